Source: an optimization exercise on an open RTL-to-GDS flow (aim: small area). Production flows keep margins and buffers that such runs may drop. The RTL was checked by simulation tests, not by an equivalence proof against the original design. Runs are listed by start time; runs that overlapped did not see each other's results, and the first one shown may already differ from the original design. Some runs may be left out. An edit can pass the tests and still lose a function that they never use. No driver is modelled on the clock port, so clocking that relies on it looks cheaper here than on a real chip. Power and IR drop assume default switching activity.

==> flow/design.v <==
package rf_pkg;
  parameter int unsigned DataWidth = 32;
  parameter int unsigned MaxRegAddrWidth = 5;
  parameter int unsigned MaxNumRegs = 2 ** MaxRegAddrWidth;
  parameter int unsigned NumIrqFast = 15;
  typedef logic [MaxRegAddrWidth-1:0] reg_addr_t;
  typedef logic [DataWidth-1:0] reg_data_t;
endpackage
`timescale 1ns/10ps
module rf_clock_ctrl (
  input  logic                          clk_i,
  input  logic                          rst_ni,
  input  logic                          fetch_enable_i,
  input  logic                          core_busy_i,
  input  logic                          debug_req_i,
  input  logic                          irq_pending_i,
  input  logic                          irq_nm_i,
  input  logic [rf_pkg::NumIrqFast-1:0] irq_fast_i,
  output logic                          clock_en_o,
  output logic                          core_sleep_o
);
  logic fetch_enable_q;
  logic core_busy_q;
  logic irq_any;
  logic wake;
  always_ff @(posedge clk_i or negedge rst_ni) begin
    if (!rst_ni) begin
      fetch_enable_q <= 1'b0;
    end else if (fetch_enable_i) begin
      fetch_enable_q <= 1'b1;
    end
  end
  always_ff @(posedge clk_i or negedge rst_ni) begin
    if (!rst_ni) begin
      core_busy_q <= 1'b0;
    end else begin
      core_busy_q <= core_busy_i;
    end
  end
  assign irq_any = irq_pending_i | irq_nm_i | (|irq_fast_i);
  assign wake = fetch_enable_q & (core_busy_q | debug_req_i | irq_any);
  assign clock_en_o   = wake;
  assign core_sleep_o = ~wake;
endmodule
`timescale 1ns/10ps
module rf_register_file #(
  parameter bit RV32E = 1'b0
) (
  input  logic              clk_i,
  input  logic              rst_ni,
  input  logic              clock_en_i,
  input  logic              we_i,
  input  rf_pkg::reg_addr_t waddr_i,
  input  rf_pkg::reg_data_t wdata_i,
  input  rf_pkg::reg_addr_t raddr_a_i,
  output rf_pkg::reg_data_t rdata_a_o,
  input  rf_pkg::reg_addr_t raddr_b_i,
  output rf_pkg::reg_data_t rdata_b_o
);
  localparam int unsigned NumRegs   = RV32E ? 16 : rf_pkg::MaxNumRegs;
  localparam int unsigned AddrWidth = RV32E ? 4 : rf_pkg::MaxRegAddrWidth;
  rf_pkg::reg_data_t    rf_reg [NumRegs];
  logic [NumRegs-1:1]   we_dec;
  logic                 write_valid;
  logic                 raddr_a_valid;
  logic                 raddr_b_valid;
  assign write_valid = we_i & clock_en_i;
  always_comb begin
    for (int unsigned i = 1; i < NumRegs; i++) begin
      we_dec[i] = write_valid & (waddr_i == rf_pkg::reg_addr_t'(i));
    end
  end
  for (genvar i = 1; i < NumRegs; i++) begin : gen_regs
    always_ff @(posedge clk_i or negedge rst_ni) begin
      if (!rst_ni) begin
        rf_reg[i] <= '0;
      end else if (we_dec[i]) begin
        rf_reg[i] <= wdata_i;
      end
    end
  end
  assign rf_reg[0] = '0;
  assign raddr_a_valid = (raddr_a_i < rf_pkg::reg_addr_t'(NumRegs - 1)) |
                         (raddr_a_i == rf_pkg::reg_addr_t'(NumRegs - 1));
  assign raddr_b_valid = (raddr_b_i < rf_pkg::reg_addr_t'(NumRegs - 1)) |
                         (raddr_b_i == rf_pkg::reg_addr_t'(NumRegs - 1));
  always_comb begin
    if (raddr_a_valid) begin
      rdata_a_o = rf_reg[raddr_a_i[AddrWidth-1:0]];
    end else begin
      rdata_a_o = '0;
    end
  end
  always_comb begin
    if (raddr_b_valid) begin
      rdata_b_o = rf_reg[raddr_b_i[AddrWidth-1:0]];
    end else begin
      rdata_b_o = '0;
    end
  end
endmodule
`timescale 1ns/10ps
module rf_top #(
  parameter bit RV32E = 1'b0
) (
  input  logic                          clk_i,
  input  logic                          rst_ni,
  input  logic                          fetch_enable_i,
  input  logic                          core_busy_i,
  input  logic                          debug_req_i,
  input  logic                          irq_pending_i,
  input  logic                          irq_nm_i,
  input  logic [rf_pkg::NumIrqFast-1:0] irq_fast_i,
  input  logic                          we_i,
  input  rf_pkg::reg_addr_t             waddr_i,
  input  rf_pkg::reg_data_t             wdata_i,
  input  rf_pkg::reg_addr_t             raddr_a_i,
  output rf_pkg::reg_data_t             rdata_a_o,
  input  rf_pkg::reg_addr_t             raddr_b_i,
  output rf_pkg::reg_data_t             rdata_b_o,
  output logic                          core_sleep_o
);
  logic clock_en;
  rf_clock_ctrl u_clock_ctrl (
    .clk_i          ( clk_i          ),
    .rst_ni         ( rst_ni         ),
    .fetch_enable_i ( fetch_enable_i ),
    .core_busy_i    ( core_busy_i    ),
    .debug_req_i    ( debug_req_i    ),
    .irq_pending_i  ( irq_pending_i  ),
    .irq_nm_i       ( irq_nm_i       ),
    .irq_fast_i     ( irq_fast_i     ),
    .clock_en_o     ( clock_en       ),
    .core_sleep_o   ( core_sleep_o   )
  );
  rf_register_file #(
    .RV32E ( RV32E )
  ) u_register_file (
    .clk_i      ( clk_i     ),
    .rst_ni     ( rst_ni    ),
    .clock_en_i ( clock_en  ),
    .we_i       ( we_i      ),
    .waddr_i    ( waddr_i   ),
    .wdata_i    ( wdata_i   ),
    .raddr_a_i  ( raddr_a_i ),
    .rdata_a_o  ( rdata_a_o ),
    .raddr_b_i  ( raddr_b_i ),
    .rdata_b_o  ( rdata_b_o )
  );
endmodule
==> flow/run.sh <==
#!/bin/bash
# synth_recipe.tcl (not shown) runs the flow's synth.tcl, then flattens the netlist and writes it again
# the make line also repeats each setting of config.mk as NAME=value (left out here)
make -C /OpenROAD-flow-scripts/flow DESIGN_CONFIG=/design/flow/config.mk WORK_HOME=/design/flow/orfs CLKGATE_MAP_FILE= SYNTH_SCRIPT=/design/flow/synth_recipe.tcl finish
==> flow/config.mk <==
export PLATFORM = sky130hd
export DESIGN_NAME = rf_top
export DESIGN_NICKNAME = rf_top
export VERILOG_FILES = /design/flow/design.v
export SDC_FILE = /design/flow/constraint.sdc
export NUM_CORES = 4
export LEC_CHECK = 0
export CAP_MARGIN = 20
export CORE_MARGIN = 2
export CORE_UTILIZATION = 35
export SETUP_SLACK_MARGIN = 0.5
export SLEW_MARGIN = 20
==> flow/constraint.sdc <==
create_clock -name core_clock -period 7.0 [get_ports {clk_i}]
set_input_delay 1.4000 -clock core_clock [delete_from_list [all_inputs] [get_ports {clk_i}]]
set_output_delay 1.4000 -clock core_clock [all_outputs]
set_load 0.01 [all_outputs]
==> results of run 1 <==
[Yosys cell counts (8+ instances only)]
cell / count
mux2_2: 997
dfrtp_1: 994
a22oi_1: 579
clkbuf_1: 287
and3_1: 194
nand3_1: 148
buf_2: 104
nand4_1: 99
mux2i_1: 93
a22o_1: 87
nand2_1: 70
or4_1: 68
nor2_1: 65
a2111oi_0: 55
buf_1: 41
o2bb2ai_1: 33
and2_1: 31
nor3_1: 24
a21oi_1: 20
a2bb2oi_1: 19
o21ai_0: 19
a222oi_1: 18
o22ai_1: 17
nor2b_1: 14
nor3b_1: 13
nand2b_1: 12
nand3b_1: 12
o22a_1: 12
a32oi_1: 10
o2111ai_1: 9
a221o_1: 8
a221oi_1: 8
nor4_1: 8
[repair_timing]
action | 4_1_cts | 5_1_grt
hold buffers | 0 | 0
setup buffers | 0 | 5
pin swaps | 0 | 1
gates resized for setup | 1 | 3
endpoints found under the setup margin | 9 | 7
cloned | 0 | 0
[worst paths after layout]
check                                                from                             end  slack [ns]  depth (start not counted)
setup / recovery                             raddr_b_i[0]                   rdata_b_o[16]        0.52                          9
hold / removal             u_register_file.rf_reg[29][21]  u_register_file.rf_reg[29][21]        0.53                          1
setup reg to reg                 u_clock_ctrl.core_busy_q  u_register_file.rf_reg[13][11]        3.59                          5
hold reg to reg            u_register_file.rf_reg[29][21]  u_register_file.rf_reg[29][21]        0.53                          1
max in group asynchronous                          rst_ni   u_register_file.rf_reg[16][9]        4.82                          2
min in group asynchronous                          rst_ni  u_register_file.rf_reg[15][16]        0.70                          1
[through the flow]
| stage | area (sq um) | hold WS (ns) |
|---|---|---|
| floorplan | 50900 | 0.485 |
| global placement | 55000 | 0.502 |
| detailed placement | 55100 | 0.509 |
| CTS | 58900 | 0.523 |
| global route | 59000 | 0.535 |
| finish | 59100 | 0.526 |
[cells by family after synthesis]
group	count (synthesis)	synth area share, %
compound gates	920	14.2
simple gates	803	9.24
flops	994	48.9
mux	1092	24.0
buf+inv	451	3.73
[report_power, final]
group | switching (W) | internal (W)
Clock | 0.00261 | 0.00372
Sequential | 0.00106 | 0.00685
Combinational | 0.00127 | 0.00132
Total | 0.00494 | 0.0119
[per-layer routing]
layer  up-vias  routed length (um)  global-route usage, %
met4        18               18600                   20.1
li1      16542                   -                      -
met1     22461               94100                   42.9
met5         -                 160                      0
met2      3945              103000                   46.6
met3      1170               35000                   11.9
[final cells by class]
class | instances | area share, %
flip-flops and latches | 994 | 42.1
multi-input cells | 2815 | 41.8
repair buffers | 342 | 5.38
clock buffers | 151 | 5.24
well taps | 1903 | 4.03
clock inverters | 50 | 1.32
diodes | 12 | 0.0508
inverters | 6 | 0.0381
==> impl_results.md, run 1 <==
- Outcome: finished clean
- Num ports: 135
- Total die area: 0.148 sq mm
- Worst setup margin: 0.524 ns
- CTS tree: built
- Post-layout nets: 4337
- Kind of cell adding the most delay to the critical path: buffers and inverters
- VDD IR max: 0.267 mV
- Total power: 0.0168 W
- Core area: 0.144 sq mm
- Tmin final: 6.48 ns
- Clock skew: 0.0581 ns
- # port buffers: 134
- DP Worst Slack: 0.408 ns
- Fin crit share: 92.5%
- Yosys synthesis warning count: 4
- Synthesized area: 0.0509 sq mm
- Rel. slew slack: 14.1%
- Fin. Hold Viols: 0
- Share of post-route cells with drive strength above 1: 35.0%
- Max-slew violations: 0
- Crit-path max cell delay: 0.82 ns
- Top post-synthesis cells by area: dfrtp_1 49%, mux2_2 22%, a22oi_1 8.5%
- Routed via count: 44136
- Reg area: 0.0249 sq mm
- Clock sink total: 994
- Post-synth ARST share: 100%
- Max-cap viol count: 0
- Die H: 385 um
- Critical path's slowest cell: nor2_4
- Number of global-route vias before repair: 42141
- Cell variety after synth: 65
- GP Congestion: 0.972
- DP Cell Count: 6051
- First-pass GRT wire length: 343 mm
- Critical Path RT: 5.60 ns
- F_max: 154 MHz
- Initial antenna violation count: 16
- FF+latch count, synth: 994
- RSZ-0062 raised after global routing: false
- Drt total wl: 251 mm
- Remaining DRCs: 0
- Synth Instances: 4260
- Worst hold path type: register to register
- Synth area leader: dfrtp_1
- Post-DRT Antenna Nets: 0
- Multi-input logic area: 0.0247 sq mm
- Core Util, Final: 41.0%
- Initial Util: 35.3%
- Worst-Skew Late Latency: 0.75 ns
- Final setup fails: 0
- Clock slew at reported path FFs: 0.06 ns
- EDFF count, synth: 0
- Sequential share of the synthesized area: 48.9%
- Leading cell type in the layout, fill and taps excluded: mux2_2
- Crit-path cells: clkdlybuf4s50_1 > buf_4 > nand2_1 > nor2_4 > buf_4 > a2111oi_0 > nand4_1 > or3_1 > clkdlybuf4s50_1
- Clk root buf: clkbuf_16
- Fillers: 13686
- Die X: 385 um
- P&R area growth vs syn: 16.1%
- Iteration count of the initial detailed-routing pass: 6
- Syn nets: 4330
- Avg Cell Area, Syn: 11.9 sq um
- WP buf/inv: 4
- Worst setup SP type: input port
- Ys flop type: dfrtp_1
- Total CTS buffers: 108
- Critical Path Sink Type: output port
- Wirelength per Cell: 40.0 um
- CP arrival: 5.08 ns
- Tot GR Track Use: 33.0%
- Initial DRC count: 7770
- P_leak: 26.4 nW
- Cell Pwr Density: 285 mW/mm^2
- Pin count of the biggest net entering global routing: 160
- Clk buf depth: 3
- Crit path kind: input port to output port
- Remaining Overflow, GRT: 0
- Largest register FFs: 992
- Synth top area share: 48.9%
- CP max FO: 15
- Number of H-tree levels: 3
- Hpwl dp: 145 mm
- Row count: 139
- Final instance count without filler cells: 6273
- Slew @ Worst Pin: 1.29 ns
- Drt via density: 7.04
- TNS Setup: 0 ns
- Most frequent cells in the layout: 997 x mux2_2, 994 x dfrtp_1, 579 x a22oi_1, 193 x and3_1, 184 x buf_4
==> run 2, diff against run 1 <==
--- a/flow/design.v
+++ b/flow/design.v
@@ -59,9 +59,9 @@
 );
-  localparam int unsigned NumRegs   = RV32E ? 16 : rf_pkg::MaxNumRegs;
-  localparam int unsigned AddrWidth = RV32E ? 4 : rf_pkg::MaxRegAddrWidth;
+  localparam int unsigned NumRegs = RV32E ? 16 : rf_pkg::MaxNumRegs;
   rf_pkg::reg_data_t    rf_reg [NumRegs];
+  logic [NumRegs-1:1]   valid_q;
   logic [NumRegs-1:1]   we_dec;
+  logic [NumRegs-1:1]   sel_a;
+  logic [NumRegs-1:1]   sel_b;
   logic                 write_valid;
-  logic                 raddr_a_valid;
-  logic                 raddr_b_valid;
   assign write_valid = we_i & clock_en_i;
@@ -75,4 +75,9 @@
       if (!rst_ni) begin
-        rf_reg[i] <= '0;
+        valid_q[i] <= 1'b0;
       end else if (we_dec[i]) begin
+        valid_q[i] <= 1'b1;
+      end
+    end
+    always_ff @(posedge clk_i) begin
+      if (we_dec[i]) begin
         rf_reg[i] <= wdata_i;
@@ -82,20 +87,78 @@
   assign rf_reg[0] = '0;
-  assign raddr_a_valid = (raddr_a_i < rf_pkg::reg_addr_t'(NumRegs - 1)) |
-                         (raddr_a_i == rf_pkg::reg_addr_t'(NumRegs - 1));
-  assign raddr_b_valid = (raddr_b_i < rf_pkg::reg_addr_t'(NumRegs - 1)) |
-                         (raddr_b_i == rf_pkg::reg_addr_t'(NumRegs - 1));
   always_comb begin
-    if (raddr_a_valid) begin
-      rdata_a_o = rf_reg[raddr_a_i[AddrWidth-1:0]];
-    end else begin
-      rdata_a_o = '0;
-    end
-  end
-  always_comb begin
-    if (raddr_b_valid) begin
-      rdata_b_o = rf_reg[raddr_b_i[AddrWidth-1:0]];
-    end else begin
-      rdata_b_o = '0;
-    end
-  end
+    for (int unsigned i = 1; i < NumRegs; i++) begin
+      sel_a[i] = valid_q[i] & (raddr_a_i == rf_pkg::reg_addr_t'(i));
+      sel_b[i] = valid_q[i] & (raddr_b_i == rf_pkg::reg_addr_t'(i));
+    end
+  end
+  for (genvar j = 0; j < rf_pkg::DataWidth; j++) begin : gen_read_bits
+    logic [NumRegs-1:1] col;
+    for (genvar i = 1; i < NumRegs; i++) begin : gen_col
+      assign col[i] = rf_reg[i][j];
+    end
+    rf_read_bit #(.NumRegs(NumRegs)) u_read_a (.sel_i(sel_a), .data_i(col), .data_o(rdata_a_o[j]));
+    rf_read_bit #(.NumRegs(NumRegs)) u_read_b (.sel_i(sel_b), .data_i(col), .data_o(rdata_b_o[j]));
+  end
+endmodule
+module rf_read_bit #(
+  parameter int unsigned NumRegs = 32
+) (
+  input  logic [NumRegs-1:1] sel_i,
+  input  logic [NumRegs-1:1] data_i,
+  output logic               data_o
+);
+  localparam int unsigned NumIn     = NumRegs - 1;
+  localparam int unsigned NumFull   = NumIn / 3;
+  localparam int unsigned NumRem    = NumIn % 3;
+  localparam int unsigned NumGroups = NumFull + ((NumRem != 0) ? 1 : 0);
+  logic [NumGroups-1:0] group_n;
+  for (genvar g = 0; g < NumFull; g++) begin : gen_groups
+    rf_aoi222 u_aoi (
+      .a0_i ( sel_i[3*g+1] ), .b0_i ( data_i[3*g+1] ),
+      .a1_i ( sel_i[3*g+2] ), .b1_i ( data_i[3*g+2] ),
+      .a2_i ( sel_i[3*g+3] ), .b2_i ( data_i[3*g+3] ),
+      .y_no ( group_n[g]   )
+    );
+  end
+  if (NumRem == 2) begin : gen_rem2
+    rf_aoi22 u_aoi (
+      .a0_i ( sel_i[3*NumFull+1] ), .b0_i ( data_i[3*NumFull+1] ),
+      .a1_i ( sel_i[3*NumFull+2] ), .b1_i ( data_i[3*NumFull+2] ),
+      .y_no ( group_n[NumFull]   )
+    );
+  end else if (NumRem == 1) begin : gen_rem1
+    rf_nand2 u_nand (
+      .a_i  ( sel_i[3*NumFull+1]  ),
+      .b_i  ( data_i[3*NumFull+1] ),
+      .y_no ( group_n[NumFull]    )
+    );
+  end
+  assign data_o = ~(&group_n);
+endmodule
+module rf_aoi222 (
+  input  logic a0_i,
+  input  logic b0_i,
+  input  logic a1_i,
+  input  logic b1_i,
+  input  logic a2_i,
+  input  logic b2_i,
+  output logic y_no
+);
+  assign y_no = ~((a0_i & b0_i) | (a1_i & b1_i) | (a2_i & b2_i));
+endmodule
+module rf_aoi22 (
+  input  logic a0_i,
+  input  logic b0_i,
+  input  logic a1_i,
+  input  logic b1_i,
+  output logic y_no
+);
+  assign y_no = ~((a0_i & b0_i) | (a1_i & b1_i));
+endmodule
+module rf_nand2 (
+  input  logic a_i,
+  input  logic b_i,
+  output logic y_no
+);
+  assign y_no = ~(a_i & b_i);
 endmodule
--- a/flow/config.mk
+++ b/flow/config.mk
@@ -9,4 +9,5 @@
 export CORE_MARGIN = 2
-export CORE_UTILIZATION = 35
-export SETUP_SLACK_MARGIN = 0.5
+export CORE_UTILIZATION = 50
 export SLEW_MARGIN = 20
+export SYNTH_HIERARCHICAL = 1
+export SYNTH_MINIMUM_KEEP_SIZE = 0
==> run 2 against run 1 <==
  * Sequential cell count up 31
  * Count of clock-buffer cells in the layout down 16
  * Synthesized cell count down 49%
  * Largest power group unchanged
  * Die area down 44%
  * Routed wire length down 40%
  * Via count down 33%
==> impl_results.md, run 2 <==
- Clk root buf: clkbuf_16 (unchanged)
- F_max: 155 MHz (was 154 MHz)
- Total CTS buffers: 105 (was 108)
- Remaining Overflow, GRT: 0 (unchanged)
- Row count: 103 (was 139)
- Syn nets: 2259 (was 4330)
- Max-slew violations: 0 (unchanged)
- Clock skew: 0.0155 ns (was 0.0581 ns)
- Synthesized area: 0.0401 sq mm (was 0.0509 sq mm)
- Hold Path Stages: 1 (unchanged)
- CTS tree: built (unchanged)
- R2R depth: 6 (was 5)
- Sequential share of the synthesized area: 76.3% (was 48.9%)
- Tmin final: 6.46 ns (was 6.48 ns)
- Hpwl dp: 86.1 mm (was 145 mm)
- Initial antenna violation count: 6 (was 16)
- Critical Path Sink Type: output port (unchanged)
- Tot GR Track Use: 35.7% (was 33.0%)
- Num ports: 135 (unchanged)
- Wirelength per Cell: 41.3 um (was 40.0 um)
- Post-CTS Setup Bufs: 0 (unchanged)
- Fin. Hold Viols: 0 (unchanged)
- Clock sink total: 1025 (was 994)
- WP buf/inv: 3 (was 4)
- Slew @ Worst Pin: 1.29 ns (about the same)
- Total die area: 0.0825 sq mm (was 0.148 sq mm)
- Max-cap viol count: 0 (unchanged)
- CP arrival: 5.06 ns (was 5.08 ns)
- Remaining DRCs: 0 (unchanged)
- Crit-path cells: clkdlybuf4s50_1 > nor3b_1 > and3_2 > buf_4 > a222oi_1 > nand4_1 > or3_1 > clkdlybuf4s50_1 (was clkdlybuf4s50_1 > buf_4 > nand2_1 > nor2_4 > buf_4 > a2111oi_0 > nand4_1 > or3_1 > clkdlybuf4s50_1)
- Met2 WL: 66.9 mm (was 103 mm)
- Core area: 0.0793 sq mm (was 0.144 sq mm)
- Leading cell type in the layout, fill and taps excluded: edfxtp_1 (was mux2_2)
- Kind of cell adding the most delay to the critical path: simple AND/OR/NAND/NOR gates (was buffers and inverters)
- Post-CTS resize count: 0 (was 1)
- Drt total wl: 151 mm (was 251 mm)
- Initial Util: 50.6% (was 35.3%)
- Hold WS: 0.490 ns (was 0.526 ns)
- Crit-path max cell delay: 0.69 ns (was 0.82 ns)
- Crit path depth: 8 (was 9)
- Worst R2R Setup Slack: 3.76 ns (was 3.59 ns)
- Placed Area: 0.0438 sq mm (was 0.0551 sq mm)
- P_leak: 14.9 nW (was 26.4 nW)
- Worst setup SP type: input port (unchanged)
- Critical path endpoint: rdata_a_o[17] (was rdata_b_o[16])
- Fin crit share: 92.3% (was 92.5%)
- Post-DRT Antenna Nets: 0 (unchanged)
- Drt via density: 8.14 (was 7.04)
- Avg Cell Area, Syn: 18.3 sq um (was 11.9 sq um)
- Iteration count of the initial detailed-routing pass: 11 (was 6)
- Worst-Skew Late Latency: 0.67 ns (was 0.75 ns)
- Met3 WL: 23.6 mm (was 35.0 mm)
- Finished Cell Area: 0.0469 sq mm (was 0.0591 sq mm)
- CP max FO: 12 (was 15)
- Worst setup margin: 0.542 ns (was 0.524 ns)
- Die H: 287 um (was 385 um)
- Die X: 287 um (was 385 um)
- Most used cell, CP: clkdlybuf4s50_1
- Count leader, synth: edfxtp_1 (was mux2_2)
- VDD IR max: 0.218 mV (was 0.267 mV)
- Core Util, Final: 59.2% (was 41.0%)
- EDFF count, synth: 992 (was 0)
- Post-CTS Hold Buffers: 0 (unchanged)
- First-pass GRT wire length: 208 mm (was 343 mm)
- TNS Setup: 0 ns (unchanged)
- Top layer in use: met5 (unchanged)
- Top post-synthesis cells by area: edfxtp_1 74%, a222oi_1 16%, dfrtp_1 2.1% (was dfrtp_1 49%, mux2_2 22%, a22oi_1 8.5%)
- Clk buf depth: 3 (unchanged)
- P&R area growth vs syn: 17.0% (was 16.1%)
- DP Worst Slack: 0.748 ns (was 0.408 ns)
- Cell variety after synth: 33 (was 65)
- Worst hold path type: register to register (unchanged)
- # port buffers: 134 (unchanged)
- Cell Pwr Density: 275 mW/mm^2 (was 285 mW/mm^2)
- CP startpoint: raddr_a_i[1] (was raddr_b_i[0])
- Worst r2r dst: u_register_file.rf_reg[9][16] (was u_register_file.rf_reg[13][11])
- Share of post-route cells with drive strength above 1: 13.1% (was 35.0%)
- Yosys synthesis warning count: 10 (was 4)
- Ys flop type: edfxtp_1 (was dfrtp_1)
- Crit path kind: input port to output port (unchanged)
- Post-synth ARST share: 3.22% (was 100%)
- RSZ-0062 raised after global routing: false (unchanged)
- Synth Instances: 2189 (was 4260)
- Synth area leader: edfxtp_1 (was dfrtp_1)
- Critical Path RT: 5.60 ns (about the same)
- Number of global-route vias before repair: 28331 (was 42141)
- Rel. slew slack: 14.0% (was 14.1%)
- Clock slew at reported path FFs: 0.06 ns (about the same)
- Largest register FFs: 992 (unchanged)
- Number of H-tree levels: 3 (unchanged)
- GP Congestion: 1.01 (was 0.972)
- FF+latch count, synth: 1025 (was 994)
- Final setup fails: 0 (unchanged)
- Outcome: finished clean (unchanged)
- Synth top area share: 74.3% (was 48.9%)
- Critical path's slowest cell: and3_2 (was nor2_4)
- Top cells by count, synth: 992 x edfxtp_1, 640 x a222oi_1, 129 x nand4_1, 68 x nand2_1, 66 x and3_1 (was 997 x mux2_2, 994 x dfrtp_1, 579 x a22oi_1, 287 x clkbuf_1, 194 x and3_1)
- Routed via count: 29725 (was 44136)
- WL met1: 51.8 mm (was 94.1 mm)
- R2R Path Start: u_clock_ctrl.core_busy_q (unchanged)
- Post-layout nets: 2589 (was 4337)
- Most frequent cells in the layout: 992 x edfxtp_1, 640 x a222oi_1, 129 x nand4_1, 113 x clkdlybuf4s50_1, 105 x clkbuf_16 (was 997 x mux2_2, 994 x dfrtp_1, 579 x a22oi_1, 193 x and3_1, 184 x buf_4)
- Pin count of the biggest net entering global routing: 34 (was 160)
- Initial DRC count: 8722 (was 7770)
## run 2: changes by cell type after synthesis, moves of 128 or more
| cell | delta |
|---|---|
| clkbuf_1 | -283 |
| and3_1 | -128 |
| dfrtp_1 | -961 |
| mux2_2 | -997 |
| a222oi_1 | +622 |
| edfxtp_1 | +992 |
| a22oi_1 | -579 |
## run 2: final cells by class
cell class              instances  area [sq um]
diodes                          5          12.5
clock buffers                 135          2770
clock inverters                48           355
fillers                      5905         32300
inverters                       4          15.0
multi-input cells            1147          9680
flip-flops and latches       1025         30600
well taps                    1050          1310
repair buffers                236          2150
## run 2: how the worst min path moves through the flow
stage / startpoint / to / slack (ns)
finish: u_register_file.valid_q[27] / u_register_file.valid_q[27] / 0.49
global route: u_register_file.valid_q[12] / u_register_file.valid_q[12] / 0.50
CTS: u_register_file.valid_q[27] / u_register_file.valid_q[27] / 0.49
detailed placement: u_register_file.valid_q[27] / u_register_file.valid_q[27] / 0.47
global placement: u_register_file.valid_q[27] / u_register_file.valid_q[27] / 0.47
floorplan: u_register_file.valid_q[12] / u_register_file.valid_q[12] / 0.44
## run 2: cell families (layout without fill, tap and decap cells)
kind of cell,after synthesis,in the layout,share of synthesized area (%)
DFF,1025,1025,76.3
AOI/OAI and AO/OA,673,673,16.7
and+or+nand+nor,474,474,6.77
buffers and inverters,17,423,0.218
other,0,5,0
## run 2: power by group
part | switching [W] | internal [W] | leakage, nW
Combinational | 0.000543 | 0.000295 | 4.05
Clock | 0.00227 | 0.00295 | 1.52
Sequential | 0.0000455 | 0.00681 | 9.30
Total | 0.00285 | 0.0101 | 14.9
## run 2: routing by layer
layer  GRT usage, %  vias to the layer above
met3           9.89                      433
met5              0                        -
met2           53.2                     2960
met4           18.5                        4
met1           48.2                    14849
li1               -                    11479
## run 2: worst register-to-register path, cell delays in order (launching register included)
cell and delay (ns):
dfrtp_1 0.33, or3_4 0.12, o31a_1 0.19, nand3b_1 0.65, buf_12 0.45, nor2_4 0.68
buf_4 0.49
## run 2: Yosys stat by module, one instance, submodules excluded, a selection
module	cells	cell area (sq um)
rf_nand2	1	3.75
rf_clock_ctrl	12	116
rf_aoi222	1	10.0
## run 2: per-stage QoR
step | total power, W | instances
after global placement | 0.00779 | 3462
after CTS | 0.0129 | 3645
after floorplan | 0.00726 | 2189
after detailed placement | 0.00780 | 3462
after global routing | 0.0132 | 3647
final | 0.0129 | 3650
==> run 3, diff against run 2 <==
==> flow/flow/run.sh (new file) <==
#!/bin/bash
# The standard layout, with small port buffers and a clock tree built from
# small clock buffers without dummy loads. Everything else is the standard
# flow (standard.sh, which also runs the standard synthesis unchanged).
set -euo pipefail
export BUFFER_PORTS_ARGS="-buffer_cell sky130_fd_sc_hd__buf_1"
export CTS_ARGS="-sink_clustering_enable -repair_clock_nets -dont_use_dummy_load -buf_list {sky130_fd_sc_hd__clkbuf_4 sky130_fd_sc_hd__clkbuf_8}"
bash standard.sh > standard.log 2>&1
==> flow/standard.sh (new file) <==
#!/bin/bash
# synth_recipe.tcl (not shown) runs the flow's synth.tcl, then flattens the netlist and writes it again
# the make line also repeats each setting of config.mk as NAME=value (left out here)
make -C /OpenROAD-flow-scripts/flow DESIGN_CONFIG=/design/flow/config.mk WORK_HOME=/design/flow/orfs CLKGATE_MAP_FILE= SYNTH_SCRIPT=/design/flow/synth_recipe.tcl "${@:-finish}"
removed: flow/run.sh
==> run 3 against run 2 <==
  * Utilization is 2.2 points lower
  * Clock power is about 20% lower
  * Via count is 1.4% lower
  * Global-route usage is 1.5 points lower
  * Routed wire length is 4.2% lower
  * Final cell count is 0.82% lower
  * Critical path type unchanged
  * Largest cell class unchanged
  * Largest power group unchanged
==> impl_results.md, run 3 <==
- Critical Path RT: 5.60 ns (about the same)
- Die X: 287 um (unchanged)
- EDFF count, synth: 992 (unchanged)
- Clk buf depth: 3 (unchanged)
- Top post-synthesis cells by area: edfxtp_1 74%, a222oi_1 16%, dfrtp_1 2.1% (unchanged)
- Reg area: 0.0306 sq mm (unchanged)
- Post-synthesis simple-gate area fraction: 6.77% (unchanged)
- Synth Instances: 2189 (unchanged)
- Fin crit share: 83.3% (was 92.3%)
- Remaining DRCs: 0 (unchanged)
- VDD IR max: 0.154 mV (was 0.218 mV)
- Cell variety after synth: 33 (unchanged)
- Drt via density: 8.10 (was 8.14)
- Multi-input logic area: 0.00970 sq mm (was 0.00968 sq mm)
- Initial Util: 50.6% (unchanged)
- Critical Path Sink Type: output port (unchanged)
- Worst-Skew Late Latency: 0.81 ns (was 0.67 ns)
- Post-CTS Setup Bufs: 0 (unchanged)
- Total CTS buffers: 168 (was 105)
- Crit-path max cell delay: 0.97 ns (was 0.69 ns)
- Routed via count: 29305 (was 29725)
- Adder-Cell Fraction of Synth Area: 0% (unchanged)
- WP buf/inv: 2 (was 3)
- Comb power frac: 6.2% (was 6.5%)
- Share of post-route cells with drive strength above 1: 14.0% (was 13.1%)
- Pin count of the biggest net entering global routing: 34 (unchanged)
- Drt total wl: 145 mm (was 151 mm)
- Most frequent cells in the layout: 992 x edfxtp_1, 640 x a222oi_1, 168 x clkbuf_8, 129 x nand4_1, 126 x buf_1 (was 992 x edfxtp_1, 640 x a222oi_1, 129 x nand4_1, 113 x clkdlybuf4s50_1, 105 x clkbuf_16)
- Largest register FFs: 992 (unchanged)
- TNS Setup: 0 ns (unchanged)
- Tot GR Track Use: 34.2% (was 35.7%)
- Most used cell, CP: buf_1 (was clkdlybuf4s50_1)
- Total die area: 0.0825 sq mm (unchanged)
- Worst hold path type: register to register (unchanged)
- Top cells by count, synth: 992 x edfxtp_1, 640 x a222oi_1, 129 x nand4_1, 68 x nand2_1, 66 x and3_1 (unchanged)
- WL met1: 49.0 mm (was 51.8 mm)
- Core area: 0.0793 sq mm (unchanged)
- Switching power: 0.00265 W (was 0.00285 W)
- DP Cell Count: 3447 (was 3462)
- Kind of cell adding the most delay to the critical path: simple AND/OR/NAND/NOR gates (unchanged)
- Initial DRC count: 8003 (was 8722)
- Final setup fails: 0 (unchanged)
- Clock skew: 0.0459 ns (was 0.0155 ns)
- Sw frac: 22.6% (was 22.1%)
- Met2 WL: 64.5 mm (was 66.9 mm)
- Yosys synthesis warning count: 10 (unchanged)
- P&R area growth vs syn: 12.6% (was 17.0%)
- Pint: 0.00912 W (was 0.0101 W)
- Finished Cell Area: 0.0452 sq mm (was 0.0469 sq mm)
- Met3 WL: 22.5 mm (was 23.6 mm)
- Count leader, synth: edfxtp_1 (unchanged)
- Seq pwr share: 58.3% (was 53.1%)
- Placed Area: 0.0428 sq mm (was 0.0438 sq mm)
- Ys flop type: edfxtp_1 (unchanged)
- Synth top area share: 74.3% (unchanged)
- Remaining Overflow, GRT: 0 (unchanged)
- Post-layout nets: 2637 (was 2589)
- Post-CTS Hold Buffers: 0 (unchanged)
- Avg Cell Area, Syn: 18.3 sq um (unchanged)
- Clk root buf: clkbuf_8 (was clkbuf_16)
- CP max FO: 32 (was 12)
- Iteration count of the initial detailed-routing pass: 17 (was 11)
- Initial antenna violation count: 3 (was 6)
- Syn nets: 2259 (unchanged)
- Top layer in use: met4 (was met5)
- Outcome: finished clean (unchanged)
- Synth area leader: edfxtp_1 (unchanged)
- Multiplexer share of the synthesized area: 0% (unchanged)
- Post-CTS resize count: 0 (unchanged)
- Leading cell type in the layout, fill and taps excluded: edfxtp_1 (unchanged)
- Critical path's slowest cell: and3_2 (unchanged)
- Num ports: 135 (unchanged)
- Crit path kind: input port to output port (unchanged)
- CP arrival: 4.43 ns (was 5.06 ns)
- Post-synthesis xor/xnor area fraction: 0% (unchanged)
- Post-DRT Antenna Nets: 0 (unchanged)
- Clock sink total: 1025 (unchanged)
- Sequential share of the synthesized area: 76.3% (unchanged)
- Rel. slew slack: 19.7% (was 14.0%)
- P_leak: 14.1 nW (was 14.9 nW)
- Synthesized area: 0.0401 sq mm (unchanged)
- F_max: 171 MHz (was 155 MHz)
- Fillers: 6123 (was 5905)
- Post-synthesis compound-gate area fraction: 16.7% (unchanged)
- RSZ-0062 raised after global routing: false (unchanged)
- Worst setup SP type: input port (unchanged)
- Crit-path cells: buf_1 > nor3b_1 > and3_2 > a222oi_1 > nand4_1 > or3_1 > buf_1 (was clkdlybuf4s50_1 > nor3b_1 > and3_2 > buf_4 > a222oi_1 > nand4_1 > or3_1 > clkdlybuf4s50_1)
- Wirelength per Cell: 39.9 um (was 41.3 um)
- CTS tree: built (unchanged)
- Tmin final: 5.83 ns (was 6.46 ns)
- Clock slew at reported path FFs: 0.05 ns (was 0.06 ns)
- Final instance count without filler cells: 3620 (was 3650)
- Hpwl dp: 79.5 mm (was 86.1 mm)
- Post-synth ARST share: 3.22% (unchanged)
- Max-cap viol count: 0 (unchanged)
- Slew @ Worst Pin: 1.20 ns (was 1.29 ns)
- Number of global-route vias before repair: 28576 (was 28331)
- # port buffers: 134 (unchanged)
- Core Util, Final: 57.0% (was 59.2%)
- FF+latch count, synth: 1025 (unchanged)
- Cell Pwr Density: 261 mW/mm^2 (was 275 mW/mm^2)
- Max-slew violations: 0 (unchanged)
- Fin. Hold Viols: 0 (unchanged)
- GP Congestion: 1.01 (about the same)
- First-pass GRT wire length: 199 mm (was 208 mm)
- Number of H-tree levels: 4 (was 3)
- Row count: 103 (unchanged)
- Clock power share: 35.5% (was 40.4%)
- Combinational family with the most area after synthesis: compound AO/OA/AOI/OAI gates (unchanged)
- Die H: 287 um (unchanged)
## run 3: cell types whose count changed in the layout (fill, tap and decap cells not counted), sizes merged
cell / delta
clkdlybuf4s50: -113
buf: +93
clkbuf: +38
clkinv: -36
bufinv: -5
inv: -5
clkinvlp: -2
## run 3: logic make-up (layout without fill, tap and decap cells)
| family | after synthesis | in the layout |
|---|---|---|
| other cells | 0 | 5 |
| flops | 1025 | 1025 |
| simple gates | 474 | 474 |
| buf+inv | 17 | 393 |
| compound gates | 673 | 673 |
## run 3: final cells by class
cell class | instances | area share [%]
sequential | 1025 | 67.8
inverter | 4 | 0.0332
clock buffer | 168 | 5.12
multi-input combinational | 1147 | 21.5
timing repair buffer | 221 | 2.66
tap | 1050 | 2.91
antenna | 5 | 0.0277
## run 3: power by group through the flow
stage / Clock, W / Sequential [W] / Combinational (W)
3_3_place_gp: 0 / 0.00698 / 0.000689
3_5_place_dp: 0 / 0.00698 / 0.000701
2_1_floorplan: 0 / 0.00696 / 0.000297
6_report: 0.00418 / 0.00686 / 0.000729
4_1_cts: 0.00423 / 0.00686 / 0.000701
5_1_grt: 0.00448 / 0.00686 / 0.000746
## run 3: per-module statistics from Yosys, one instance, submodules excluded, a selection
module | cells | flops+latches | area, sq um | times used
rf_clock_ctrl | 12 | 2 | 116 | 1
rf_aoi222 | 1 | 0 | 10.0 | 640
rf_nand2 | 1 | 0 | 3.75 | 64
## run 3: worst min-delay path, stage by stage (launching register included)
cell     delay, ns
dfrtp_1       0.35
inv_1         0.05
o41ai_1       0.05
## run 3: final timing paths
kind                       slack (ns)  depth (start not counted)                   startpoint                              to
hold reg to reg                  0.48                          2  u_register_file.valid_q[12]     u_register_file.valid_q[12]
max in group asynchronous        5.64                          1                       rst_ni     u_register_file.valid_q[18]
setup / recovery                 1.17                          7                 raddr_a_i[0]                   rdata_a_o[25]
setup reg to reg                 4.47                          6     u_clock_ctrl.core_busy_q  u_register_file.rf_reg[12][19]
hold / removal                   0.48                          2  u_register_file.valid_q[12]     u_register_file.valid_q[12]
min in group asynchronous        0.75                          1                       rst_ni      u_register_file.valid_q[8]
## run 3: per-stage QoR
step | worst slack (ns) | hold slack [ns] | power (W)
detailed placement | 1.43 | 0.471 | 0.00768
floorplan | 1.39 | 0.436 | 0.00726
global route | 1.13 | 0.496 | 0.0121
finish | 1.17 | 0.483 | 0.0118
CTS | 1.42 | 0.484 | 0.0118
global placement | 1.45 | 0.470 | 0.00767
## run 3: metal layers
layer | GRT usage [%] | vias up
li1 | - | 11444
met1 | 45.9 | 14474
met2 | 51.2 | 2960
met3 | 8.63 | 427
met4 | 19.6 | 0
met5 | 0 | -
==> run 4, diff against run 3 <==
--- a/flow/flow/run.sh
+++ b/flow/flow/run.sh
@@ -6,3 +6,3 @@
 export BUFFER_PORTS_ARGS="-buffer_cell sky130_fd_sc_hd__buf_1"
-export CTS_ARGS="-sink_clustering_enable -repair_clock_nets -dont_use_dummy_load -buf_list {sky130_fd_sc_hd__clkbuf_4 sky130_fd_sc_hd__clkbuf_8}"
+export CTS_ARGS="-sink_clustering_enable -repair_clock_nets -dont_use_dummy_load -buf_list {sky130_fd_sc_hd__clkbuf_8 sky130_fd_sc_hd__clkbuf_16} -root_buf sky130_fd_sc_hd__clkbuf_16 -sink_clustering_buffer sky130_fd_sc_hd__clkbuf_8 -sink_clustering_size 16 -sink_clustering_max_diameter 60"
 bash standard.sh > standard.log 2>&1
==> run 4 against run 3 <==
  * Setup slack lost 0.0037 ns
  * Combinational power about the same
  * Total power is 9.8% lower
  * Fmax barely moved
  * Routed wire length down 0.84%
  * Die area is the same
  * Synthesized cell count is the same
  * Design area shrank 2.3%
  * Largest power group unchanged
==> impl_results.md, run 4 <==
- Outcome: finished clean (unchanged)
- Number of H-tree levels: 3 (was 4)
- Avg Cell Area, Syn: 18.3 sq um (unchanged)
- Most used cell, CP: buf_1 (unchanged)
- CP max FO: 23 (was 32)
- Worst hold path type: register to register (unchanged)
- GP Congestion: 1.01 (unchanged)
- First-pass GRT wire length: 198 mm (was 199 mm)
- Sequential share of the synthesized area: 76.3% (unchanged)
- F_max: 171 MHz (about the same)
- Leading cell type in the layout, fill and taps excluded: edfxtp_1 (unchanged)
- Max-slew violations: 0 (unchanged)
- CTS tree: built (unchanged)
- Crit-path max cell delay: 0.92 ns (was 0.97 ns)
- Initial antenna violation count: 4 (was 3)
- Cell Pwr Density: 241 mW/mm^2 (was 261 mW/mm^2)
- P_leak: 13.5 nW (was 14.1 nW)
- Rel. slew slack: 20.5% (was 19.7%)
- Cell variety after synth: 33 (unchanged)
- Critical path's slowest cell: and3_2 (unchanged)
- Clock skew: 0.0280 ns (was 0.0459 ns)
- Kind of cell adding the most delay to the critical path: simple AND/OR/NAND/NOR gates (unchanged)
- Count leader, synth: edfxtp_1 (unchanged)
- Clock slew at reported path FFs: 0.07 ns (was 0.05 ns)
- FF+latch count, synth: 1025 (unchanged)
- TNS Setup: 0 ns (unchanged)
- Wirelength per Cell: 40.5 um (was 39.9 um)
- Fin crit share: 83.4% (was 83.3%)
- Total die area: 0.0825 sq mm (unchanged)
- Hpwl dp: 79.5 mm (unchanged)
- Pin count of the biggest net entering global routing: 34 (unchanged)
- Ys flop type: edfxtp_1 (unchanged)
- Routed via count: 28697 (was 29305)
- Crit-path cells: buf_1 > nor3b_1 > and3_2 > buf_4 > a222oi_1 > nand4_1 > or3_1 > buf_1 (was buf_1 > nor3b_1 > and3_2 > a222oi_1 > nand4_1 > or3_1 > buf_1)
- VDD IR max: 0.172 mV (was 0.154 mV)
- Crit path kind: input port to output port (unchanged)
- Syn nets: 2259 (unchanged)
- Most frequent cells in the layout: 992 x edfxtp_1, 640 x a222oi_1, 129 x nand4_1, 126 x buf_1, 84 x buf_4 (was 992 x edfxtp_1, 640 x a222oi_1, 168 x clkbuf_8, 129 x nand4_1, 126 x buf_1)
- Drt via density: 8.11 (was 8.10)
- Post-CTS resize count: 0 (unchanged)
- Total CTS buffers: 83 (was 168)
- Tmin final: 5.84 ns (was 5.83 ns)
- Synth area leader: edfxtp_1 (unchanged)
- Final setup fails: 0 (unchanged)
- Hold WS: 0.497 ns (was 0.483 ns)
- Clk root buf: clkbuf_16 (was clkbuf_8)
- Post-DRT Antenna Nets: 0 (unchanged)
- Post-CTS Hold Buffers: 0 (unchanged)
- CP arrival: 4.44 ns (was 4.43 ns)
- Core area: 0.0793 sq mm (unchanged)
- Tot GR Track Use: 33.9% (was 34.2%)
- Iteration count of the initial detailed-routing pass: 14 (was 17)
- Synth top area share: 74.3% (unchanged)
- # port buffers: 134 (unchanged)
- Number of global-route vias before repair: 27756 (was 28576)
- RSZ-0062 raised after global routing: false (unchanged)
- Slew @ Worst Pin: 1.19 ns (was 1.20 ns)
- Row count: 103 (unchanged)
- EDFF count, synth: 992 (unchanged)
- Share of post-route cells with drive strength above 1: 11.1% (was 14.0%)
- Fin. Hold Viols: 0 (unchanged)
- Worst-Skew Late Latency: 0.60 ns (was 0.81 ns)
- Total power: 0.0106 W (was 0.0118 W)
- WP buf/inv: 3 (was 2)
- Critical Path RT: 5.60 ns (about the same)
- Synthesized area: 0.0401 sq mm (unchanged)
- P&R area growth vs syn: 9.95% (was 12.6%)
- Die H: 287 um (unchanged)
- Clock sink total: 1025 (unchanged)
- Fillers: 6183 (was 6123)
- Post-CTS Setup Bufs: 0 (unchanged)
- Remaining Overflow, GRT: 0 (unchanged)
- Max-cap viol count: 0 (unchanged)
- Initial Util: 50.6% (unchanged)
- Synth Instances: 2189 (unchanged)
- Die X: 287 um (unchanged)
- Top cells by count, synth: 992 x edfxtp_1, 640 x a222oi_1, 129 x nand4_1, 68 x nand2_1, 66 x and3_1 (unchanged)
- Num ports: 135 (unchanged)
- Top post-synthesis cells by area: edfxtp_1 74%, a222oi_1 16%, dfrtp_1 2.1% (unchanged)
- Remaining DRCs: 0 (unchanged)
- Yosys synthesis warning count: 10 (unchanged)
- Clk buf depth: 3 (unchanged)
- Largest register FFs: 992 (unchanged)
- Initial DRC count: 7723 (was 8003)
- Worst setup SP type: input port (unchanged)
- Drt total wl: 143 mm (was 145 mm)
- Critical Path Sink Type: output port (unchanged)
- Post-synth ARST share: 3.22% (unchanged)
- Post-layout nets: 2552 (was 2637)
[run 4: cell type report]
cell class | instances | area (sq um) | share of cell area, %
Clock buffer | 83 | 1240 | 2.82
Antenna cell | 8 | 20.0 | 0.0454
Multi-Input combinational cell | 1147 | 9700 | 22.0
Sequential cell | 1025 | 30600 | 69.4
Tap cell | 1050 | 1310 | 2.98
Inverter | 4 | 15.0 | 0.0340
Timing Repair Buffer | 221 | 1200 | 2.73
[run 4: cells by family (layout without fill, tap and decap cells)]
group / count (synthesis) / after routing / share of synthesized area [%]
flip-flops: 1025 / 1025 / 76.3
buffers and inverters: 17 / 308 / 0.218
other: 0 / 8 / 0
AND/OR/NAND/NOR: 474 / 474 / 6.77
AO/OA/AOI/OAI: 673 / 673 / 16.7
[run 4: worst paths after layout]
path                                        startpoint                              to  cells after the start  slack (ns)
max                                       raddr_a_i[0]                   rdata_a_o[10]                      8        1.16
min                        u_register_file.valid_q[12]     u_register_file.valid_q[12]                      2        0.50
max reg2reg                   u_clock_ctrl.core_busy_q  u_register_file.rf_reg[20][14]                      6        4.45
min reg2reg                u_register_file.valid_q[12]     u_register_file.valid_q[12]                      2        0.50
max in group asynchronous                       rst_ni     u_register_file.valid_q[26]                      1        5.49
min in group asynchronous                       rst_ni     u_register_file.valid_q[11]                      1        0.89
[run 4: per-module statistics from Yosys (local to each module, per instance), excerpt]
module	cells	cell area, sq um
rf_clock_ctrl	12	116
rf_nand2	1	3.75
rf_aoi222	1	10.0
[run 4: power breakdown]
group | internal, W | switching [W] | leakage, nW
Sequential | 0.00680 | 0.0000482 | 9.30
Combinational | 0.000199 | 0.000528 | 3.60
Clock | 0.00118 | 0.00186 | 0.643
Total | 0.00818 | 0.00244 | 13.5
[run 4: layer usage]
| layer | vias up | wire (um) | global-route usage [%] |
|---|---|---|---|
| met5 | - | 30 | 0 |
| met4 | 4 | 8250 | 17.8 |
| met3 | 366 | 21100 | 8.13 |
| met1 | 14374 | 49900 | 46.1 |
| met2 | 2678 | 64100 | 51.1 |
| li1 | 11275 | - | - |
[run 4: worst register-to-register path, delay by kind of cell (launching register included)]
family | cells | cell delay [ns]
buffers and inverters | 2 | 0.85
AND/OR/NAND/NOR | 3 | 0.58
flip-flops | 1 | 0.37
AO/OA/AOI/OAI | 1 | 0.34
[run 4: metrics by stage]
step | utilization, % | worst slack, ns | cells | cell area [sq um]
after floorplan | - | 1.39 | 2189 | 40100
after global placement | 54.0 | 1.45 | 3444 | 42800
after detailed placement | 54.0 | 1.43 | 3447 | 42800
after CTS | 55.6 | 1.42 | 3530 | 44100
after global routing | 55.6 | 1.16 | 3531 | 44100
final | 55.6 | 1.16 | 3538 | 44100
==> run 5, diff against run 4 <==
==> flow/flow/run.sh (replaced) <==
#!/bin/bash
# The standard layout, with small port buffers and a clock tree built from
# small clock buffers without dummy loads. Everything else is the standard
# flow (standard.sh, which also runs the standard synthesis unchanged).
set -euo pipefail
export BUFFER_PORTS_ARGS="-buffer_cell sky130_fd_sc_hd__buf_1"
export CTS_ARGS="-sink_clustering_enable -repair_clock_nets -dont_use_dummy_load -buf_list {sky130_fd_sc_hd__clkbuf_8 sky130_fd_sc_hd__clkbuf_16} -root_buf sky130_fd_sc_hd__clkbuf_16 -sink_clustering_buffer sky130_fd_sc_hd__clkbuf_8 -sink_clustering_size 14 -sink_clustering_max_diameter 80"
bash standard.sh > standard.log 2>&1
==> run 5 against run 4 <==
  * Still clean
  * Fmax increased by 0.97%
  * Routed wire length increased by 0.22%
  * Sequential share of layout area about the same
  * Critical path type unchanged
==> impl_results.md, run 5 <==
- Outcome: finished clean (unchanged)
- Die H: 287 um (unchanged)
- Drt total wl: 144 mm (was 143 mm)
- First-pass GRT wire length: 198 mm (about the same)
- Pint: 0.00818 W (about the same)
- Clock skew: 0.0314 ns (was 0.0280 ns)
- Sequential share of the synthesized area: 76.3% (unchanged)
- P&R area growth vs syn: 9.91% (was 9.95%)
- TNS Setup: 0 ns (unchanged)
- Critical Path RT: 5.60 ns (about the same)
- Hpwl dp: 79.5 mm (unchanged)
- Post-DRT Antenna Nets: 0 (unchanged)
- Pin count of the biggest net entering global routing: 34 (unchanged)
- Clock sink total: 1025 (unchanged)
- Cell Pwr Density: 241 mW/mm^2 (about the same)
- Crit-path max cell delay: 0.97 ns (was 0.92 ns)
- Num ports: 135 (unchanged)
- Syn nets: 2259 (unchanged)
- Synth area leader: edfxtp_1 (unchanged)
- Fin. Hold Viols: 0 (unchanged)
- Number of H-tree levels: 3 (unchanged)
- Core area: 0.0793 sq mm (unchanged)
- Total CTS buffers: 83 (unchanged)
- Count leader, synth: edfxtp_1 (unchanged)
- Die X: 287 um (unchanged)
- Clk root buf: clkbuf_16 (unchanged)
- Clock power share: 28.8% (was 28.7%)
- Critical path's slowest cell: and3_2 (unchanged)
- Initial Util: 50.6% (unchanged)
- VDD IR max: 0.145 mV (was 0.172 mV)
- Worst setup SP type: input port (unchanged)
- P_leak: 13.5 nW (unchanged)
- Worst hold path type: register to register (unchanged)
- Worst-Skew Late Latency: 0.61 ns (was 0.60 ns)
- Most used cell, CP: buf_1 (unchanged)
- Crit-path cells: buf_1 > nor3b_1 > and3_2 > a222oi_1 > nand4_1 > or3_1 > buf_1 (was buf_1 > nor3b_1 > and3_2 > buf_4 > a222oi_1 > nand4_1 > or3_1 > buf_1)
- GP Congestion: 1.01 (unchanged)
- Max-slew violations: 0 (unchanged)
- Final setup fails: 0 (unchanged)
- Iteration count of the initial detailed-routing pass: 14 (unchanged)
- Yosys synthesis warning count: 10 (unchanged)
- Synth top area share: 74.3% (unchanged)
- CP arrival: 4.38 ns (was 4.44 ns)
- Most frequent cells in the layout: 992 x edfxtp_1, 640 x a222oi_1, 129 x nand4_1, 126 x buf_1, 84 x buf_4 (unchanged)
- Avg Cell Area, Syn: 18.3 sq um (unchanged)
- Fillers: 6178 (was 6183)
- Drt via density: 8.15 (was 8.11)
- Clk buf depth: 3 (unchanged)
- Post-CTS Hold Buffers: 0 (unchanged)
- Ys flop type: edfxtp_1 (unchanged)
- Reg area: 0.0306 sq mm (unchanged)
- Total die area: 0.0825 sq mm (unchanged)
- Clock slew at reported path FFs: 0.09 ns (was 0.07 ns)
- Post-layout nets: 2552 (unchanged)
- FF+latch count, synth: 1025 (unchanged)
- Fin crit share: 82.6% (was 83.4%)
- Row count: 103 (unchanged)
- Top post-synthesis cells by area: edfxtp_1 74%, a222oi_1 16%, dfrtp_1 2.1% (unchanged)
- Wirelength per Cell: 40.7 um (was 40.5 um)
- Slew @ Worst Pin: 1.21 ns (was 1.19 ns)
- Comb power frac: 6.8% (was 6.9%)
- Synth Instances: 2189 (unchanged)
- Multi-input logic area: 0.00970 sq mm (unchanged)
- Switching power: 0.00246 W (was 0.00244 W)
- CTS tree: built (unchanged)
- Tmin final: 5.78 ns (was 5.84 ns)
- Crit path kind: input port to output port (unchanged)
- Number of global-route vias before repair: 27702 (was 27756)
- Largest register FFs: 992 (unchanged)
- Top cells by count, synth: 992 x edfxtp_1, 640 x a222oi_1, 129 x nand4_1, 68 x nand2_1, 66 x and3_1 (unchanged)
- EDFF count, synth: 992 (unchanged)
- Post-CTS Setup Bufs: 0 (unchanged)
- Tot GR Track Use: 33.9% (about the same)
- Max-cap viol count: 0 (unchanged)
- Critical Path Sink Type: output port (unchanged)
- Seq pwr share: 64.3% (was 64.5%)
- Leading cell type in the layout, fill and taps excluded: edfxtp_1 (unchanged)
- Post-synth ARST share: 3.22% (unchanged)
- Core Util, Final: 55.6% (about the same)
- Post-CTS resize count: 0 (unchanged)
- Synthesized area: 0.0401 sq mm (unchanged)
- Cell variety after synth: 33 (unchanged)
- Share of post-route cells with drive strength above 1: 11.1% (unchanged)
- Routed via count: 28785 (was 28697)
- Remaining DRCs: 0 (unchanged)
- Rel. slew slack: 19.6% (was 20.5%)
- Initial antenna violation count: 1 (was 4)
- Sw frac: 23.1% (was 23.0%)
- Initial DRC count: 8256 (was 7723)
- CP max FO: 32 (was 23)
- RSZ-0062 raised after global routing: false (unchanged)
- # port buffers: 134 (unchanged)
- F_max: 173 MHz (was 171 MHz)
- Remaining Overflow, GRT: 0 (unchanged)
## run 5: cell count changes in the layout (fill, tap and decap cells not counted)
cell	before	now
diode_2	8	1
## run 5: worst paths after layout
check | from | end | slack [ns] | depth (start not counted)
worst max-delay path | raddr_a_i[0] | rdata_a_o[25] | 1.22 | 7
worst min-delay path | u_register_file.valid_q[24] | u_register_file.valid_q[24] | 0.50 | 1
worst max register to register | u_clock_ctrl.core_busy_q | u_register_file.rf_reg[12][6] | 4.47 | 6
worst min register to register | u_register_file.valid_q[24] | u_register_file.valid_q[24] | 0.50 | 1
max in group asynchronous | rst_ni | u_register_file.valid_q[9] | 5.55 | 1
min in group asynchronous | rst_ni | u_register_file.valid_q[19] | 0.88 | 1
## run 5: logic make-up (layout without fill, tap and decap cells)
kind of cell / after synthesis / after routing / synth area share, %
AO/OA/AOI/OAI: 673 / 673 / 16.7
flip-flops: 1025 / 1025 / 76.3
buffers and inverters: 17 / 308 / 0.218
AND/OR/NAND/NOR: 474 / 474 / 6.77
other: 0 / 1 / 0
## run 5: power by group through the flow
stage	logic, W	registers [W]	clock network (W)
finish	0.000728	0.00684	0.00307
global route	0.000744	0.00685	0.00331
CTS	0.000702	0.00684	0.00308
detailed placement	0.000701	0.00698	0
global placement	0.000689	0.00698	0
floorplan	0.000297	0.00696	0
## run 5: through the flow
stage          instance area (sq um)  hold WS, ns  cells  total power, W  worst slack, ns
2_1_floorplan                  40100        0.436   2189         0.00726             1.39
3_3_place_gp                   42800        0.470   3444         0.00767             1.45
3_5_place_dp                   42800        0.471   3447         0.00768             1.43
4_1_cts                        44100        0.495   3530          0.0106             1.42
5_1_grt                        44100        0.509   3530          0.0109             1.21
6_report                       44100        0.501   3531          0.0106             1.22
## run 5: Yosys stat by module (local to each module, per instance), a selection
| module | area (sq um) | flops+latches | copies in the design | cells inside |
|---|---|---|---|---|
| rf_clock_ctrl | 116 | 2 | 1 | 12 |
| rf_aoi222 | 10.0 | 0 | 640 | 1 |
| rf_nand2 | 3.75 | 0 | 64 | 1 |
## run 5: cell type report
type,instances,area share (%)
Sequential cell,1025,69.4
Tap cell,1050,2.98
Inverter,4,0.0341
Timing Repair Buffer,221,2.73
Antenna cell,1,0.00568
Clock buffer,83,2.82
Multi-Input combinational cell,1147,22.0
## run 5: routing by layer
layer  part of all wire [%]  track usage, %  wire length, um  vias to the layer above
li1                       -               -                -                    11275
met1                     35            46.1            49800                    14407
met2                     45            51.2            64200                     2712
met3                     15            7.58            21200                      391
met4                    5.9            17.9             8450                        0
met5                      0               0                0                        -
## run 5: worst max-delay path: cells and delay by family
family	cells	cell delay, ns
compound gates	1	0.30
buf+inv	2	0.42
simple gates	4	2.18
==> run 6, diff against run 5 <==
--- a/flow/design.v
+++ b/flow/design.v
@@ -67,8 +67,22 @@
   assign write_valid = we_i & clock_en_i;
-  always_comb begin
-    for (int unsigned i = 1; i < NumRegs; i++) begin
-      we_dec[i] = write_valid & (waddr_i == rf_pkg::reg_addr_t'(i));
-    end
-  end
+  logic [3:0] wlo_n;
+  logic [7:0] whi_n;
+  rf_predec_n u_wdec (
+    .en_i   ( write_valid ),
+    .addr_i ( waddr_i     ),
+    .lo_no  ( wlo_n       ),
+    .hi_no  ( whi_n       )
+  );
   for (genvar i = 1; i < NumRegs; i++) begin : gen_regs
+    logic valid_d;
+    rf_nor2 u_we (
+      .a_i ( wlo_n[i % 4] ),
+      .b_i ( whi_n[i / 4] ),
+      .y_o ( we_dec[i]    )
+    );
+    rf_or2 u_valid_d (
+      .a_i ( valid_q[i] ),
+      .b_i ( we_dec[i]  ),
+      .y_o ( valid_d    )
+    );
     always_ff @(posedge clk_i or negedge rst_ni) begin
@@ -76,4 +90,4 @@
         valid_q[i] <= 1'b0;
-      end else if (we_dec[i]) begin
-        valid_q[i] <= 1'b1;
+      end else begin
+        valid_q[i] <= valid_d;
       end
@@ -87,7 +101,27 @@
   assign rf_reg[0] = '0;
-  always_comb begin
-    for (int unsigned i = 1; i < NumRegs; i++) begin
-      sel_a[i] = valid_q[i] & (raddr_a_i == rf_pkg::reg_addr_t'(i));
-      sel_b[i] = valid_q[i] & (raddr_b_i == rf_pkg::reg_addr_t'(i));
-    end
+  logic [3:0] ralo, rblo;
+  logic [7:0] rahi, rbhi;
+  rf_predec u_rdec_a (
+    .addr_i ( raddr_a_i ),
+    .lo_o   ( ralo      ),
+    .hi_o   ( rahi      )
+  );
+  rf_predec u_rdec_b (
+    .addr_i ( raddr_b_i ),
+    .lo_o   ( rblo      ),
+    .hi_o   ( rbhi      )
+  );
+  for (genvar i = 1; i < NumRegs; i++) begin : gen_sel
+    rf_and3 u_sel_a (
+      .a_i ( valid_q[i]  ),
+      .b_i ( ralo[i % 4] ),
+      .c_i ( rahi[i / 4] ),
+      .y_o ( sel_a[i]    )
+    );
+    rf_and3 u_sel_b (
+      .a_i ( valid_q[i]  ),
+      .b_i ( rblo[i % 4] ),
+      .c_i ( rbhi[i / 4] ),
+      .y_o ( sel_b[i]    )
+    );
   end
@@ -163,2 +197,45 @@
   assign y_no = ~(a_i & b_i);
+endmodule
+module rf_predec (
+  input  rf_pkg::reg_addr_t addr_i,
+  output logic [3:0]        lo_o,
+  output logic [7:0]        hi_o
+);
+  always_comb begin
+    for (int unsigned k = 0; k < 4; k++) lo_o[k] = (addr_i[1:0] == 2'(k));
+    for (int unsigned m = 0; m < 8; m++) hi_o[m] = (addr_i[4:2] == 3'(m));
+  end
+endmodule
+module rf_predec_n (
+  input  logic              en_i,
+  input  rf_pkg::reg_addr_t addr_i,
+  output logic [3:0]        lo_no,
+  output logic [7:0]        hi_no
+);
+  always_comb begin
+    for (int unsigned k = 0; k < 4; k++) lo_no[k] = ~(en_i & (addr_i[1:0] == 2'(k)));
+    for (int unsigned m = 0; m < 8; m++) hi_no[m] = ~(addr_i[4:2] == 3'(m));
+  end
+endmodule
+module rf_nor2 (
+  input  logic a_i,
+  input  logic b_i,
+  output logic y_o
+);
+  assign y_o = ~(a_i | b_i);
+endmodule
+module rf_or2 (
+  input  logic a_i,
+  input  logic b_i,
+  output logic y_o
+);
+  assign y_o = a_i | b_i;
+endmodule
+module rf_and3 (
+  input  logic a_i,
+  input  logic b_i,
+  input  logic c_i,
+  output logic y_o
+);
+  assign y_o = a_i & b_i & c_i;
 endmodule
==> run 6 against run 5 <==
  * Still clean
  * Clock power hardly changed
  * Setup slack better by 0.052 ns
  * Non-clock buffer count is 43 higher
  * Synthesized area is 0.74% lower
==> impl_results.md, run 6 <==
- Worst-Skew Late Latency: 0.62 ns (was 0.61 ns)
- Sequential share of the synthesized area: 76.9% (was 76.3%)
- Largest register FFs: 992 (unchanged)
- CP arrival: 4.33 ns (was 4.38 ns)
- Total power: 0.0107 W (was 0.0106 W)
- Total CTS buffers: 83 (unchanged)
- Clock skew: 0.0414 ns (was 0.0314 ns)
- Worst setup margin: 1.27 ns (was 1.22 ns)
- Hold path start: u_register_file.valid_q[25] (was u_register_file.valid_q[24])
- Reg area: 0.0306 sq mm (unchanged)
- Post-CTS Setup Bufs: 0 (unchanged)
- Number of H-tree levels: 3 (unchanged)
- Cell variety after synth: 23 (was 33)
- Critical Path RT: 5.60 ns (about the same)
- Hold Path Stages: 1 (unchanged)
- Remaining Overflow, GRT: 0 (unchanged)
- CTS tree: built (unchanged)
- Yosys synthesis warning count: 12 (was 10)
- Number of global-route vias before repair: 28136 (was 27702)
- Initial Util: 50.5% (was 50.6%)
- Initial antenna violation count: 2 (was 1)
- TNS Setup: 0 ns (unchanged)
- Max-slew violations: 0 (unchanged)
- Synthesized area: 0.0398 sq mm (was 0.0401 sq mm)
- Hold WS: 0.483 ns (was 0.501 ns)
- VDD IR max: 0.147 mV (was 0.145 mV)
- Total die area: 0.0819 sq mm (was 0.0825 sq mm)
- Critical Path Sink Type: output port (unchanged)
- RSZ-0062 raised after global routing: false (unchanged)
- Syn nets: 2226 (was 2259)
- Synth Instances: 2156 (was 2189)
- Row count: 103 (unchanged)
- Leading cell type in the layout, fill and taps excluded: edfxtp_1 (unchanged)
- Post-layout nets: 2575 (was 2552)
- Clk buf depth: 3 (unchanged)
- Clk root buf: clkbuf_16 (unchanged)
- Max-cap viol count: 0 (unchanged)
- Ys flop type: edfxtp_1 (unchanged)
- R2R depth: 6 (unchanged)
- Remaining DRCs: 0 (unchanged)
- Synth area leader: edfxtp_1 (unchanged)
- # port buffers: 134 (unchanged)
- Top cells by count, synth: 992 x edfxtp_1, 640 x a222oi_1, 128 x nand4_1, 66 x nand2_1, 66 x nand3_1 (was 992 x edfxtp_1, 640 x a222oi_1, 129 x nand4_1, 68 x nand2_1, 66 x and3_1)
- Final setup fails: 0 (unchanged)
- Count leader, synth: edfxtp_1 (unchanged)
- GP Congestion: 0.960 (was 1.01)
- Core area: 0.0789 sq mm (was 0.0793 sq mm)
- Routed via count: 29227 (was 28785)
- Clock sink total: 1025 (unchanged)
- Hpwl dp: 80.1 mm (was 79.5 mm)
- P_leak: 13.7 nW (was 13.5 nW)
- Avg Cell Area, Syn: 18.5 sq um (was 18.3 sq um)
- First-pass GRT wire length: 203 mm (was 198 mm)
- CP max FO: 32 (unchanged)
- Top post-synthesis cells by area: edfxtp_1 75%, a222oi_1 16%, dfrtp_1 2.1% (was edfxtp_1 74%, a222oi_1 16%, dfrtp_1 2.1%)
- Pin count of the biggest net entering global routing: 34 (unchanged)
- Post-synth ARST share: 3.22% (unchanged)
- Drt total wl: 147 mm (was 144 mm)
- F_max: 175 MHz (was 173 MHz)
- Slew @ Worst Pin: 1.25 ns (was 1.21 ns)
- EDFF count, synth: 992 (unchanged)
- Fin. Hold Viols: 0 (unchanged)
- Cell Pwr Density: 242 mW/mm^2 (was 241 mW/mm^2)
- Die H: 286 um (was 287 um)
- Num ports: 135 (unchanged)
- Drt via density: 8.22 (was 8.15)
- FF+latch count, synth: 1025 (unchanged)
- Crit path kind: input port to output port (unchanged)
- CP startpoint: raddr_a_i[0] (unchanged)
- Post-CTS Hold Buffers: 0 (unchanged)
- Tmin final: 5.73 ns (was 5.78 ns)
- Wirelength per Cell: 41.3 um (was 40.7 um)
- Iteration count of the initial detailed-routing pass: 13 (was 14)
- Clock slew at reported path FFs: 0.09 ns (about the same)
- Rel. slew slack: 16.5% (was 19.6%)
- Synth top area share: 74.8% (was 74.3%)
- Tot GR Track Use: 34.9% (was 33.9%)
- Worst hold path type: register to register (unchanged)
- Most frequent cells in the layout: 992 x edfxtp_1, 640 x a222oi_1, 129 x buf_1, 128 x nand4_1, 128 x buf_4 (was 992 x edfxtp_1, 640 x a222oi_1, 129 x nand4_1, 126 x buf_1, 84 x buf_4)
- Die X: 286 um (was 287 um)
- Worst setup SP type: input port (unchanged)
- Post-DRT Antenna Nets: 0 (unchanged)
- Post-CTS resize count: 0 (unchanged)
- Multi-input logic area: 0.00945 sq mm (was 0.00970 sq mm)
- Fin crit share: 81.8% (was 82.6%)
- Fillers: 6200 (was 6178)
- Share of post-route cells with drive strength above 1: 10.8% (was 11.1%)
- Outcome: finished clean (unchanged)
- P&R area growth vs syn: 10.8% (was 9.91%)
- DP Worst Slack: 1.52 ns (was 1.43 ns)
- Initial DRC count: 7896 (was 8256)
- R2R Path Start: u_clock_ctrl.core_busy_q (unchanged)
[run 6: cell types whose count changed after synthesis, moves of 6 or more]
| cell | delta |
|---|---|
| buf_2 | -7 |
| and3b_2 | +6 |
| or2_1 | +31 |
| and3b_1 | -6 |
| o21bai_2 | -8 |
| o21bai_1 | -16 |
[run 6: path summary, 6_finish.rpt]
path	to	slack [ns]
setup reg to reg	u_register_file.rf_reg[7][25]	3.66
max in group asynchronous	u_register_file.valid_q[4]	5.51
hold / removal	u_register_file.valid_q[25]	0.48
hold reg to reg	u_register_file.valid_q[25]	0.48
min in group asynchronous	u_clock_ctrl.fetch_enable_q	0.90
setup / recovery	rdata_a_o[15]	1.27
[run 6: routing by layer]
layer	track usage (%)	routed length [um]
met3	9.99	22600
met2	51.8	64600
met5	0.407	0
met4	18.5	8690
met1	47.1	50900
[run 6: final cells by class]
| cell class | count | share of cell area (%) |
|---|---|---|
| timing repair buffer | 264 | 3.38 |
| clock buffer | 83 | 2.82 |
| multi-input combinational | 1131 | 21.4 |
| tap | 1050 | 2.98 |
| antenna | 3 | 0.0170 |
| sequential | 1025 | 69.4 |
[run 6: critical path, cell delays in order]
cell and delay (ns):
buf_1 0.14, nor2b_1 0.61, and3_2 1.12, a222oi_1 0.25
nand4_1 0.26, or3_1 0.31, buf_1 0.20
[run 6: cell families after synthesis]
logic type	Yosys count	synth area share, %
flip-flops	1025	76.9
AND/OR/NAND/NOR	489	6.98
AO/OA/AOI/OAI	642	16.1
[run 6: power breakdown]
group / switching [W] / internal (W) / leakage, nW / total [W]
registers: 0.0000449 / 0.00680 / 9.32 / 0.00685
logic: 0.000550 / 0.000200 / 3.75 / 0.000750
clock network: 0.00189 / 0.00119 / 0.643 / 0.00308
[run 6: per-stage QoR]
| step | utilization [%] | instances | area, sq um |
|---|---|---|---|
| after floorplan | - | 2156 | 39800 |
| after global placement | 54.3 | 3468 | 42800 |
| after detailed placement | 54.4 | 3470 | 42900 |
| after CTS | 55.9 | 3553 | 44100 |
| after global routing | 55.9 | 3553 | 44100 |
| final | 55.9 | 3556 | 44100 |
[run 6: Yosys stat by module, one instance, submodules excluded, a selection]
module | copies in the design | area [sq um] | cells inside | flip-flops and latches
rf_predec_n | 1 | 88.8 | 12 | 0
rf_nor2 | 31 | 3.75 | 1 | 0
rf_nand2 | 64 | 3.75 | 1 | 0
rf_and3 | 62 | 6.26 | 1 | 0
rf_predec | 2 | 87.6 | 12 | 0
rf_aoi222 | 640 | 10.0 | 1 | 0
rf_or2 | 31 | 6.26 | 1 | 0
rf_clock_ctrl | 1 | 116 | 12 | 2
==> run 7, diff against run 6 <==
==> flow/design.v: back to that of run 2 <==
==> flow/flow/run.sh (replaced) <==
#!/bin/bash
# The standard layout, with small port buffers, a clock tree built from
# small clock buffers without dummy loads, and an area recovery pass after
# CTS (post_cts.tcl). Everything else is the standard flow (standard.sh,
# which also runs the standard synthesis unchanged).
set -euo pipefail
export BUFFER_PORTS_ARGS="-buffer_cell sky130_fd_sc_hd__buf_1"
export CTS_ARGS="-sink_clustering_enable -repair_clock_nets -dont_use_dummy_load -buf_list {sky130_fd_sc_hd__clkbuf_8 sky130_fd_sc_hd__clkbuf_16} -root_buf sky130_fd_sc_hd__clkbuf_16 -sink_clustering_buffer sky130_fd_sc_hd__clkbuf_8 -sink_clustering_size 14 -sink_clustering_max_diameter 80"
export POST_CTS_TCL="$PWD/flow/post_cts.tcl"
bash standard.sh > standard.log 2>&1
==> flow/flow/mcap.tcl (new file) <==
set ::mcap(sky130_fd_sc_hd__a2111o_1) 0.1757910000
set ::mcap(sky130_fd_sc_hd__a2111oi_0) 0.0210670000
set ::mcap(sky130_fd_sc_hd__a2111oi_1) 0.0311380000
set ::mcap(sky130_fd_sc_hd__a211o_1) 0.1767070000
set ::mcap(sky130_fd_sc_hd__a211oi_1) 0.0476170000
set ::mcap(sky130_fd_sc_hd__a21bo_1) 0.1831150000
set ::mcap(sky130_fd_sc_hd__a21boi_0) 0.0485330000
set ::mcap(sky130_fd_sc_hd__a21boi_1) 0.0759990000
set ::mcap(sky130_fd_sc_hd__a21o_1) 0.1776220000
set ::mcap(sky130_fd_sc_hd__a21oi_1) 0.0741680000
set ::mcap(sky130_fd_sc_hd__a221o_1) 0.1583960000
set ::mcap(sky130_fd_sc_hd__a221oi_1) 0.0549420000
set ::mcap(sky130_fd_sc_hd__a222oi_1) 0.0659280000
set ::mcap(sky130_fd_sc_hd__a22o_1) 0.1593120000
set ::mcap(sky130_fd_sc_hd__a22oi_1) 0.0888160000
set ::mcap(sky130_fd_sc_hd__a2bb2o_1) 0.1583960000
set ::mcap(sky130_fd_sc_hd__a2bb2oi_1) 0.0695900000
set ::mcap(sky130_fd_sc_hd__a311o_1) 0.1428320000
set ::mcap(sky130_fd_sc_hd__a311oi_1) 0.0439550000
set ::mcap(sky130_fd_sc_hd__a31o_1) 0.1602270000
set ::mcap(sky130_fd_sc_hd__a31oi_1) 0.0659280000
set ::mcap(sky130_fd_sc_hd__a32o_1) 0.1510720000
set ::mcap(sky130_fd_sc_hd__a32oi_1) 0.0851540000
set ::mcap(sky130_fd_sc_hd__a41o_1) 0.1657200000
set ::mcap(sky130_fd_sc_hd__a41oi_1) 0.0659280000
set ::mcap(sky130_fd_sc_hd__and2_0) 0.1089580000
set ::mcap(sky130_fd_sc_hd__and2_1) 0.1583960000
set ::mcap(sky130_fd_sc_hd__and2b_1) 0.1693830000
set ::mcap(sky130_fd_sc_hd__and3_1) 0.1574810000
set ::mcap(sky130_fd_sc_hd__and3b_1) 0.1574810000
set ::mcap(sky130_fd_sc_hd__and4_1) 0.1611430000
set ::mcap(sky130_fd_sc_hd__and4b_1) 0.1556500000
set ::mcap(sky130_fd_sc_hd__and4bb_1) 0.1565650000
set ::mcap(sky130_fd_sc_hd__buf_1) 0.1300150000
set ::mcap(sky130_fd_sc_hd__clkbuf_1) 0.1300150000
set ::mcap(sky130_fd_sc_hd__clkdlybuf4s15_1) 0.1602270000
set ::mcap(sky130_fd_sc_hd__clkdlybuf4s18_1) 0.1602270000
set ::mcap(sky130_fd_sc_hd__clkdlybuf4s25_1) 0.1519870000
set ::mcap(sky130_fd_sc_hd__clkdlybuf4s50_1) 0.1565650000
set ::mcap(sky130_fd_sc_hd__clkinv_1) 0.1904400000
set ::mcap(sky130_fd_sc_hd__conb_1) 1.9038000000
set ::mcap(sky130_fd_sc_hd__dfbbn_1) 0.1684670000
set ::mcap(sky130_fd_sc_hd__dfbbp_1) 0.1684670000
set ::mcap(sky130_fd_sc_hd__dfrbp_1) 0.1657200000
set ::mcap(sky130_fd_sc_hd__dfrtn_1) 0.1748760000
set ::mcap(sky130_fd_sc_hd__dfrtp_1) 0.1748760000
set ::mcap(sky130_fd_sc_hd__dfsbp_1) 0.1666360000
set ::mcap(sky130_fd_sc_hd__dfstp_1) 0.1675510000
set ::mcap(sky130_fd_sc_hd__dfxbp_1) 0.1593120000
set ::mcap(sky130_fd_sc_hd__dfxtp_1) 0.1620580000
set ::mcap(sky130_fd_sc_hd__dlclkp_1) 0.1529030000
set ::mcap(sky130_fd_sc_hd__dlrbn_1) 0.1620580000
set ::mcap(sky130_fd_sc_hd__dlrbp_1) 0.1611430000
set ::mcap(sky130_fd_sc_hd__dlrtn_1) 0.1583960000
set ::mcap(sky130_fd_sc_hd__dlrtp_1) 0.1574810000
set ::mcap(sky130_fd_sc_hd__dlxbn_1) 0.1611430000
set ::mcap(sky130_fd_sc_hd__dlxbp_1) 0.1611430000
set ::mcap(sky130_fd_sc_hd__dlxtn_1) 0.1620580000
set ::mcap(sky130_fd_sc_hd__dlxtp_1) 0.1602270000
set ::mcap(sky130_fd_sc_hd__dlygate4sd1_1) 0.1593120000
set ::mcap(sky130_fd_sc_hd__dlygate4sd2_1) 0.1593120000
set ::mcap(sky130_fd_sc_hd__dlygate4sd3_1) 0.1547340000
set ::mcap(sky130_fd_sc_hd__dlymetal6s2s_1) 0.1574810000
set ::mcap(sky130_fd_sc_hd__dlymetal6s4s_1) 0.1565650000
set ::mcap(sky130_fd_sc_hd__dlymetal6s6s_1) 0.1602270000
set ::mcap(sky130_fd_sc_hd__ebufn_1) 0.0759990000
set ::mcap(sky130_fd_sc_hd__edfxbp_1) 0.1702980000
set ::mcap(sky130_fd_sc_hd__edfxtp_1) 0.1712140000
set ::mcap(sky130_fd_sc_hd__einvn_0) 0.0503640000
set ::mcap(sky130_fd_sc_hd__einvn_1) 0.0741680000
set ::mcap(sky130_fd_sc_hd__einvp_1) 0.0769140000
set ::mcap(sky130_fd_sc_hd__fa_1) 0.1565650000
set ::mcap(sky130_fd_sc_hd__fah_1) 0.1629740000
set ::mcap(sky130_fd_sc_hd__fahcin_1) 0.0714210000
set ::mcap(sky130_fd_sc_hd__fahcon_1) 0.0686750000
set ::mcap(sky130_fd_sc_hd__ha_1) 0.1574810000
set ::mcap(sky130_fd_sc_hd__inv_1) 0.1812840000
set ::mcap(sky130_fd_sc_hd__maj3_1) 0.1556500000
set ::mcap(sky130_fd_sc_hd__mux2_1) 0.1730450000
set ::mcap(sky130_fd_sc_hd__mux2i_1) 0.0686750000
set ::mcap(sky130_fd_sc_hd__mux4_1) 0.1611430000
set ::mcap(sky130_fd_sc_hd__nand2_1) 0.1666360000
set ::mcap(sky130_fd_sc_hd__nand2b_1) 0.1501560000
set ::mcap(sky130_fd_sc_hd__nand3_1) 0.1464940000
set ::mcap(sky130_fd_sc_hd__nand3b_1) 0.1437480000
set ::mcap(sky130_fd_sc_hd__nand4_1) 0.1245220000
set ::mcap(sky130_fd_sc_hd__nand4b_1) 0.1245220000
set ::mcap(sky130_fd_sc_hd__nand4bb_1) 0.1236060000
set ::mcap(sky130_fd_sc_hd__nor2_1) 0.0860700000
set ::mcap(sky130_fd_sc_hd__nor2b_1) 0.0824070000
set ::mcap(sky130_fd_sc_hd__nor3_1) 0.0521950000
set ::mcap(sky130_fd_sc_hd__nor3b_1) 0.0494480000
set ::mcap(sky130_fd_sc_hd__nor4_1) 0.0366310000
set ::mcap(sky130_fd_sc_hd__nor4b_1) 0.0338840000
set ::mcap(sky130_fd_sc_hd__nor4bb_1) 0.0366310000
set ::mcap(sky130_fd_sc_hd__o2111a_1) 0.1611430000
set ::mcap(sky130_fd_sc_hd__o2111ai_1) 0.0714210000
set ::mcap(sky130_fd_sc_hd__o211a_1) 0.1831150000
set ::mcap(sky130_fd_sc_hd__o211ai_1) 0.0741680000
set ::mcap(sky130_fd_sc_hd__o21a_1) 0.1629740000
set ::mcap(sky130_fd_sc_hd__o21ai_0) 0.0503640000
set ::mcap(sky130_fd_sc_hd__o21ai_1) 0.0805760000
set ::mcap(sky130_fd_sc_hd__o21ba_1) 0.1565650000
set ::mcap(sky130_fd_sc_hd__o21bai_1) 0.0778300000
set ::mcap(sky130_fd_sc_hd__o221a_1) 0.1529030000
set ::mcap(sky130_fd_sc_hd__o221ai_1) 0.0705060000
set ::mcap(sky130_fd_sc_hd__o22a_1) 0.1620580000
set ::mcap(sky130_fd_sc_hd__o22ai_1) 0.0732520000
set ::mcap(sky130_fd_sc_hd__o2bb2a_1) 0.1565650000
set ::mcap(sky130_fd_sc_hd__o2bb2ai_1) 0.0759990000
set ::mcap(sky130_fd_sc_hd__o311a_1) 0.1556500000
set ::mcap(sky130_fd_sc_hd__o311ai_0) 0.0293070000
set ::mcap(sky130_fd_sc_hd__o311ai_1) 0.0457860000
set ::mcap(sky130_fd_sc_hd__o31a_1) 0.1492410000
set ::mcap(sky130_fd_sc_hd__o31ai_1) 0.0476170000
set ::mcap(sky130_fd_sc_hd__o32a_1) 0.1501560000
set ::mcap(sky130_fd_sc_hd__o32ai_1) 0.0467020000
set ::mcap(sky130_fd_sc_hd__o41a_1) 0.1474100000
set ::mcap(sky130_fd_sc_hd__o41ai_1) 0.0338840000
set ::mcap(sky130_fd_sc_hd__or2_0) 0.1007180000
set ::mcap(sky130_fd_sc_hd__or2_1) 0.1648050000
set ::mcap(sky130_fd_sc_hd__or2b_1) 0.1693830000
set ::mcap(sky130_fd_sc_hd__or3_1) 0.1675510000
set ::mcap(sky130_fd_sc_hd__or3b_1) 0.1675510000
set ::mcap(sky130_fd_sc_hd__or4_1) 0.1675510000
set ::mcap(sky130_fd_sc_hd__or4b_1) 0.1675510000
set ::mcap(sky130_fd_sc_hd__or4bb_1) 0.1675510000
set ::mcap(sky130_fd_sc_hd__sdfbbn_1) 0.1684670000
set ::mcap(sky130_fd_sc_hd__sdfbbp_1) 0.1684670000
set ::mcap(sky130_fd_sc_hd__sdfrbp_1) 0.1812840000
set ::mcap(sky130_fd_sc_hd__sdfrtn_1) 0.1822000000
set ::mcap(sky130_fd_sc_hd__sdfrtp_1) 0.1831150000
set ::mcap(sky130_fd_sc_hd__sdfsbp_1) 0.1684670000
set ::mcap(sky130_fd_sc_hd__sdfstp_1) 0.1675510000
set ::mcap(sky130_fd_sc_hd__sdfxbp_1) 0.1593120000
set ::mcap(sky130_fd_sc_hd__sdfxtp_1) 0.1629740000
set ::mcap(sky130_fd_sc_hd__sdlclkp_1) 0.1547340000
set ::mcap(sky130_fd_sc_hd__sedfxbp_1) 0.1702980000
set ::mcap(sky130_fd_sc_hd__sedfxtp_1) 0.1712140000
set ::mcap(sky130_fd_sc_hd__xnor2_1) 0.0695900000
set ::mcap(sky130_fd_sc_hd__xnor3_1) 0.1547340000
set ::mcap(sky130_fd_sc_hd__xor2_1) 0.0769140000
set ::mcap(sky130_fd_sc_hd__xor3_1) 0.1510720000
==> flow/flow/post_cts.tcl (new file) <==
# Area recovery after CTS: a gate or buffer (not a clock buffer or register)
# whose output load is under 30% of the max capacitance of the same function's
# smallest size is swapped to that size. The smaller cell sits inside the old
# footprint, so placement stays legal; global routing's repairs follow.
source [file join [file dirname [info script]] mcap.tcl]
estimate_parasitics -placement
set n 0
set saved 0.0
foreach inst [get_cells *] {
  set ref [get_property $inst ref_name]
  if {![regexp {^(sky130_fd_sc_hd__[a-z0-9]+)_([0-9]+)$} $ref -> base drive]} { continue }
  if {$drive <= 1} { continue }
  if {[string match "*clk*" $base] || [string match "*df*" $base] || [string match "*dl*" $base]} { continue }
  set out [get_pins -of $inst -filter "direction == output"]
  if {[llength $out] != 1} { continue }
  set net [get_nets -of $out]
  if {$net eq ""} { continue }
  set cap [expr {[$net pin_capacitance [sta::cmd_scene] max] + [$net wire_capacitance [sta::cmd_scene] max]}]
  set cand ""
  foreach d {1 0} {
    if {[info exists ::mcap(${base}_$d)] && [get_lib_cells -quiet ${base}_$d] ne ""} {
      set cand ${base}_$d
      break
    }
  }
  if {$cand eq ""} { continue }
  if {$cap < 0.3 * $::mcap($cand) * 1e-12} {
    set a0 [get_property [get_lib_cells $ref] area]
    set a1 [get_property [get_lib_cells $cand] area]
    replace_cell $inst [get_lib_cells $cand]
    set saved [expr {$saved + $a0 - $a1}]
    incr n
  }
}
puts "post_cts: downsized $n cells, $saved um2"
estimate_parasitics -placement
report_worst_slack
report_check_types -max_slew -max_capacitance
==> run 7 against run 6 <==
  * Synthesized cell count grew 1.5%
  * Combinational power shrank 4.9%
  * Final cell count shrank 0.62%
  * First-iteration DRC count grew 2.6%
  * Critical endpoint is now rdata_a_o[25]
  * Count of clock-buffer cells in the layout is the same
  * Synthesized area grew 0.74%
  * Setup slack lost 0.11 ns
  * Largest power group unchanged
  * Clock skew shrank 0.0028 ns
==> impl_results.md, run 7 <==
- Die H: 287 um (was 286 um)
- Initial Util: 50.6% (was 50.5%)
- Clock skew: 0.0386 ns (was 0.0414 ns)
- Die X: 287 um (was 286 um)
- Post-synth ARST share: 3.22% (unchanged)
- Ys flop type: edfxtp_1 (unchanged)
- Clock power share: 28.8% (about the same)
- Initial DRC count: 8100 (was 7896)
- VDD IR max: 0.143 mV (was 0.147 mV)
- Multi-input logic area: 0.00944 sq mm (was 0.00945 sq mm)
- F_max: 171 MHz (was 175 MHz)
- Routed via count: 28746 (was 29227)
- Sequential share of the synthesized area: 76.3% (was 76.9%)
- Adder-Cell Fraction of Synth Area: 0% (unchanged)
- Seq pwr share: 64.5% (was 64.2%)
- Syn nets: 2259 (was 2226)
- GP Congestion: 1.01 (was 0.960)
- Crit-path max cell delay: 1.07 ns (was 1.12 ns)
- Sw frac: 23.0% (was 23.3%)
- Total power: 0.0106 W (was 0.0107 W)
- Avg Cell Area, Syn: 18.3 sq um (was 18.5 sq um)
- Post-synthesis xor/xnor area fraction: 0% (unchanged)
- Largest register FFs: 992 (unchanged)
- Drt total wl: 144 mm (was 147 mm)
- Critical path's slowest cell: and3_2 (unchanged)
- Most used cell, CP: buf_1 (unchanged)
- Tmin final: 5.84 ns (was 5.73 ns)
- Synthesized area: 0.0401 sq mm (was 0.0398 sq mm)
- Fillers: 6238 (was 6200)
- Rel. slew slack: 20.2% (was 16.5%)
- # port buffers: 134 (unchanged)
- Comb power frac: 6.7% (was 7.0%)
- Share of post-route cells with drive strength above 1: 9.03% (was 10.8%)
- Remaining DRCs: 0 (unchanged)
- FF+latch count, synth: 1025 (unchanged)
- Tot GR Track Use: 33.8% (was 34.9%)
- Clock slew at reported path FFs: 0.10 ns (was 0.09 ns)
- Count leader, synth: edfxtp_1 (unchanged)
- Synth top area share: 74.3% (was 74.8%)
- Synth Instances: 2189 (was 2156)
- Switching power: 0.00244 W (was 0.00248 W)
- Num ports: 135 (unchanged)
- Crit-path cells: buf_1 > nor3b_1 > and3_2 > a222oi_1 > nand4_1 > or3_1 > buf_1 (was buf_1 > nor2b_1 > and3_2 > a222oi_1 > nand4_1 > or3_1 > buf_1)
- Critical Path Sink Type: output port (unchanged)
- Cell Pwr Density: 242 mW/mm^2 (about the same)
- Post-DRT Antenna Nets: 0 (unchanged)
- Synth area leader: edfxtp_1 (unchanged)
- Worst hold path type: register to register (unchanged)
- Pint: 0.00817 W (was 0.00819 W)
- Remaining Overflow, GRT: 0 (unchanged)
- Fin. Hold Viols: 0 (unchanged)
- Cell variety after synth: 33 (was 23)
- Crit path kind: input port to output port (unchanged)
- Post-layout nets: 2552 (was 2575)
- Post-synthesis compound-gate area fraction: 16.7% (was 16.1%)
- RSZ-0062 raised after global routing: false (unchanged)
- Post-synthesis simple-gate area fraction: 6.77% (was 6.98%)
- Iteration count of the initial detailed-routing pass: 13 (unchanged)
- WP buf/inv: 2 (unchanged)
- Top post-synthesis cells by area: edfxtp_1 74%, a222oi_1 16%, dfrtp_1 2.1% (was edfxtp_1 75%, a222oi_1 16%, dfrtp_1 2.1%)
- Core Util, Final: 55.3% (was 55.9%)
- First-pass GRT wire length: 198 mm (was 203 mm)
- P&R area growth vs syn: 9.26% (was 10.8%)
- P_leak: 13.5 nW (was 13.7 nW)
- Multiplexer share of the synthesized area: 0% (unchanged)
- CP arrival: 4.44 ns (was 4.33 ns)
- Critical Path RT: 5.60 ns (about the same)
- Most frequent cells in the layout: 992 x edfxtp_1, 640 x a222oi_1, 130 x buf_1, 129 x nand4_1, 80 x buf_4 (was 992 x edfxtp_1, 640 x a222oi_1, 129 x buf_1, 128 x nand4_1, 128 x buf_4)
- Yosys synthesis warning count: 10 (was 12)
- Leading cell type in the layout, fill and taps excluded: edfxtp_1 (unchanged)
- CP max FO: 32 (unchanged)
- Top cells by count, synth: 992 x edfxtp_1, 640 x a222oi_1, 129 x nand4_1, 68 x nand2_1, 66 x and3_1 (was 992 x edfxtp_1, 640 x a222oi_1, 128 x nand4_1, 66 x nand2_1, 66 x nand3_1)
- Kind of cell adding the most delay to the critical path: simple AND/OR/NAND/NOR gates (unchanged)
- Wirelength per Cell: 40.6 um (was 41.3 um)
- Initial antenna violation count: 0 (was 2)
- Outcome: finished clean (unchanged)
- Fin crit share: 83.4% (was 81.8%)
- Reg area: 0.0306 sq mm (unchanged)
- Worst setup SP type: input port (unchanged)
- EDFF count, synth: 992 (unchanged)
- TNS Setup: 0 ns (unchanged)
- Combinational family with the most area after synthesis: compound AO/OA/AOI/OAI gates (unchanged)
- Clock sink total: 1025 (unchanged)
- Number of global-route vias before repair: 27734 (was 28136)
- Row count: 103 (unchanged)
- Final setup fails: 0 (unchanged)
- Total die area: 0.0825 sq mm (was 0.0819 sq mm)
- Slew @ Worst Pin: 1.20 ns (was 1.25 ns)
- Max-slew violations: 0 (unchanged)
- Core area: 0.0793 sq mm (was 0.0789 sq mm)
- Pin count of the biggest net entering global routing: 34 (unchanged)
- Max-cap viol count: 0 (unchanged)
- Drt via density: 8.13 (was 8.22)
- Hpwl dp: 79.5 mm (was 80.1 mm)
- Worst-Skew Late Latency: 0.61 ns (was 0.62 ns)
- CTS tree: built (unchanged)
==> run 7: changes by cell type after synthesis, moves of 6 or more <==
cell,change
and3b_2,-6
o21bai_1,+16
o21bai_2,+8
and3b_1,+6
or2_1,-31
buf_2,+7
==> run 7: routing by layer <==
metal | track usage (%) | part of all wire, % | routed length (um) | vias to the layer above
li1 | - | - | - | 11276
met1 | 46.1 | 35 | 50400 | 14394
met5 | 0 | 0 | 0 | -
met4 | 17.8 | 5.9 | 8460 | 0
met2 | 51.2 | 45 | 64400 | 2684
met3 | 7.60 | 14 | 20300 | 392
==> run 7: worst reg2reg max path, stage by stage, from the launching register on <==
cell,delay [ns]
dfrtp_1,0.37
or3_1,0.36
o31a_1,0.34
nand3b_1,0.09
buf_4,0.35
nor4_1,0.13
buf_4,0.36
==> run 7: final timing paths <==
path                                            endpoint  cells after the start  slack [ns]                   startpoint
min in group asynchronous    u_register_file.valid_q[19]                      1        0.89                       rst_ni
max in group asynchronous     u_register_file.valid_q[1]                      1        5.53                       rst_ni
setup reg to reg           u_register_file.rf_reg[12][6]                      6        4.61     u_clock_ctrl.core_busy_q
hold reg to reg              u_register_file.valid_q[12]                      2        0.50  u_register_file.valid_q[12]
setup / recovery                           rdata_a_o[25]                      7        1.16                 raddr_a_i[0]
hold / removal               u_register_file.valid_q[12]                      2        0.50  u_register_file.valid_q[12]
==> run 7: through the flow <==
step / std cells / cell area (sq um) / hold WS, ns / setup WS [ns]
floorplan: 2189 / 40100 / 0.436 / 1.39
global placement: 3444 / 42800 / 0.470 / 1.45
detailed placement: 3447 / 42800 / 0.471 / 1.43
global route: 3530 / 43800 / 0.509 / 1.17
finish: 3534 / 43800 / 0.498 / 1.16
==> run 7: cell type report <==
class	count	share of cell area, %
sequential	1025	69.9
multi-input combinational	1147	21.5
tap	1050	3.00
clock buffer	83	2.84
timing repair buffer	221	2.71
inverter	4	0.0343
antenna	4	0.0228
==> run 7: power groups by stage <==
stage / combinational [W] / clock [W] / sequential (W)
floorplan: 0.000297 / 0 / 0.00696
global placement: 0.000689 / 0 / 0.00698
detailed placement: 0.000701 / 0 / 0.00698
global route: 0.000731 / 0.00331 / 0.00685
finish: 0.000713 / 0.00306 / 0.00684
==> run 7: per-module statistics from Yosys (local to each module, per instance), excerpt <==
module	cell area, sq um	times used	flip-flops and latches	cells
rf_aoi222	10.0	640	0	1
rf_clock_ctrl	116	1	2	12
rf_nand2	3.75	64	0	1
==> run 7: logic make-up (layout without fill, tap and decap cells) <==
logic type | count (synthesis) | in the layout
buf+inv | 17 | 308
simple gates | 474 | 474
other cells | 0 | 4
flops | 1025 | 1025
compound gates | 673 | 673
==> run 8, diff against run 7 <==
==> flow/design.v: back to that of run 6 <==
==> run 8 against run 7 <==
  * Global-route usage rose by 1.1 points
  * Utilization rose by 0.31 points
  * Clock power barely moved
  * Routed wire length rose by 2.2%
  * Die area fell by 0.73%
  * Count of clock-buffer cells in the layout did not move
  * Total power rose by 0.40%
  * First-iteration DRC count fell by 4.1%
  * Worst hold slack got worse by 0.011 ns
  * Critical path type unchanged
  * Register-to-register slack got worse by 0.73 ns
  * Sequential share of layout area fell by 0.052 points
  * Non-clock buffer count rose by 43
==> impl_results.md, run 8 <==
- Top post-synthesis cells by area: edfxtp_1 75%, a222oi_1 16%, dfrtp_1 2.1% (was edfxtp_1 74%, a222oi_1 16%, dfrtp_1 2.1%)
- Max-cap viol count: 0 (unchanged)
- Post-DRT Antenna Nets: 0 (unchanged)
- Routed via count: 29218 (was 28746)
- Iteration count of the initial detailed-routing pass: 17 (was 13)
- Wirelength per Cell: 41.3 um (was 40.6 um)
- FF+latch count, synth: 1025 (unchanged)
- Largest register FFs: 992 (unchanged)
- GP Congestion: 0.960 (was 1.01)
- Fin crit share: 81.4% (was 83.4%)
- Crit-path max cell delay: 1.12 ns (was 1.07 ns)
- First-pass GRT wire length: 203 mm (was 198 mm)
- Clock sink total: 1025 (unchanged)
- Cell Pwr Density: 243 mW/mm^2 (was 242 mW/mm^2)
- Share of post-route cells with drive strength above 1: 8.79% (was 9.03%)
- Max-slew violations: 0 (unchanged)
- Yosys synthesis warning count: 12 (was 10)
- Leading cell type in the layout, fill and taps excluded: edfxtp_1 (unchanged)
- Core area: 0.0789 sq mm (was 0.0793 sq mm)
- P_leak: 13.6 nW (was 13.5 nW)
- DP Cell Count: 3470 (was 3447)
- Slew @ Worst Pin: 1.24 ns (was 1.20 ns)
- Worst setup SP type: input port (unchanged)
- Critical Path RT: 5.60 ns (about the same)
- Post-synth ARST share: 3.22% (unchanged)
- Pin count of the biggest net entering global routing: 34 (unchanged)
- Avg Cell Area, Syn: 18.5 sq um (was 18.3 sq um)
- Synthesized area: 0.0398 sq mm (was 0.0401 sq mm)
- Rel. slew slack: 17.6% (was 20.2%)
- Row count: 103 (unchanged)
- Worst-Skew Late Latency: 0.63 ns (was 0.61 ns)
- Sequential share of the synthesized area: 76.9% (was 76.3%)
- RSZ-0062 raised after global routing: false (unchanged)
- Final setup fails: 0 (unchanged)
- Tmin final: 5.70 ns (was 5.84 ns)
- Clock skew: 0.0426 ns (was 0.0386 ns)
- Post-layout nets: 2575 (was 2552)
- Num ports: 135 (unchanged)
- Clock slew at reported path FFs: 0.10 ns (about the same)
- # port buffers: 134 (unchanged)
- Most frequent cells in the layout: 992 x edfxtp_1, 640 x a222oi_1, 145 x buf_1, 128 x nand4_1, 112 x buf_4 (was 992 x edfxtp_1, 640 x a222oi_1, 130 x buf_1, 129 x nand4_1, 80 x buf_4)
- Critical path's slowest cell: and3_2 (unchanged)
- CTS tree: built (unchanged)
- Crit path kind: input port to output port (unchanged)
- TNS Setup: 0 ns (unchanged)
- Synth top area share: 74.8% (was 74.3%)
- Drt total wl: 147 mm (was 144 mm)
- Ys flop type: edfxtp_1 (unchanged)
- Count leader, synth: edfxtp_1 (unchanged)
- CP max FO: 32 (unchanged)
- Crit-path cells: buf_1 > nor2b_1 > and3_2 > a222oi_1 > nand4_1 > or3_1 > buf_1 (was buf_1 > nor3b_1 > and3_2 > a222oi_1 > nand4_1 > or3_1 > buf_1)
- Drt via density: 8.22 (was 8.13)
- Tot GR Track Use: 35.0% (was 33.8%)
- Top cells by count, synth: 992 x edfxtp_1, 640 x a222oi_1, 128 x nand4_1, 66 x nand2_1, 66 x nand3_1 (was 992 x edfxtp_1, 640 x a222oi_1, 129 x nand4_1, 68 x nand2_1, 66 x and3_1)
- Cell variety after synth: 23 (was 33)
- Synth Instances: 2156 (was 2189)
- F_max: 176 MHz (was 171 MHz)
- Placed Area: 0.0429 sq mm (was 0.0428 sq mm)
- Remaining Overflow, GRT: 0 (unchanged)
- Fillers: 6247 (was 6238)
- Critical Path Sink Type: output port (unchanged)
- Final instance count without filler cells: 3554 (was 3534)
- Fin. Hold Viols: 0 (unchanged)
- Initial DRC count: 7766 (was 8100)
- Outcome: finished clean (unchanged)
- CP arrival: 4.30 ns (was 4.44 ns)
- Die H: 286 um (was 287 um)
- Most used cell, CP: buf_1 (unchanged)
- VDD IR max: 0.148 mV (was 0.143 mV)
- Initial Util: 50.5% (was 50.6%)
- Total die area: 0.0819 sq mm (was 0.0825 sq mm)
- Finished Cell Area: 0.0439 sq mm (was 0.0438 sq mm)
- Remaining DRCs: 0 (unchanged)
- Number of global-route vias before repair: 28149 (was 27734)
- Syn nets: 2226 (was 2259)
- Hpwl dp: 80.1 mm (was 79.5 mm)
- Initial antenna violation count: 2 (was 0)
- EDFF count, synth: 992 (unchanged)
- Synth area leader: edfxtp_1 (unchanged)
- Core Util, Final: 55.6% (was 55.3%)
- P&R area growth vs syn: 10.2% (was 9.26%)
- Total power: 0.0107 W (was 0.0106 W)
- Worst hold path type: register to register (unchanged)
- Die X: 286 um (was 287 um)
-- run 8: per-module statistics from Yosys, one instance, submodules excluded, a selection --
module         copies in the design  cells
rf_and3                          62      1
rf_aoi222                       640      1
rf_clock_ctrl                     1     12
rf_nand2                         64      1
rf_nor2                          31      1
rf_or2                           31      1
rf_predec                         2     12
-- run 8: cell type report --
cell class / instances / area [sq um] / area share [%]
diodes: 1 / 2.50 / 0.00571
clock buffers: 83 / 1240 / 2.84
multi-input cells: 1131 / 9250 / 21.1
flip-flops and latches: 1025 / 30600 / 69.8
well taps: 1050 / 1310 / 3.00
repair buffers: 264 / 1430 / 3.27
-- run 8: worst max-delay path: cells and delay by family --
kind,cells,cell delay (ns)
AO/OA/AOI/OAI,1,0.25
buffers and inverters,2,0.34
AND/OR/NAND/NOR,4,2.28
-- run 8: per-layer routing --
layer  track usage [%]  part of all wire [%]
met5             0.407                     0
met4              18.3                   5.9
met2              51.9                    44
met1              47.2                    34
met3              9.97                    16
-- run 8: report_power, final --
group	switching [W]	internal, W	total (W)
clock network	0.00189	0.00119	0.00308
registers	0.0000453	0.00680	0.00685
logic	0.000542	0.000197	0.000738
-- run 8: final timing paths --
| path | start | endpoint | slack (ns) | depth (start not counted) |
|---|---|---|---|---|
| worst max register to register | u_clock_ctrl.core_busy_q | u_register_file.rf_reg[7][25] | 3.88 | 6 |
| min in group asynchronous | rst_ni | u_clock_ctrl.fetch_enable_q | 0.89 | 1 |
| worst max-delay path | raddr_a_i[0] | rdata_a_o[15] | 1.30 | 7 |
| max in group asynchronous | rst_ni | u_register_file.valid_q[4] | 5.50 | 1 |
| worst min register to register | u_register_file.valid_q[26] | u_register_file.valid_q[26] | 0.49 | 1 |
| worst min-delay path | u_register_file.valid_q[26] | u_register_file.valid_q[26] | 0.49 | 1 |
-- run 8: logic make-up (layout without fill, tap and decap cells) --
family          after synthesis  after routing  share of synthesized area (%)
compound gates              642            642                           16.1
simple gates                489            489                           6.98
other cells                   0              1                              0
flops                      1025           1025                           76.9
buf+inv                       0            347                              0
-- run 8: through the flow --
step / setup WS (ns) / hold slack, ns
after floorplan: 2.64 / 0.438
after global placement: 1.59 / 0.453
after detailed placement: 1.52 / 0.457
after global routing: 1.36 / 0.504
final: 1.30 / 0.487
==> run 9, diff against run 8 <==
==> flow/design.v: back to that of run 2 <==
--- a/flow/flow/run.sh
+++ b/flow/flow/run.sh
@@ -2,3 +2,3 @@
 # The standard layout, with small port buffers, a clock tree built from
-# small clock buffers without dummy loads, and an area recovery pass after
+# small clock buffers without dummy loads, and area recovery passes after
 # CTS (post_cts.tcl). Everything else is the standard flow (standard.sh,
--- a/flow/flow/post_cts.tcl
+++ b/flow/flow/post_cts.tcl
@@ -1,6 +1,30 @@
-# Area recovery after CTS: a gate or buffer (not a clock buffer or register)
-# whose output load is under 30% of the max capacitance of the same function's
-# smallest size is swapped to that size. The smaller cell sits inside the old
-# footprint, so placement stays legal; global routing's repairs follow.
+# Area recovery after CTS, in two passes. Placement is legalized afterwards;
+# global routing's repairs follow.
+#
+# 1. An input port buffer whose only load is one more buffer: that buffer is
+#    removed and the port buffer takes its size, so the port keeps a buffer.
+# 2. A gate or buffer (not a clock buffer or register) whose output load is
+#    under 30% of the max capacitance of the same function's smallest size is
+#    swapped to that size.
 source [file join [file dirname [info script]] mcap.tcl]
+estimate_parasitics -placement
+set n 0
+foreach port [get_ports -filter "direction == input"] {
+  set pnet [get_nets -quiet [get_full_name $port]]
+  if {$pnet eq ""} { continue }
+  set loads [get_pins -quiet -of $pnet -filter "direction == input"]
+  if {[llength $loads] != 1} { continue }
+  set pbuf [get_cells -of $loads]
+  if {![string match "sky130_fd_sc_hd__buf_*" [get_property $pbuf ref_name]]} { continue }
+  set n1 [get_nets -of [get_pins -of $pbuf -filter "direction == output"]]
+  set l1 [get_pins -quiet -of $n1 -filter "direction == input"]
+  if {[llength $l1] != 1} { continue }
+  set b [get_cells -of $l1]
+  set bref [get_property $b ref_name]
+  if {![string match "sky130_fd_sc_hd__buf_*" $bref]} { continue }
+  remove_buffers $b
+  replace_cell $pbuf [get_lib_cells $bref]
+  incr n
+}
+puts "post_cts: collapsed $n port buffer chains"
 estimate_parasitics -placement
@@ -35,2 +59,4 @@
 puts "post_cts: downsized $n cells, $saved um2"
+detailed_placement
+check_placement -verbose
 estimate_parasitics -placement
==> run 9 against run 8 <==
  * Count of clock-buffer cells in the layout stayed put
  * Global-route usage is 1.1 points lower
  * Clock skew is 0.012 ns lower
  * Fmax is 1.5% lower
  * Design area is 0.31% lower
  * Total power is 0.41% lower
  * Critical path depth is 1 higher
  * Synthesized cell count is 1.5% higher
  * Sequential power hardly changed
  * Clock power hardly changed
  * Routed wire length is 2.0% lower
  * Critical endpoint is now rdata_a_o[18]
==> impl_results.md, run 9 <==
- Placed Area: 0.0428 sq mm (was 0.0429 sq mm)
- First-pass GRT wire length: 197 mm (was 203 mm)
- Grt met3 use: 7.81% (was 9.97%)
- Largest register FFs: 992 (unchanged)
- Grt met2 use: 51.0% (was 51.9%)
- Multi-input logic area: 0.00944 sq mm (was 0.00925 sq mm)
- Critical Path Sink Type: output port (unchanged)
- CP max FO: 23 (was 32)
- Most frequent cells in the layout: 992 x edfxtp_1, 640 x a222oi_1, 129 x nand4_1, 104 x buf_1, 80 x buf_4 (was 992 x edfxtp_1, 640 x a222oi_1, 145 x buf_1, 128 x nand4_1, 112 x buf_4)
- Multiplexer share of the synthesized area: 0% (unchanged)
- P_leak: 13.5 nW (was 13.6 nW)
- Adder-Cell Fraction of Synth Area: 0% (unchanged)
- Fin crit share: 82.7% (was 81.4%)
- Worst setup SP type: input port (unchanged)
- Slew @ Worst Pin: 1.22 ns (was 1.24 ns)
- Fillers: 6238 (was 6247)
- Crit-path cells: buf_1 > nor3b_1 > and3_2 > buf_4 > a222oi_1 > nand4_1 > or3_1 > buf_1 (was buf_1 > nor2b_1 > and3_2 > a222oi_1 > nand4_1 > or3_1 > buf_1)
- Tmin final: 5.79 ns (was 5.70 ns)
- Final setup fails: 0 (unchanged)
- GP Congestion: 1.01 (was 0.960)
- TNS Setup: 0 ns (unchanged)
- CP startpoint: raddr_a_i[0] (unchanged)
- Avg Cell Area, Syn: 18.3 sq um (was 18.5 sq um)
- Die H: 287 um (was 286 um)
- Hold path start: u_register_file.valid_q[12] (was u_register_file.valid_q[26])
- Post-synth ARST share: 3.22% (unchanged)
- Total die area: 0.0825 sq mm (was 0.0819 sq mm)
- Post-DRT Antenna Nets: 0 (unchanged)
- F_max: 173 MHz (was 176 MHz)
- Initial antenna violation count: 1 (was 2)
- Top Usage Layer GRT: met2 (unchanged)
- Combinational family with the most area after synthesis: compound AO/OA/AOI/OAI gates (unchanged)
- VDD IR max: 0.145 mV (was 0.148 mV)
- Critical path's slowest cell: and3_2 (unchanged)
- Post-synthesis simple-gate area fraction: 6.77% (was 6.98%)
- Core area: 0.0793 sq mm (was 0.0789 sq mm)
- Core Util, Final: 55.2% (was 55.6%)
- Outcome: finished clean (unchanged)
- Remaining Overflow, GRT: 0 (unchanged)
- Routed via count: 28707 (was 29218)
- Hpwl dp: 79.5 mm (was 80.1 mm)
- Ys flop type: edfxtp_1 (unchanged)
- Post-layout nets: 2526 (was 2575)
- Synth Instances: 2189 (was 2156)
- Number of global-route vias before repair: 27690 (was 28149)
- Top cells by count, synth: 992 x edfxtp_1, 640 x a222oi_1, 129 x nand4_1, 68 x nand2_1, 66 x and3_1 (was 992 x edfxtp_1, 640 x a222oi_1, 128 x nand4_1, 66 x nand2_1, 66 x nand3_1)
- Crit path kind: input port to output port (unchanged)
- Rel. slew slack: 18.8% (was 17.6%)
- Count leader, synth: edfxtp_1 (unchanged)
- Max-slew violations: 0 (unchanged)
- Drt via density: 8.19 (was 8.22)
- Cell variety after synth: 33 (was 23)
- Num ports: 135 (unchanged)
- Synthesized area: 0.0401 sq mm (was 0.0398 sq mm)
- Clock skew: 0.0311 ns (was 0.0426 ns)
- Iteration count of the initial detailed-routing pass: 14 (was 17)
- Worst hold path type: register to register (unchanged)
- Row count: 103 (unchanged)
- Pin count of the biggest net entering global routing: 34 (unchanged)
- Synth top area share: 74.3% (was 74.8%)
- Reg area: 0.0306 sq mm (unchanged)
- Top post-synthesis cells by area: edfxtp_1 74%, a222oi_1 16%, dfrtp_1 2.1% (was edfxtp_1 75%, a222oi_1 16%, dfrtp_1 2.1%)
- Initial DRC count: 8257 (was 7766)
- Crit-path max cell delay: 0.93 ns (was 1.12 ns)
- P&R area growth vs syn: 9.01% (was 10.2%)
- Tot GR Track Use: 33.8% (was 35.0%)
- Post-synthesis compound-gate area fraction: 16.7% (was 16.1%)
- Drt total wl: 144 mm (was 147 mm)
- Sequential share of the synthesized area: 76.3% (was 76.9%)
- Fin. Hold Viols: 0 (unchanged)
- CTS tree: built (unchanged)
- Most used cell, CP: buf_1 (unchanged)
- Routing usage on met1: 45.9% (was 47.2%)
- Initial Util: 50.6% (was 50.5%)
- Kind of cell adding the most delay to the critical path: simple AND/OR/NAND/NOR gates (unchanged)
- RSZ-0062 raised after global routing: false (unchanged)
- Clock sink total: 1025 (unchanged)
- FF+latch count, synth: 1025 (unchanged)
- Wirelength per Cell: 41.0 um (was 41.3 um)
- Synth area leader: edfxtp_1 (unchanged)
- Yosys synthesis warning count: 10 (was 12)
- # port buffers: 134 (unchanged)
- R2R Path Start: u_clock_ctrl.core_busy_q (unchanged)
- Syn nets: 2259 (was 2226)
- Post-synthesis xor/xnor area fraction: 0% (unchanged)
- Max-cap viol count: 0 (unchanged)
- Worst-Skew Late Latency: 0.61 ns (was 0.63 ns)
- Cell Pwr Density: 243 mW/mm^2 (about the same)
- CP arrival: 4.39 ns (was 4.30 ns)
- Critical Path RT: 5.60 ns (about the same)
- Remaining DRCs: 0 (unchanged)
- WP buf/inv: 3 (was 2)
- EDFF count, synth: 992 (unchanged)
- Leading cell type in the layout, fill and taps excluded: edfxtp_1 (unchanged)
- Clock slew at reported path FFs: 0.10 ns (about the same)
- Finished Cell Area: 0.0437 sq mm (was 0.0439 sq mm)
- Die X: 287 um (was 286 um)
- Share of post-route cells with drive strength above 1: 9.13% (was 8.79%)
run 9: final timing paths:
kind / slack [ns] / endpoint / depth (start not counted)
max: 1.21 / rdata_a_o[18] / 8
min: 0.50 / u_register_file.valid_q[12] / 2
max reg2reg: 4.62 / u_register_file.rf_reg[12][6] / 6
min reg2reg: 0.50 / u_register_file.valid_q[12] / 2
max in group asynchronous: 5.54 / u_register_file.valid_q[4] / 1
min in group asynchronous: 0.89 / u_register_file.valid_q[23] / 1
run 9: cells by family (layout without fill, tap and decap cells):
family | after synthesis | count (layout)
buffers and inverters | 17 | 282
DFF | 1025 | 1025
AOI/OAI and AO/OA | 673 | 673
other | 0 | 2
and+or+nand+nor | 474 | 474
run 9: Yosys stat by module, one instance, submodules excluded, excerpt:
module / cells inside / flip-flops and latches / area, sq um
rf_clock_ctrl: 12 / 2 / 116
rf_nand2: 1 / 0 / 3.75
rf_aoi222: 1 / 0 / 10.0
run 9: layout make-up:
type / count / share of cell area (%)
flip-flops and latches: 1025 / 70.0
multi-input cells: 1147 / 21.6
well taps: 1050 / 3.00
clock buffers: 83 / 2.84
repair buffers: 195 / 2.50
inverters: 4 / 0.0343
diodes: 2 / 0.0114
run 9: per-layer routing:
metal | up-vias | share of wire, %
li1 | 11224 | -
met1 | 14418 | 35
met2 | 2692 | 45
met3 | 373 | 15
met4 | 0 | 5.7
met5 | - | 0
run 9: power by group:
part           internal [W]  leakage (nW)  switching [W]
registers           0.00680          9.30      0.0000493
logic              0.000190          3.52       0.000519
clock network       0.00119         0.643        0.00188
total               0.00817          13.5        0.00245
run 9: worst min-delay path, stage by stage (launching register included):
cell and delay (ns):
dfrtp_1 0.37, inv_1 0.05, o41ai_1 0.05
run 9: stage by stage:
stage | instances | hold WS (ns) | power [W] | setup WS (ns)
3_3_place_gp | 3444 | 0.470 | 0.00767 | 1.45
5_1_grt | 3505 | 0.509 | 0.0109 | 1.20
6_report | 3506 | 0.500 | 0.0106 | 1.21
2_1_floorplan | 2189 | 0.436 | 0.00726 | 1.39
3_5_place_dp | 3447 | 0.471 | 0.00768 | 1.43

## port drivers added, routing unchanged
Ports are ideal in the flow. The routed layouts listed here were re-timed in OpenROAD. Step 1: set_driving_cell puts a clkbuf_16 on clk_i and a buf_2 on each other input, an assumption about the parent block. Step 2 moves the port delays by t, midway between the first and last clock arrival at a register: inputs arrive t later, outputs are due t later. That takes back most of the time a late clock gives input paths. Three values: no drivers, after step 1, after step 2; two values: the first two.
| run | shift t [ns] | slack for setup (ns) | worst hold slack (ns) | worst setup path after step 2 |
|---|---|---|---|---|
| run 1 | 0.790 | 0.524 / 0.455 / 0.455 | 0.526 / 0.526 / 0.526 | input to output |
| run 2 | 0.724 | 0.542 / 0.521 / 0.521 | 0.490 / 0.490 / 0.490 | input to output |
| run 3 | 0.840 | 1.167 / 1.137 / 1.137 | 0.483 / 0.483 / 0.483 | input to output |
| run 4 | 0.671 | 1.163 / 1.135 / 1.135 | 0.497 / 0.497 / 0.497 | input to output |
| run 5 | 0.669 | 1.219 / 1.192 / 1.192 | 0.501 / 0.501 / 0.501 | input to output |
| run 6 | 0.674 | 1.271 / 1.247 / 1.247 | 0.483 / 0.483 / 0.483 | input to output |
| run 7 | 0.667 | 1.163 / 1.135 / 1.135 | 0.498 / 0.498 / 0.498 | input to output |
| run 8 | 0.679 | 1.302 / 1.278 / 1.278 | 0.487 / 0.487 / 0.487 | input to output |
| run 9 | 0.676 | 1.214 / 1.185 / 1.185 | 0.500 / 0.500 / 0.500 | input to output |
After both steps every run listed still meets setup and hold. For run 1, which loses most, drivers alone change the setup slack by -0.069 ns; drivers and shift together by -0.069 ns.
